Source: an optimization exercise on an open RTL-to-GDS flow (aim: small area, a short achievable clock period and few clock cycles per item). Production flows keep margins and buffers that such runs may drop. Function was checked by simulation only, so behaviour that the tests miss may differ from the original. The runs stand in the order in which they began. Some may have run side by side, so a run need not build on the results above it, and the first need not be the original design. The series may have gaps, and a smaller design here may also do less where the tests do not look.

`flow/design.v`:
```
module siso_maxlog #(
  parameter int W      = 8,
  parameter int AW     = 12,
  parameter int N      = 64,
  parameter int ADDR_W = $clog2(N)
) (
  input  logic                 clk_p_i,
  input  logic                 reset_n_i,
  input  logic                 in_valid_i,
  output logic                 in_ready_o,
  input  logic signed [W-1:0]  sys_i,
  input  logic signed [W-1:0]  par_i,
  input  logic signed [W-1:0]  apr_i,
  output logic                 out_valid_o,
  input  logic                 out_ready_i,
  output logic signed [W-1:0]  ext_o,
  output logic [ADDR_W-1:0]    out_idx_o,
  output logic                 out_last_o,
  output logic                 busy_o
);
  typedef logic signed [AW-1:0] metric_t;
  typedef logic signed [W-1:0]  llr_t;
  typedef enum logic {LOAD, BACK} state_t;
  localparam metric_t M_MAX    = {1'b0, {(AW-1){1'b1}}};
  localparam metric_t M_MIN    = {1'b1, {(AW-1){1'b0}}};
  localparam metric_t INIT_NEG = {2'b11, {(AW-2){1'b0}}};
  localparam metric_t W_MAX    = metric_t'((2**(W-1)) - 1);
  localparam metric_t W_MIN    = metric_t'(-(2**(W-1)));
  function automatic metric_t sat_add(input metric_t a, input metric_t b);
    logic signed [AW:0] s;
    s = {a[AW-1], a} + {b[AW-1], b};
    if (s[AW] != s[AW-1]) sat_add = s[AW] ? M_MIN : M_MAX;
    else                  sat_add = s[AW-1:0];
  endfunction
  function automatic metric_t sat_sub(input metric_t a, input metric_t b);
    logic signed [AW:0] s;
    s = {a[AW-1], a} - {b[AW-1], b};
    if (s[AW] != s[AW-1]) sat_sub = s[AW] ? M_MIN : M_MAX;
    else                  sat_sub = s[AW-1:0];
  endfunction
  function automatic llr_t sat_w(input metric_t x);
    if (x > W_MAX)      sat_w = W_MAX[W-1:0];
    else if (x < W_MIN) sat_w = W_MIN[W-1:0];
    else                sat_w = x[W-1:0];
  endfunction
  function automatic logic [1:0] nxt(input logic [1:0] s, input logic u);
    nxt = {u ^ s[1] ^ s[0], s[1]};
  endfunction
  function automatic logic pbit(input logic [1:0] s, input logic u);
    pbit = u ^ s[1];
  endfunction
  function automatic metric_t gam(input logic u, input logic p, input metric_t lsa, input metric_t par);
    metric_t gu, gp;
    gu = u ? lsa : '0;
    gp = p ? par : '0;
    gam = sat_add(gu, gp);
  endfunction
  state_t              state;
  logic [ADDR_W-1:0]   k;
  metric_t             alpha_cur [4];
  metric_t             beta_cur  [4];
  metric_t             alpha_nxt [4];
  metric_t             beta_nxt  [4];
  metric_t             acc_f     [4];
  metric_t             acc_b     [4];
  llr_t                sys_mem   [N];
  llr_t                par_mem   [N];
  llr_t                apr_mem   [N];
  metric_t             alpha_mem [N][4];
  metric_t             lsa_in, par_in, lsa_k, par_k;
  metric_t             m1, m0, l_app, ext_full, cand_f, cand_b, br;
  logic [1:0]          ns_f, ns_b;
  assign lsa_in = metric_t'(sys_i) + metric_t'(apr_i);
  assign par_in = metric_t'(par_i);
  assign lsa_k  = metric_t'(sys_mem[k]) + metric_t'(apr_mem[k]);
  assign par_k  = metric_t'(par_mem[k]);
  always_comb begin
    ns_f   = '0;
    cand_f = '0;
    for (int t = 0; t < 4; t++) acc_f[t] = M_MIN;
    for (int s = 0; s < 4; s++) begin
      for (int u = 0; u < 2; u++) begin
        ns_f   = nxt(2'(s), 1'(u));
        cand_f = sat_add(alpha_cur[s], gam(1'(u), pbit(2'(s), 1'(u)), lsa_in, par_in));
        if (cand_f > acc_f[ns_f]) acc_f[ns_f] = cand_f;
      end
    end
    for (int t = 0; t < 4; t++) alpha_nxt[t] = sat_sub(acc_f[t], acc_f[0]);
  end
  always_comb begin
    ns_b   = '0;
    cand_b = '0;
    br     = '0;
    m1     = M_MIN;
    m0     = M_MIN;
    for (int t = 0; t < 4; t++) acc_b[t] = M_MIN;
    for (int s = 0; s < 4; s++) begin
      for (int u = 0; u < 2; u++) begin
        ns_b   = nxt(2'(s), 1'(u));
        br     = gam(1'(u), pbit(2'(s), 1'(u)), lsa_k, par_k);
        cand_b = sat_add(beta_cur[ns_b], br);
        if (cand_b > acc_b[s]) acc_b[s] = cand_b;
        cand_b = sat_add(sat_add(alpha_mem[k][s], br), beta_cur[ns_b]);
        if (u == 1) begin
          if (cand_b > m1) m1 = cand_b;
        end else begin
          if (cand_b > m0) m0 = cand_b;
        end
      end
    end
    for (int t = 0; t < 4; t++) beta_nxt[t] = sat_sub(acc_b[t], acc_b[0]);
    l_app    = sat_sub(m1, m0);
    ext_full = sat_sub(l_app, lsa_k);
  end
  always_ff @(posedge clk_p_i or negedge reset_n_i) begin
    if (!reset_n_i) begin
      state <= LOAD;
      k     <= '0;
      for (int t = 0; t < 4; t++) begin
        alpha_cur[t] <= (t == 0) ? '0 : INIT_NEG;
        beta_cur[t]  <= '0;
      end
    end else begin
      case (state)
        LOAD: if (in_valid_i) begin
          for (int t = 0; t < 4; t++) alpha_cur[t] <= alpha_nxt[t];
          if (k == ADDR_W'(N-1)) state <= BACK;
          else                   k     <= k + ADDR_W'(1);
        end
        BACK: if (out_ready_i) begin
          if (k == '0) begin
            state <= LOAD;
            for (int t = 0; t < 4; t++) begin
              alpha_cur[t] <= (t == 0) ? '0 : INIT_NEG;
              beta_cur[t]  <= '0;
            end
          end else begin
            k <= k - ADDR_W'(1);
            for (int t = 0; t < 4; t++) beta_cur[t] <= beta_nxt[t];
          end
        end
        default: state <= LOAD;
      endcase
    end
  end
  always_ff @(posedge clk_p_i) begin
    if (state == LOAD && in_valid_i) begin
      sys_mem[k] <= sys_i;
      par_mem[k] <= par_i;
      apr_mem[k] <= apr_i;
      for (int t = 0; t < 4; t++) alpha_mem[k][t] <= alpha_cur[t];
    end
  end
  assign in_ready_o  = (state == LOAD);
  assign out_valid_o = (state == BACK);
  assign out_idx_o   = (state == BACK) ? k : '0;
  assign out_last_o  = (state == BACK) && (k == '0);
  assign ext_o       = (state == BACK) ? sat_w(ext_full) : '0;
  assign busy_o      = (state == BACK) || (k != '0);
endmodule
```
`flow/run.sh`:
```
#!/bin/bash
# synth_recipe.tcl (not shown) runs the flow's synth.tcl, then flattens the netlist and writes it again
# the make line also repeats each setting of config.mk as NAME=value (left out here)
make -C /OpenROAD-flow-scripts/flow DESIGN_CONFIG=/design/flow/config.mk WORK_HOME=/design/flow/orfs CLKGATE_MAP_FILE= SYNTH_SCRIPT=/design/flow/synth_recipe.tcl finish
```
`flow/config.mk`:
```
export PLATFORM = sky130hd
export DESIGN_NAME = siso_maxlog
export DESIGN_NICKNAME = siso_maxlog
export VERILOG_FILES = /design/flow/design.v
export SDC_FILE = /design/flow/constraint.sdc
export NUM_CORES = 4
export LEC_CHECK = 0
export CAP_MARGIN = 20
export CORE_MARGIN = 2
export CORE_UTILIZATION = 40
export SLEW_MARGIN = 20
```
`flow/constraint.sdc`:
```
create_clock -name core_clock -period 28.0 [get_ports {clk_p_i}]
set_input_delay 5.6000 -clock core_clock [delete_from_list [all_inputs] [get_ports {clk_p_i}]]
set_output_delay 5.6000 -clock core_clock [all_outputs]
set_load 0.01 [all_outputs]
```
==> impl_metrics.env, run 1 <==
export IMPL_number_of_non_filler_instances_in_the_completed_layout=16650
export IMPL_detailed_place_area_sq_mm=0.1854
export IMPL_grt_pass1_vias=100200
export IMPL_synth_top_cell_area_share_pct=65.98
export IMPL_grt_pass1_wl_um=775300
export IMPL_synth_sequential_area_ratio_pct=67.11
export IMPL_dieHeight_um=665.0
export IMPL_synth_xor_area_share_pct=1.253
export IMPL_final_net_count=11210
export IMPL_post_route_drc_count=0
export IMPL_cp_slowest_stage_delay_ns=0.76
export IMPL_htree_num_levels=5
export IMPL_critical_path_start_type="register"
export IMPL_crit_arrival_ns=21.46
export IMPL_end_kind="output port"
export IMPL_path_class="register to output port"
export IMPL_drt_pass1_iterations=9
export IMPL_synth_simple_gate_area_share_pct=3.748
export IMPL_initial_core_util_pct=40.20
export IMPL_place_ws_ns=-0.05145
export IMPL_synth_area_top_cells="sky130_fd_sc_hd__edfxtp_1 66%, sky130_fd_sc_hd__mux4_2 13%, sky130_fd_sc_hd__ha_1 4.2%, sky130_fd_sc_hd__o21ai_0 1.4%, sky130_fd_sc_hd__mux2i_1 1.2%"
export IMPL_synth_fa_ha_area_share_pct=4.630
export IMPL_yosys_register_bits=3919
export IMPL_cts_buffer_depth=4
export IMPL_report_final_setup_viol=0
export IMPL_cts_root_buf="sky130_fd_sc_hd__clkbuf_16"
export IMPL_synth_area_sq_mm=0.1748
export IMPL_count_of_flip_flops_with_a_built_in_enable_after_synthesis=3840
export IMPL_max_slew_violation_total_from_the_final_report=0
export IMPL_worstPathRequired_ns=22.40
export IMPL_fillCellCount=36560
export IMPL_clock_insertion_delay_worst_skew_ns=1.00
export IMPL_postRouteAntennaNets=0
export IMPL_post_synth_num_cell_types=95
export IMPL_detailed_place_hpwl_um=343900
export IMPL_route_vias_total=102200
export IMPL_postSynth_topFlopCell="sky130_fd_sc_hd__edfxtp_1"
export IMPL_area_of_all_placed_cells_without_fillers_sq_mm=0.1999
export IMPL_holdCritPathClass="register to register"
export IMPL_max_cap_viol_count=0
export IMPL_cts_buffers_inserted=398
export IMPL_numPortBuffers=45
export IMPL_finalCriticalPeriod_ns=27.06
export IMPL_synthCells=10010
export IMPL_setup_ws_ns=0.9423
export IMPL_fmax_ghz=0.03696
export IMPL_critical_path_slowest_cell="sky130_fd_sc_hd__nor2_2"
export IMPL_wirelength_um=561300
export IMPL_placement_rows=242
export IMPL_io_pins=46
export IMPL_synth_comb_area_leader="multiplexers"
export IMPL_hold_viol=0
export IMPL_postSynth_asyncResetShare_pct=2.016
export IMPL_finalWeightedCongestion=0.9097
export IMPL_antenna_found_initial=34
export IMPL_final_layout_size_suffix_gt1_share_pct=23.42
export IMPL_fraction_of_the_mapped_netlist_area_in_compound_gates_pct=6.473
export IMPL_die_area_sq_mm=0.4422
export IMPL_timing_max_slew_rel_slack_pct=13.96
export IMPL_area_delta_synth_final_pct=14.39
export IMPL_cts_tree="built"
export IMPL_dr_first_iter_drc_count=14400
export IMPL_synth_area_leader_cell="sky130_fd_sc_hd__edfxtp_1"
export IMPL_grt_remaining_overflow=0
export IMPL_run_status="complete, no violations"
export IMPL_dieWidth_um=665.0
export IMPL_clk_skew_ns=0.1185
export IMPL_most_repeated_library_cell_on_the_critical_path="sky130_fd_sc_hd__o21a_1"
export IMPL_final_min_period_over_clock_period_pct=96.63
export IMPL_placedCellCount=15840
export IMPL_grt_start_max_net_pins=78
export IMPL_wl_per_cell_um=33.72
export IMPL_avgViaCountPerCell=6.138
export IMPL_critical_path_max_fanout=13
export IMPL_post_synth_mux_area_share_pct=15.06
export IMPL_cts_num_sinks=3919
export IMPL_worst_setup_hold_path_clk_slew_ns=0.06
export IMPL_floorplan_core_area_sq_mm=0.4348
export IMPL_grt_util_all_layers_pct=24.72
export IMPL_post_synth_cell_area_avg_sq_um=17.45
export IMPL_synth_warning_count=7
export IMPL_max_slew_worst_pin_slew_ns=1.277
final timing paths:
check / startpoint / end / slack (ns) / depth (start not counted)
max: k[5] / ext_o[2] / 0.94 / 94
min: alpha_cur[1][2] / alpha_mem[105][2] / 0.62 / 0
max reg2reg: k[0] / beta_cur[3][1] / 14.33 / 53
min reg2reg: alpha_cur[1][2] / alpha_mem[105][2] / 0.62 / 0
max in group asynchronous: reset_n_i / alpha_cur[1][0] / 21.88 / 2
min in group asynchronous: reset_n_i / state / 4.68 / 1
flip-flops by register name, summed over array words and instances, names as in the netlist:
signal and flops:
state 1, k 6, beta_cur 36, par_mem 512
alpha_mem 2304, sys_mem 512, alpha_cur 36, apr_mem 512
placed cells by master, fill, tap and decap left out, types with 79 or more instances in the layout:
cell type                   synthesis  routed
sky130_fd_sc_hd__edfxtp_1        3840    3840
sky130_fd_sc_hd__mux4_2          1042    1042
sky130_fd_sc_hd__buf_4              3     436
sky130_fd_sc_hd__a21o_1            85      85
sky130_fd_sc_hd__nand3_1           93      91
sky130_fd_sc_hd__o21ai_0          502     464
sky130_fd_sc_hd__inv_1            321     318
sky130_fd_sc_hd__nor2b_1           82      79
sky130_fd_sc_hd__xnor2_1          184     178
sky130_fd_sc_hd__clkinv_1           2     102
sky130_fd_sc_hd__a22oi_1           92      91
sky130_fd_sc_hd__mux2i_1          215     212
sky130_fd_sc_hd__nand2_1          382     379
sky130_fd_sc_hd__clkbuf_16          0     415
sky130_fd_sc_hd__clkbuf_1         265      80
sky130_fd_sc_hd__nor2_1           401     277
sky130_fd_sc_hd__a21oi_1          403     383
sky130_fd_sc_hd__ha_1             590     582
sky130_fd_sc_hd__o21a_1           136     133
through the flow:
stage                     utilization (%)  hold WS, ns  TNS (ns)
after global placement              42.63       0.6436   -0.3159
final                               45.98       0.6193         0
after detailed placement            42.64       0.6262  -0.08148
after floorplan                         -       0.5341         0
after global routing                45.97       0.6438    -1.247
after CTS                           45.72       0.6288         0
cells in the mapped netlist (all sizes together), types with 32 or more instances:
| master | count |
|---|---|
| a211oi | 49 |
| a21boi | 48 |
| a21o | 85 |
| a21oi | 403 |
| a221o | 32 |
| a22oi | 93 |
| and2 | 37 |
| and3 | 33 |
| buf | 179 |
| clkbuf | 266 |
| dfrtp | 73 |
| edfxtp | 3840 |
| fa | 34 |
| ha | 590 |
| inv | 321 |
| mux2 | 63 |
| mux2i | 215 |
| mux4 | 1042 |
| nand2 | 382 |
| nand2b | 39 |
| nand3 | 93 |
| nand4 | 35 |
| nor2 | 401 |
| nor2b | 82 |
| nor3 | 91 |
| nor4 | 39 |
| o211ai | 64 |
| o21a | 136 |
| o21ai | 509 |
| o21bai | 48 |
| o31ai | 33 |
| or2 | 38 |
| or3 | 41 |
| xnor2 | 184 |
| xor2 | 66 |
routing by layer:
layer	track usage, %	vias to the layer above	wire length (um)
met1	34.33	53740	221800
li1	-	41880	-
met4	9.505	6	25650
met3	3.709	913	53100
met2	39.48	5650	260700
met5	0	-	41
what timing repair did:
action | 4_1_cts | 5_1_grt
setup buffers | 11 | 26
gates cloned | 9 | 9
hold buffers | 0 | 0
pin swaps | 1 | 19
resized for setup | 31 | 143
setup endpoints to repair | 8 | 8
cell type report:
type	count	area [sq um]	share of cell area (%)
antenna	17	42.54	0.02128
timing repair buffer	565	5430	2.716
tap	5734	7174	3.589
clock inverter	247	2328	1.165
inverter	323	1220	0.6102
clock buffer	488	10490	5.246
sequential	3919	117400	58.70
multi-input combinational	5355	55880	27.95
cell families after synthesis:
family                     count (synthesis)
DFF                                     3919
AOI/OAI and AO/OA                       1757
and+or+nand+nor                         1371
muxes                                   1320
buffers and inverters                    768
adders and majority gates                627
xor gates and xnor gates                 250
other                                      2
critical path: cells and delay by family (launching register included):
family	cells	cell delay (ns)
flip-flops	1	0.62
AO/OA/AOI/OAI	55	10.16
multiplexers	1	0.34
XOR/XNOR	1	0.16
AND/OR/NAND/NOR	12	2.93
buffers and inverters	11	1.94
adder cells (fa/ha/maj)	14	4.26
Testbench counts, summed over its fixed seeds: cycles 16,384, items 8,192.
Power of run 1 is not shown: default switching activity piles up to over one toggle a cycle in this logic, so the estimate is an artifact.
==> run 2, diff against run 1 <==
==> flow/design.v (replaced) <==
module siso_maxlog #(
  parameter int W      = 8,
  parameter int AW     = 12,
  parameter int N      = 64,
  parameter int ADDR_W = $clog2(N)
) (
  input  logic                 clk_p_i,
  input  logic                 reset_n_i,
  input  logic                 in_valid_i,
  output logic                 in_ready_o,
  input  logic signed [W-1:0]  sys_i,
  input  logic signed [W-1:0]  par_i,
  input  logic signed [W-1:0]  apr_i,
  output logic                 out_valid_o,
  input  logic                 out_ready_i,
  output logic signed [W-1:0]  ext_o,
  output logic [ADDR_W-1:0]    out_idx_o,
  output logic                 out_last_o,
  output logic                 busy_o
);
  localparam int MW = 13;                       
  typedef logic signed [MW-1:0] m_t;           
  typedef logic signed [11:0]   d_t;           
  function automatic logic ge(input m_t a, input m_t b);
    m_t d;
    d  = a - b;
    ge = ~d[MW-1];
  endfunction
  function automatic m_t s8(input logic [7:0] v);   s8  = {{5{v[7]}}, v};  endfunction
  function automatic m_t s9(input logic [8:0] v);   s9  = {{4{v[8]}}, v};  endfunction
  function automatic m_t s10(input logic [9:0] v);  s10 = {{3{v[9]}}, v};  endfunction
  function automatic m_t s12(input logic [11:0] v); s12 = {v[11], v};      endfunction
  function automatic m_t mx(input m_t a, input m_t b);
    if (ge(a, b)) mx = a;
    else          mx = b;
  endfunction
  function automatic logic [4*MW-1:0] fwd(input logic [4*MW-1:0] a, input m_t l, input m_t p, input m_t lp);
    m_t a0, a1, a2, a3;
    a0 = a[0*MW +: MW]; a1 = a[1*MW +: MW]; a2 = a[2*MW +: MW]; a3 = a[3*MW +: MW];
    fwd[0*MW +: MW] = mx(a0,      a1 + lp);
    fwd[1*MW +: MW] = mx(a2 + l,  a3 + p);
    fwd[2*MW +: MW] = mx(a0 + lp, a1);
    fwd[3*MW +: MW] = mx(a2 + p,  a3 + l);
  endfunction
  function automatic logic [35:0] nrm(input logic [4*MW-1:0] a);
    m_t t1, t2, t3;
    t1 = a[1*MW +: MW] - a[0*MW +: MW];
    t2 = a[2*MW +: MW] - a[0*MW +: MW];
    t3 = a[3*MW +: MW] - a[0*MW +: MW];
    nrm = {t3[11:0], t2[11:0], t1[11:0]};
  endfunction
  function automatic logic [4*MW-1:0] unnrm(input logic [35:0] d);
    unnrm = {{d[35], d[35:24]}, {d[23], d[23:12]}, {d[11], d[11:0]}, {MW{1'b0}}};
  endfunction
  localparam logic [35:0] INIT_N = {12'hc00, 12'hc00, 12'hc00};    
  logic        in_rdy;
  logic        ir_v, sk_v;
  logic [23:0] ir_d, sk_d;
  logic        f_take;             
  logic [23:0] f_d;
  logic        f_av;
  assign in_ready_o = in_rdy;
  assign f_av = sk_v | ir_v;
  assign f_d  = sk_v ? sk_d : ir_d;
  logic ir_v_n, sk_v_n;
  always_comb begin
    sk_v_n = sk_v;
    if (sk_v) begin
      if (f_take) sk_v_n = ir_v;
    end else begin
      if (ir_v && !f_take) sk_v_n = 1'b1;
    end
    if (in_rdy) ir_v_n = in_valid_i;
    else        ir_v_n = ir_v && !(f_take && sk_v);    
  end
  always_ff @(posedge clk_p_i or negedge reset_n_i) begin
    if (!reset_n_i) begin
      in_rdy <= 1'b1;
      ir_v   <= 1'b0;
      sk_v   <= 1'b0;
    end else begin
      ir_v   <= ir_v_n;
      sk_v   <= sk_v_n;
      in_rdy <= !(ir_v_n && sk_v_n);
    end
  end
  always_ff @(posedge clk_p_i) begin
    if (in_rdy) ir_d <= {sys_i, par_i, apr_i};
    if ((sk_v && f_take) || (!sk_v && !f_take)) sk_d <= ir_d;
  end
  logic [16:0] ram [64];           
  logic [5:0]  ram_wa, ram_ra, ram_rb;
  logic [16:0] ram_qa, ram_qb;
  logic       pf, pb;              
  logic [5:0] fm;                  
  logic [5:0] kb;                  
  logic       b_act, pend;
  logic       b_issue, f_last, b_done;
  logic [2:0] used;                
  logic       pop;
  assign b_issue = b_act && (used != 3'd4);
  assign b_done  = b_issue && (kb == 6'd63);
  assign f_take  = f_av && !pend && (!b_act || (fm < kb) || ((fm == kb) && b_issue));
  assign f_last  = f_take && (fm == 6'd63);
  always_ff @(posedge clk_p_i or negedge reset_n_i) begin
    if (!reset_n_i) begin
      pf    <= 1'b0;
      pb    <= 1'b0;
      fm    <= '0;
      kb    <= '0;
      b_act <= 1'b0;
      pend  <= 1'b0;
    end else begin
      if (f_take) begin
        fm <= fm + 6'd1;
        if (fm == 6'd63) pf <= !pf;
      end
      if (b_act) begin
        if (b_issue) kb <= kb + 6'd1;
        if (b_done) begin
          pb <= !pb;
          if (pend || f_last) begin
            pend <= 1'b0;
          end else begin
            b_act <= 1'b0;
          end
        end else if (f_last) begin
          pend <= 1'b1;
        end
      end else if (pend || f_last) begin
        b_act <= 1'b1;
        kb    <= '0;
        pend  <= 1'b0;
      end
    end
  end
  logic [8:0]  f_lsa;
  logic [9:0]  f_lp;
  assign f_lsa = {f_d[7], f_d[7:0]} + {f_d[23], f_d[23:16]};         
  assign f_lp  = {f_lsa[8], f_lsa} + {{2{f_d[15]}}, f_d[15:8]};       
  assign ram_wa = pf ? ~fm : fm;
  always_ff @(posedge clk_p_i) begin
    if (f_take) ram[ram_wa] <= {f_d[15:8], f_lsa};
  end
  logic        f1_v, f1_p;
  logic [5:0]  f1_m;
  logic [8:0]  f1_lsa;
  logic [7:0]  f1_par;
  logic [9:0]  f1_lp;
  logic [4*MW-1:0] alpha1;
  logic [35:0] alpha1_n;
  always_ff @(posedge clk_p_i or negedge reset_n_i) begin
    if (!reset_n_i) f1_v <= 1'b0;
    else            f1_v <= f_take;
  end
  always_ff @(posedge clk_p_i) begin
    if (f_take) begin
      f1_m   <= fm;
      f1_p   <= pf;
      f1_lsa <= f_lsa;
      f1_par <= f_d[15:8];
      f1_lp  <= f_lp;
    end
  end
  always_ff @(posedge clk_p_i) begin
    if (f1_v && f1_m != 6'd63)
      alpha1 <= fwd((f1_m == 6'd0) ? unnrm(INIT_N) : alpha1,
                    s9(f1_lsa), s8(f1_par), s10(f1_lp));
  end
  assign alpha1_n = nrm(alpha1);
  logic [35:0] ck [6];
  logic [2:0]  ck_wa;
  logic        ck_we;
  assign ck_we = f1_v && (f1_m[2:0] == 3'd0) && (f1_m[5:3] != 3'd0) && (f1_m[5:3] != 3'd7);
  assign ck_wa = f1_p ? (3'd6 - f1_m[5:3]) : (f1_m[5:3] - 3'd1);
  always_ff @(posedge clk_p_i) begin
    if (ck_we) ck[ck_wa] <= alpha1_n;
  end
  logic [35:0] ab [8];
  logic        ab_we;
  logic [2:0]  ab_wa;
  logic [35:0] ab_wd;
  logic [5:0] b_e;                 
  logic [2:0] b_c, b_j;            
  logic [2:0] ab_ra;
  assign b_e   = ~kb;
  assign b_c   = kb[2:0];
  assign b_j   = ~kb[5:3];
  assign ab_ra = kb[3] ? ~kb[2:0] : kb[2:0];
  assign ram_rb = pb ? kb : ~kb;
  assign ram_qb = ram[ram_rb];
  logic        b1_v, b1_first;
  logic [5:0]  b1_e;
  logic [8:0]  b1_lsa;
  logic [7:0]  b1_par;
  logic [9:0]  b1_lp;
  logic [35:0] b1_al;
  always_ff @(posedge clk_p_i or negedge reset_n_i) begin
    if (!reset_n_i) b1_v <= 1'b0;
    else            b1_v <= b_issue;
  end
  always_ff @(posedge clk_p_i) begin
    b1_e     <= b_e;
    b1_first <= (kb == 6'd0);
    b1_lsa   <= ram_qb[8:0];
    b1_par   <= ram_qb[16:9];
    b1_lp    <= {ram_qb[8], ram_qb[8:0]} + {{2{ram_qb[16]}}, ram_qb[16:9]};
    b1_al    <= (kb == 6'd0) ? alpha1_n : ab[ab_ra];
  end
  logic [4*MW-1:0] alpha2;
  logic [8:0]  ra_lsa;
  logic [7:0]  ra_par;
  logic [9:0]  ra_lp;
  logic [5:0]  ra_el;
  logic        ra_p;
  logic [35:0] ld_val;
  logic [2:0]  ld_ck;              
  logic        ld_p;
  always_comb begin
    ra_el = {b_j - 3'd1, 3'd0} + {3'd0, b_c} + 6'd1;
    ra_p  = pb;
    ld_ck = b_j - 3'd2;
    ld_p  = pb;
    if (!b_act || (b_c == 3'd7)) begin
      if (!b_act || b_j == 3'd0) begin
        ra_el = 6'd48;
        ra_p  = b_act ? !pb : pb;
        ld_ck = 3'd6;
        ld_p  = b_act ? !pb : pb;
      end else begin
        ra_el = {b_j - 3'd2, 3'd0};
      end
    end
  end
  assign ram_ra = ra_p ? ~ra_el : ra_el;
  assign ram_qa = ram[ram_ra];
  logic [2:0] ld_slot;
  assign ld_slot = ld_p ? (3'd6 - ld_ck) : (ld_ck - 3'd1);
  assign ld_val  = (ld_ck == 3'd0) ? INIT_N : ck[(ld_slot > 3'd5) ? 3'd0 : ld_slot];
  logic a2_upd;
  assign a2_upd = !b_act || b_issue;
  always_ff @(posedge clk_p_i) begin
    if (a2_upd) begin
      ra_lsa <= ram_qa[8:0];
      ra_par <= ram_qa[16:9];
      ra_lp  <= {ram_qa[8], ram_qa[8:0]} + {{2{ram_qa[16]}}, ram_qa[16:9]};
      if (!b_act || b_c == 3'd7) alpha2 <= unnrm(ld_val);
      else alpha2 <= fwd(alpha2, s9(ra_lsa), s8(ra_par), s10(ra_lp));
    end
  end
  logic f1_abw;
  assign f1_abw = f1_v && (f1_m[5:3] == 3'd7) && (f1_m[2:0] != 3'd7);
  always_comb begin
    if (f1_abw) begin
      ab_we = 1'b1;
      ab_wa = ~f1_m[2:0];
      ab_wd = alpha1_n;
    end else begin
      ab_we = b_issue && (b_j != 3'd0);
      ab_wa = b_j[0] ? b_c : ~b_c;           
      ab_wd = nrm(alpha2);
    end
  end
  always_ff @(posedge clk_p_i) begin
    if (ab_we) ab[ab_wa] <= ab_wd;
  end
  logic [4*MW-1:0] beta;
  m_t bi0, bi1, bi2, bi3, gl, gp, glp;
  m_t bg00, bg01, bg10, bg11, bg20, bg21, bg30, bg31;
  m_t a1, a2, a3;
  m_t c00, c01, c10, c11, c20, c21, c30, c31;
  logic        b2_v;
  logic [5:0]  b2_e;
  logic [8:0]  b2_lsa;
  m_t p1a, p1b, p0a, p0b;
  always_comb begin
    bi0 = b1_first ? '0 : beta[0*MW +: MW];
    bi1 = b1_first ? '0 : beta[1*MW +: MW];
    bi2 = b1_first ? '0 : beta[2*MW +: MW];
    bi3 = b1_first ? '0 : beta[3*MW +: MW];
    gl  = s9(b1_lsa);
    gp  = s8(b1_par);
    glp = s10(b1_lp);
    bg00 = bi0;        bg01 = bi2 + glp;
    bg10 = bi2;        bg11 = bi0 + glp;
    bg20 = bi3 + gp;   bg21 = bi1 + gl;
    bg30 = bi1 + gp;   bg31 = bi3 + gl;
    a1 = s12(b1_al[11:0]);
    a2 = s12(b1_al[23:12]);
    a3 = s12(b1_al[35:24]);
    c00 = bg00;        c01 = bg01;
    c10 = a1 + bg10;   c11 = a1 + bg11;
    c20 = a2 + bg20;   c21 = a2 + bg21;
    c30 = a3 + bg30;   c31 = a3 + bg31;
  end
  always_ff @(posedge clk_p_i) begin
    if (b1_v) beta <= {mx(bg30, bg31), mx(bg20, bg21), mx(bg10, bg11), mx(bg00, bg01)};
  end
  always_ff @(posedge clk_p_i or negedge reset_n_i) begin
    if (!reset_n_i) b2_v <= 1'b0;
    else            b2_v <= b1_v;
  end
  always_ff @(posedge clk_p_i) begin
    b2_e   <= b1_e;
    b2_lsa <= b1_lsa;
    p1a    <= mx(c01, c11);
    p1b    <= mx(c21, c31);
    p0a    <= mx(c00, c10);
    p0b    <= mx(c20, c30);
  end
  m_t   m1, m0, x;
  logic [7:0] r_ext;
  always_comb begin
    m1 = mx(p1a, p1b);
    m0 = mx(p0a, p0b);
    x  = m1 - m0 - s9(b2_lsa);
    if (!x[MW-1] && (x[MW-2:7] != '0))     r_ext = 8'h7f;
    else if (x[MW-1] && (x[MW-2:7] != '1)) r_ext = 8'h80;
    else                                   r_ext = x[7:0];
  end
  logic        ov;
  logic [14:0] oh;                 
  logic [14:0] q [3];
  logic [1:0]  q_rp, q_wp, q_n;
  logic [14:0] r_ent;
  logic        head_free;
  assign r_ent = {b2_e == 6'd0, b2_e, r_ext};
  assign pop   = ov && out_ready_i;
  assign head_free = !ov || out_ready_i;
  always_ff @(posedge clk_p_i or negedge reset_n_i) begin
    if (!reset_n_i) begin
      ov   <= 1'b0;
      q_rp <= '0;
      q_wp <= '0;
      q_n  <= '0;
      used <= '0;
    end else begin
      used <= used + {2'b0, b_issue} - {2'b0, pop};
      if (head_free) begin
        if (q_n != 2'd0) begin
          ov   <= 1'b1;
          q_rp <= (q_rp == 2'd2) ? 2'd0 : q_rp + 2'd1;
          if (b2_v) q_wp <= (q_wp == 2'd2) ? 2'd0 : q_wp + 2'd1;
          else      q_n  <= q_n - 2'd1;
        end else begin
          ov <= b2_v;
        end
      end else if (b2_v) begin
        q_wp <= (q_wp == 2'd2) ? 2'd0 : q_wp + 2'd1;
        q_n  <= q_n + 2'd1;
      end
    end
  end
  always_ff @(posedge clk_p_i) begin
    if (head_free) oh <= (q_n != 2'd0) ? q[q_rp] : r_ent;
    if (b2_v && !(head_free && q_n == 2'd0)) q[q_wp] <= r_ent;
  end
  assign out_valid_o = ov;
  assign ext_o       = oh[7:0];
  assign out_idx_o   = oh[13:8];
  assign out_last_o  = oh[14];
  logic [5:0] in_cnt;
  logic [7:0] owed;
  logic       bsy;
  logic       acc;
  logic [5:0] in_cnt_n;
  logic [7:0] owed_n;
  assign acc = in_valid_i && in_rdy;
  always_comb begin
    in_cnt_n = in_cnt + {5'd0, acc};
    owed_n   = owed + ((acc && in_cnt == 6'd63) ? 8'd64 : 8'd0) - {7'd0, pop};
  end
  always_ff @(posedge clk_p_i or negedge reset_n_i) begin
    if (!reset_n_i) begin
      in_cnt <= '0;
      owed   <= '0;
      bsy    <= 1'b0;
    end else begin
      in_cnt <= in_cnt_n;
      owed   <= owed_n;
      bsy    <= (in_cnt_n != 6'd0) || (owed_n != 8'd0);
    end
  end
  assign busy_o = bsy;
endmodule
==> impl_metrics.env, run 2 <==
export IMPL_detailed_place_hpwl_um=204400
export IMPL_synth_area_leader_cell="sky130_fd_sc_hd__edfxtp_1"
export IMPL_synthCells=7421
export IMPL_hold_end="b2_e[3]"
export IMPL_cts_root_buf="sky130_fd_sc_hd__clkbuf_16"
export IMPL_worstPathRequired_ns=28.74
export IMPL_grt_remaining_overflow=0
export IMPL_post_cts_setup_buffer_count=0
export IMPL_numPortBuffers=45
export IMPL_run_status="complete, no violations"
export IMPL_layout_common_cells="1,917 x sky130_fd_sc_hd__edfxtp_1, 786 x sky130_fd_sc_hd__mux4_2, 633 x sky130_fd_sc_hd__ha_1"
export IMPL_postSynth_topFlopCell="sky130_fd_sc_hd__edfxtp_1"
export IMPL_post_synth_cell_area_avg_sq_um=14.95
export IMPL_critical_path_max_fanout=2
export IMPL_fmax_ghz=0.1181
export IMPL_cts_buffers_inserted=229
export IMPL_post_synth_num_cell_types=88
export IMPL_clock_insertion_delay_worst_skew_ns=0.92
export IMPL_number_of_flip_flops_in_the_largest_register=1088
export IMPL_synth_sequential_area_ratio_pct=55.42
export IMPL_worst_setup_hold_path_clk_slew_ns=0.06
export IMPL_synth_area_sq_mm=0.1109
export IMPL_dr_first_iter_drc_count=6980
export IMPL_floorplan_core_area_sq_mm=0.2763
export IMPL_max_slew_violation_total_from_the_final_report=0
export IMPL_grt_start_max_net_pins=155
export IMPL_drt_pass1_iterations=6
export IMPL_worstHoldStart="b1_e[3]"
export IMPL_initial_core_util_pct=40.16
export IMPL_wl_per_cell_um=27.23
export IMPL_grt_pass1_vias=66710
export IMPL_rsz0062_at_grt="no"
export IMPL_post_route_drc_count=0
export IMPL_wirelength_um=311500
export IMPL_postRouteAntennaNets=0
export IMPL_netlist_top_cells_count="1,917 x sky130_fd_sc_hd__edfxtp_1, 786 x sky130_fd_sc_hd__mux4_2, 635 x sky130_fd_sc_hd__ha_1"
export IMPL_htree_num_levels=4
export IMPL_worstHoldPathCells=0
export IMPL_final_min_period_over_clock_period_pct=30.25
export IMPL_endpoint_of_the_lowest_slack_register_to_register_path="ra_lp[8]"
export IMPL_finalCriticalPeriod_ns=8.469
export IMPL_synth_area_top_cells="sky130_fd_sc_hd__edfxtp_1 52%, sky130_fd_sc_hd__mux4_2 16%, sky130_fd_sc_hd__ha_1 7.2%, sky130_fd_sc_hd__dfxtp_1 2.5%, sky130_fd_sc_hd__xnor2_1 2.1%"
export IMPL_die_area_sq_mm=0.2816
export IMPL_max_slew_worst_pin_slew_ns=1.198
export IMPL_critical_path_slowest_cell="sky130_fd_sc_hd__and2_1"
export IMPL_crit_arrival_ns=9.21
export IMPL_critical_path_buffers_and_inverters=2
export IMPL_yosys_register_bits=2101
export IMPL_end_kind="register"
export IMPL_final_net_count=8254
export IMPL_synth_most_common_cell="sky130_fd_sc_hd__edfxtp_1"
export IMPL_timing_reg2reg_setup_slack_ns=19.71
export IMPL_clk_skew_ns=0.1261
export IMPL_report_final_setup_viol=0
export IMPL_dieHeight_um=530.6
export IMPL_placement_rows=193
export IMPL_final_layout_size_suffix_gt1_share_pct=19.16
export IMPL_io_pins=46
export IMPL_dieWidth_um=530.6
export IMPL_area_delta_synth_final_pct=12.12
export IMPL_worstRegToRegCells=20
export IMPL_finalWeightedCongestion=0.8965
export IMPL_timing_max_slew_rel_slack_pct=20.10
export IMPL_holdCritPathClass="register to register"
export IMPL_cts_buffer_depth=4
export IMPL_path_class="primary input to register"
export IMPL_crit_reg2reg_launch="kb[0]"
export IMPL_avgViaCountPerCell=5.862
export IMPL_layout_cells_most_common="sky130_fd_sc_hd__edfxtp_1"
export IMPL_top_register="ram"
export IMPL_max_cap_viol_count=0
export IMPL_cts_num_sinks=2101
export IMPL_grt_pass1_wl_um=454500
export IMPL_hold_viol=0
export IMPL_critical_path_start_type="primary input"
export IMPL_setup_total_negative_slack_ns=0
export IMPL_cts_hold_buf=0
export IMPL_timing_critical_path_max_delay_family="simple AND/OR/NAND/NOR gates"
export IMPL_route_vias_total=67060
export IMPL_synth_warning_count=1
export IMPL_synth_top_cell_area_share_pct=51.89
export IMPL_antenna_found_initial=13
export IMPL_grt_util_all_layers_pct=21.91
export IMPL_crit_chain="clkdlybuf4s50_1, and2_1, ha_1, inv_1, ha_1, fa_1, a21o_1, a21oi_1, o21bai_1, a21oi_1, xnor2_1, or4b_2"
export IMPL_cp_slowest_stage_delay_ns=0.72
export IMPL_post_cts_resized=0
export IMPL_postSynth_asyncResetShare_pct=2.237
export IMPL_count_of_flip_flops_with_a_built_in_enable_after_synthesis=1917
export IMPL_cts_tree="built"
[run 2: cell count changes in the layout (fill, tap and decap cells not counted), moves of 77 or more]
cell,before,now
sky130_fd_sc_hd__mux4_2,1042,786
sky130_fd_sc_hd__buf_4,436,124
sky130_fd_sc_hd__edfxtp_1,3840,1917
sky130_fd_sc_hd__xnor2_1,178,255
sky130_fd_sc_hd__clkbuf_16,415,233
sky130_fd_sc_hd__a22oi_1,91,9
sky130_fd_sc_hd__o21ai_0,464,164
sky130_fd_sc_hd__xor2_1,64,142
sky130_fd_sc_hd__dfxtp_1,0,136
sky130_fd_sc_hd__o21a_1,133,56
[run 2: worst register-to-register path: cells and delay by family (launching register included)]
kind | cells | cell delay, ns
muxes | 3 | 1.84
DFF | 1 | 0.63
AOI/OAI and AO/OA | 6 | 1.07
xor gates and xnor gates | 2 | 0.83
adders and majority gates | 4 | 1.58
and+or+nand+nor | 3 | 0.62
buffers and inverters | 2 | 1.55
[run 2: layout make-up]
type | count | area, sq um
Inverter | 387 | 1454
Clock buffer | 272 | 6047
Timing Repair Buffer | 179 | 1592
Clock inverter | 144 | 1381
Antenna cell | 7 | 17.52
Multi-Input combinational cell | 4645 | 47770
Tap cell | 3705 | 4636
Sequential cell | 2101 | 61490
Fill cell | 24120 | 151900
[run 2: routing by layer]
metal  track usage, %  vias to the layer above  part of all wire (%)
met5                0                        -                 0.011
met4            8.080                        6                   4.0
met2            34.73                     2839                    46
met1            30.21                    34280                    42
met3            3.807                      537                   7.7
li1                 -                    29400                     -
[run 2: logic make-up (layout without fill, tap and decap cells)]
group                    count (synthesis)  after routing  synth area share (%)
AO/OA/AOI/OAI                         1148           1148                 6.592
XOR/XNOR                               427            427                 3.429
adder cells (fa/ha/maj)                684            684                 8.037
buffers and inverters                  675            982                 2.363
flip-flops                            2101           2101                 55.42
multiplexers                          1056           1056                 18.54
other                                    0              7                     0
AND/OR/NAND/NOR                       1330           1330                 5.613
[run 2: how the worst max path moves through the flow]
stage                startpoint  cells after the start  slack, ns       end
finish              out_ready_i                     12      19.53       bsy
global placement    out_ready_i                     12      18.65       bsy
global route              kb[0]                     20      19.41  ra_lp[8]
detailed placement  out_ready_i                     12      18.67       bsy
floorplan           out_ready_i                     11      20.08       bsy
CTS                 out_ready_i                     12      19.60       bsy
[run 2: per-stage QoR]
step	area (sq um)	utilization, %	setup slack [ns]	instances	hold slack (ns)
global placement	116900	42.31	18.65	11020	0.3105
floorplan	110900	-	20.08	7421	0.3096
CTS	124300	45.01	19.60	11430	0.3271
finish	124400	45.03	19.53	11440	0.3272
global route	124400	45.02	19.41	11430	0.3416
detailed placement	116900	42.32	18.67	11020	0.3121
Testbench counts for the RTL of run 2, summed over its fixed seeds: cycles 8,736, items 8,192.
Power of run 2 is left out for the same reason.
==> run 3, diff against run 2 <==
--- a/flow/design.v
+++ b/flow/design.v
@@ -60,4 +60,6 @@
   logic [23:0] f_d;
   logic        f_av;
+  logic in_rdy_q;                  
+  assign in_rdy_q   = !(ir_v && sk_v);
   assign in_ready_o = in_rdy;
   assign f_av = sk_v | ir_v;
@@ -71,5 +73,5 @@
       if (ir_v && !f_take) sk_v_n = 1'b1;
     end
-    if (in_rdy) ir_v_n = in_valid_i;
+    if (in_rdy_q) ir_v_n = in_valid_i;
     else        ir_v_n = ir_v && !(f_take && sk_v);    
   end
@@ -86,10 +88,26 @@
   end
   always_ff @(posedge clk_p_i) begin
-    if (in_rdy) ir_d <= {sys_i, par_i, apr_i};
+    if (in_rdy_q) ir_d <= {sys_i, par_i, apr_i};
     if ((sk_v && f_take) || (!sk_v && !f_take)) sk_d <= ir_d;
   end
-  logic [16:0] ram [64];           
+  logic [16:0] ram0 [24];          
+  logic [16:0] ram1 [24];          
+  logic [16:0] ram2 [16];          
   logic [5:0]  ram_wa, ram_ra, ram_rb;
   logic [16:0] ram_qa, ram_qb;
+  function automatic logic [1:0] bnk(input logic [2:0] ss);
+    case (ss)
+      3'd0, 3'd3, 3'd6: bnk = 2'd0;
+      3'd1, 3'd4, 3'd7: bnk = 2'd1;
+      default:          bnk = 2'd2;
+    endcase
+  endfunction
+  function automatic logic [1:0] bhi(input logic [2:0] ss);
+    case (ss)
+      3'd0, 3'd1, 3'd2: bhi = 2'd0;
+      3'd3, 3'd4, 3'd5: bhi = 2'd1;
+      default:          bhi = 2'd2;
+    endcase
+  endfunction
   logic       pf, pb;              
   logic [5:0] fm;                  
@@ -103,4 +121,26 @@
   assign f_take  = f_av && !pend && (!b_act || (fm < kb) || ((fm == kb) && b_issue));
   assign f_last  = f_take && (fm == 6'd63);
+  logic [5:0] kb_n;
+  logic       pb_n, b_act_n, pend_n;
+  always_comb begin
+    kb_n    = kb;
+    pb_n    = pb;
+    b_act_n = b_act;
+    pend_n  = pend;
+    if (b_act) begin
+      if (b_issue) kb_n = kb + 6'd1;
+      if (b_done) begin
+        pb_n = !pb;
+        if (pend || f_last) pend_n  = 1'b0;
+        else                b_act_n = 1'b0;
+      end else if (f_last) begin
+        pend_n = 1'b1;
+      end
+    end else if (pend || f_last) begin
+      b_act_n = 1'b1;
+      kb_n    = '0;
+      pend_n  = 1'b0;
+    end
+  end
   always_ff @(posedge clk_p_i or negedge reset_n_i) begin
     if (!reset_n_i) begin
@@ -116,21 +156,8 @@
         if (fm == 6'd63) pf <= !pf;
       end
-      if (b_act) begin
-        if (b_issue) kb <= kb + 6'd1;
-        if (b_done) begin
-          pb <= !pb;
-          if (pend || f_last) begin
-            pend <= 1'b0;
-          end else begin
-            b_act <= 1'b0;
-          end
-        end else if (f_last) begin
-          pend <= 1'b1;
-        end
-      end else if (pend || f_last) begin
-        b_act <= 1'b1;
-        kb    <= '0;
-        pend  <= 1'b0;
-      end
+      kb    <= kb_n;
+      pb    <= pb_n;
+      b_act <= b_act_n;
+      pend  <= pend_n;
     end
   end
@@ -140,7 +167,40 @@
   assign f_lp  = {f_lsa[8], f_lsa} + {{2{f_d[15]}}, f_d[15:8]};       
   assign ram_wa = pf ? ~fm : fm;
-  always_ff @(posedge clk_p_i) begin
-    if (f_take) ram[ram_wa] <= {f_d[15:8], f_lsa};
+  logic [1:0] wbk, rbk_a, rbk_b;
+  logic [4:0] wli, rli_a, rli_b, rl0, rl1, rl2;
+  assign wbk   = bnk(ram_wa[5:3]);
+  assign wli   = {bhi(ram_wa[5:3]), ram_wa[2:0]};
+  always_ff @(posedge clk_p_i) begin
+    if (f_take && wbk == 2'd0) ram0[wli] <= {f_d[15:8], f_lsa};
+    if (f_take && wbk == 2'd1) ram1[wli] <= {f_d[15:8], f_lsa};
+    if (f_take && wbk == 2'd2) ram2[wli[3:0]] <= {f_d[15:8], f_lsa};
+  end
+  logic [16:0] rq0, rq1, rq2;
+  logic [1:0]  rbk_a_r, rbk_b_r;
+  logic [4:0]  rl0_r, rl1_r, rl2_r;
+  assign rbk_a = bnk(ram_ra[5:3]);
+  assign rbk_b = bnk(ram_rb[5:3]);
+  assign rli_a = {bhi(ram_ra[5:3]), ram_ra[2:0]};
+  assign rli_b = {bhi(ram_rb[5:3]), ram_rb[2:0]};
+  assign rl0 = (rbk_b == 2'd0) ? rli_b : rli_a;
+  assign rl1 = (rbk_b == 2'd1) ? rli_b : rli_a;
+  assign rl2 = (rbk_b == 2'd2) ? rli_b : rli_a;
+  always_ff @(posedge clk_p_i) begin
+    rbk_a_r <= rbk_a;
+    rbk_b_r <= rbk_b;
+    rl0_r   <= rl0;
+    rl1_r   <= rl1;
+    rl2_r   <= rl2;
+  end
+  always_comb begin
+    rq0 = '0; rq1 = '0; rq2 = '0;
+    for (int i = 0; i < 24; i++) begin
+      rq0 = rq0 | (ram0[i] & {17{rl0_r == 5'(i)}});
+      rq1 = rq1 | (ram1[i] & {17{rl1_r == 5'(i)}});
+    end
+    for (int i = 0; i < 16; i++) rq2 = rq2 | (ram2[i] & {17{rl2_r[3:0] == 4'(i)}});
   end
+  assign ram_qa = (rbk_a_r == 2'd0) ? rq0 : (rbk_a_r == 2'd1) ? rq1 : rq2;
+  assign ram_qb = (rbk_b_r == 2'd0) ? rq0 : (rbk_b_r == 2'd1) ? rq1 : rq2;
   logic        f1_v, f1_p;
   logic [5:0]  f1_m;
@@ -155,11 +215,9 @@
   end
   always_ff @(posedge clk_p_i) begin
-    if (f_take) begin
-      f1_m   <= fm;
-      f1_p   <= pf;
-      f1_lsa <= f_lsa;
-      f1_par <= f_d[15:8];
-      f1_lp  <= f_lp;
-    end
+    f1_m   <= fm;
+    f1_p   <= pf;
+    f1_lsa <= f_lsa;
+    f1_par <= f_d[15:8];
+    f1_lp  <= f_lp;
   end
   always_ff @(posedge clk_p_i) begin
@@ -187,7 +245,16 @@
   assign b_c   = kb[2:0];
   assign b_j   = ~kb[5:3];
-  assign ab_ra = kb[3] ? ~kb[2:0] : kb[2:0];
-  assign ram_rb = pb ? kb : ~kb;
-  assign ram_qb = ram[ram_rb];
+  logic [2:0] ab_ra_r;
+  logic       kb0_r;
+  always_ff @(posedge clk_p_i) begin
+    ab_ra_r <= kb_n[3] ? ~kb_n[2:0] : kb_n[2:0];
+    kb0_r   <= (kb_n == 6'd0);
+  end
+  assign ram_rb = pb_n ? kb_n : ~kb_n;
+  logic [35:0] ab_q;
+  always_comb begin
+    ab_q = '0;
+    for (int i = 0; i < 8; i++) ab_q = ab_q | (ab[i] & {36{ab_ra_r == 3'(i)}});
+  end
   logic        b1_v, b1_first;
   logic [5:0]  b1_e;
@@ -202,9 +269,9 @@
   always_ff @(posedge clk_p_i) begin
     b1_e     <= b_e;
-    b1_first <= (kb == 6'd0);
+    b1_first <= kb0_r;
     b1_lsa   <= ram_qb[8:0];
     b1_par   <= ram_qb[16:9];
     b1_lp    <= {ram_qb[8], ram_qb[8:0]} + {{2{ram_qb[16]}}, ram_qb[16:9]};
-    b1_al    <= (kb == 6'd0) ? alpha1_n : ab[ab_ra];
+    b1_al    <= kb0_r ? alpha1_n : ab_q;
   end
   logic [4*MW-1:0] alpha2;
@@ -217,25 +284,36 @@
   logic [2:0]  ld_ck;              
   logic        ld_p;
+  logic [2:0] nb_c, nb_j;
+  assign nb_c = kb_n[2:0];
+  assign nb_j = ~kb_n[5:3];
   always_comb begin
-    ra_el = {b_j - 3'd1, 3'd0} + {3'd0, b_c} + 6'd1;
-    ra_p  = pb;
-    ld_ck = b_j - 3'd2;
-    ld_p  = pb;
-    if (!b_act || (b_c == 3'd7)) begin
-      if (!b_act || b_j == 3'd0) begin
+    ra_el = {nb_j - 3'd1, 3'd0} + {3'd0, nb_c} + 6'd1;
+    ra_p  = pb_n;
+    ld_ck = nb_j - 3'd2;
+    ld_p  = pb_n;
+    if (!b_act_n || (nb_c == 3'd7)) begin
+      if (!b_act_n || nb_j == 3'd0) begin
         ra_el = 6'd48;
-        ra_p  = b_act ? !pb : pb;
+        ra_p  = b_act_n ? !pb_n : pb_n;
         ld_ck = 3'd6;
-        ld_p  = b_act ? !pb : pb;
+        ld_p  = b_act_n ? !pb_n : pb_n;
       end else begin
-        ra_el = {b_j - 3'd2, 3'd0};
+        ra_el = {nb_j - 3'd2, 3'd0};
       end
     end
   end
   assign ram_ra = ra_p ? ~ra_el : ra_el;
-  assign ram_qa = ram[ram_ra];
-  logic [2:0] ld_slot;
-  assign ld_slot = ld_p ? (3'd6 - ld_ck) : (ld_ck - 3'd1);
-  assign ld_val  = (ld_ck == 3'd0) ? INIT_N : ck[(ld_slot > 3'd5) ? 3'd0 : ld_slot];
+  logic [2:0] ld_slot_r;
+  logic       ld_init_r;
+  always_ff @(posedge clk_p_i) begin
+    ld_slot_r <= ld_p ? (3'd6 - ld_ck) : (ld_ck - 3'd1);
+    ld_init_r <= (ld_ck == 3'd0);
+  end
+  logic [35:0] ck_q;
+  always_comb begin
+    ck_q = '0;
+    for (int i = 0; i < 6; i++) ck_q = ck_q | (ck[i] & {36{ld_slot_r == 3'(i)}});
+  end
+  assign ld_val  = ld_init_r ? INIT_N : ck_q;
   logic a2_upd;
   assign a2_upd = !b_act || b_issue;
@@ -336,5 +414,6 @@
       used <= '0;
     end else begin
-      used <= used + {2'b0, b_issue} - {2'b0, pop};
+      if (b_issue && !pop)      used <= used + 3'd1;
+      else if (!b_issue && pop) used <= used - 3'd1;
       if (head_free) begin
         if (q_n != 2'd0) begin
@@ -354,5 +433,5 @@
   always_ff @(posedge clk_p_i) begin
     if (head_free) oh <= (q_n != 2'd0) ? q[q_rp] : r_ent;
-    if (b2_v && !(head_free && q_n == 2'd0)) q[q_wp] <= r_ent;
+    if (b2_v) q[q_wp] <= r_ent;           
   end
   assign out_valid_o = ov;
@@ -366,8 +445,10 @@
   logic [5:0] in_cnt_n;
   logic [7:0] owed_n;
-  assign acc = in_valid_i && in_rdy;
+  assign acc = in_valid_i && in_rdy_q;
   always_comb begin
     in_cnt_n = in_cnt + {5'd0, acc};
-    owed_n   = owed + ((acc && in_cnt == 6'd63) ? 8'd64 : 8'd0) - {7'd0, pop};
+    owed_n   = owed;
+    if (acc && in_cnt == 6'd63) owed_n = pop ? owed + 8'd63 : owed + 8'd64;
+    else if (pop)               owed_n = owed - 8'd1;
   end
   always_ff @(posedge clk_p_i or negedge reset_n_i) begin
@@ -379,5 +460,6 @@
       in_cnt <= in_cnt_n;
       owed   <= owed_n;
-      bsy    <= (in_cnt_n != 6'd0) || (owed_n != 8'd0);
+      bsy    <= (acc ? (in_cnt != 6'd63) : (in_cnt != 6'd0)) ||
+                (acc && in_cnt == 6'd63) || (pop ? (owed != 8'd1) : (owed != 8'd0));
     end
   end
==> impl_metrics.env, run 3 <==
export IMPL_synthCells=7642
export IMPL_grt_pass1_vias=64740
export IMPL_detailed_place_hpwl_um=203200
export IMPL_critical_path_start_type="register"
export IMPL_crit_chain="clkdlybuf4s50_1"
export IMPL_postSynth_topFlopCell="sky130_fd_sc_hd__edfxtp_1"
export IMPL_timing_max_slew_rel_slack_pct=20.58
export IMPL_fmax_ghz=0.1308
export IMPL_critical_path_max_fanout=5
export IMPL_layout_cells_most_common="sky130_fd_sc_hd__edfxtp_1"
export IMPL_die_area_sq_mm=0.2572
export IMPL_timing_reg2reg_setup_slack_ns=21.55
export IMPL_worstRegToRegCells=25
export IMPL_dieWidth_um=507.1
export IMPL_max_slew_worst_pin_slew_ns=1.191
export IMPL_synth_area_top_cells="sky130_fd_sc_hd__edfxtp_1 56%, sky130_fd_sc_hd__ha_1 7.8%, sky130_fd_sc_hd__dfxtp_1 3.9%, sky130_fd_sc_hd__a22oi_1 3.4%, sky130_fd_sc_hd__xnor2_1 2.4%"
export IMPL_report_final_setup_viol=0
export IMPL_final_min_period_over_clock_period_pct=27.31
export IMPL_cts_buffer_depth=3
export IMPL_synth_sequential_area_ratio_pct=60.91
export IMPL_synth_warning_count=1
export IMPL_synth_area_leader_cell="sky130_fd_sc_hd__edfxtp_1"
export IMPL_setup_total_negative_slack_ns=0
export IMPL_avgViaCountPerCell=5.770
export IMPL_worstPathRequired_ns=22.40
export IMPL_htree_num_levels=4
export IMPL_final_net_count=8589
export IMPL_holdCritPathClass="register to register"
export IMPL_cts_buffers_inserted=214
export IMPL_grt_remaining_overflow=0
export IMPL_endpoint_of_the_lowest_slack_register_to_register_path="p0b[4]"
export IMPL_crit_reg2reg_launch="b1_first"
export IMPL_numPortBuffers=45
export IMPL_hold_viol=0
export IMPL_finalWeightedCongestion=0.8984
export IMPL_post_synth_cell_area_avg_sq_um=13.25
export IMPL_dieHeight_um=507.1
export IMPL_post_route_drc_count=0
export IMPL_end_kind="output port"
export IMPL_worst_setup_hold_path_clk_slew_ns=0.07
export IMPL_cp_slowest_stage_delay_ns=0.61
export IMPL_floorplan_core_area_sq_mm=0.2516
export IMPL_synth_top_cell_area_share_pct=55.85
export IMPL_layout_common_cells="1,883 x sky130_fd_sc_hd__edfxtp_1, 631 x sky130_fd_sc_hd__ha_1, 483 x sky130_fd_sc_hd__nor2_1"
export IMPL_critical_path_startpoint="ov"
export IMPL_post_cts_resized=0
export IMPL_timing_critical_path_max_delay_family="buffers and inverters"
export IMPL_cts_num_sinks=2127
export IMPL_synth_most_common_cell="sky130_fd_sc_hd__edfxtp_1"
export IMPL_clk_skew_ns=0.06529
export IMPL_antenna_found_initial=13
export IMPL_grt_pass1_wl_um=440900
export IMPL_max_slew_violation_total_from_the_final_report=0
export IMPL_grt_util_all_layers_pct=23.21
export IMPL_placement_rows=184
export IMPL_cts_root_buf="sky130_fd_sc_hd__clkbuf_16"
export IMPL_critical_path_buffers_and_inverters=1
export IMPL_rsz0062_at_grt="no"
export IMPL_wirelength_um=304800
export IMPL_dr_first_iter_drc_count=6986
export IMPL_postRouteAntennaNets=0
export IMPL_worst_path_stages=1
export IMPL_postSynth_asyncResetShare_pct=2.210
export IMPL_synth_area_sq_mm=0.1012
export IMPL_netlist_top_cells_count="1,883 x sky130_fd_sc_hd__edfxtp_1, 632 x sky130_fd_sc_hd__ha_1, 541 x sky130_fd_sc_hd__nor2_1"
export IMPL_critical_path_endpoint="out_valid_o"
export IMPL_cts_tree="built"
export IMPL_final_layout_size_suffix_gt1_share_pct=11.54
export IMPL_path_class="register to output port"
export IMPL_grt_start_max_net_pins=69
export IMPL_wl_per_cell_um=26.69
export IMPL_area_delta_synth_final_pct=13.14
export IMPL_route_vias_total=65900
export IMPL_io_pins=46
export IMPL_post_cts_setup_buffer_count=0
export IMPL_crit_arrival_ns=2.05
export IMPL_count_of_flip_flops_with_a_built_in_enable_after_synthesis=1883
export IMPL_cts_hold_buf=0
export IMPL_post_synth_num_cell_types=96
export IMPL_finalCriticalPeriod_ns=7.647
export IMPL_critical_path_slowest_cell="sky130_fd_sc_hd__clkdlybuf4s50_1"
export IMPL_drt_pass1_iterations=6
export IMPL_max_cap_viol_count=0
export IMPL_yosys_register_bits=2127
export IMPL_clock_insertion_delay_worst_skew_ns=0.88
export IMPL_initial_core_util_pct=40.24
export IMPL_run_status="complete, no violations"
-- run 3: logic make-up after synthesis --
logic type      after synthesis  synth area share [%]
fa+ha+maj                   680                 8.749
simple gates               1542                 7.300
flops                      2127                 60.91
mux                         392                 4.308
buf+inv                     619                 2.320
xor+xnor                    440                 3.875
compound gates             1842                 12.54
-- run 3: worst min path at each step --
stage | startpoint | endpoint | slack [ns] | cells after the start
finish | b1_lsa[0] | b2_lsa[0] | 0.43 | 0
global route | b1_e[1] | b2_e[1] | 0.41 | 0
detailed placement | ir_d[0] | sk_d[0] | 0.44 | 0
global placement | ir_d[12] | sk_d[12] | 0.43 | 0
floorplan | b1_e[0] | b2_e[0] | 0.31 | 0
CTS | b1_e[1] | b2_e[1] | 0.40 | 0
-- run 3: metrics by stage --
step | instances | util [%] | setup WS, ns | cell area, sq um | hold WS [ns]
final | 11420 | 45.52 | 20.35 | 114500 | 0.4267
after floorplan | 7642 | - | 21.13 | 101200 | 0.3096
after detailed placement | 11010 | 42.58 | 20.22 | 107100 | 0.4408
after global routing | 11420 | 45.52 | 20.27 | 114500 | 0.4102
after global placement | 11010 | 42.57 | 20.18 | 107100 | 0.4338
after CTS | 11420 | 45.49 | 20.29 | 114500 | 0.4014
-- run 3: layout make-up --
type,instances,area (sq um)
Clock buffer,269,5747
Timing Repair Buffer,259,2049
Inverter,384,1441
Antenna cell,5,12.51
Clock inverter,134,1577
Multi-Input combinational cell,4896,37850
Fill cell,22220,137100
Sequential cell,2127,61680
Tap cell,3348,4189
-- run 3: routing by layer --
metal | vias up | part of all wire [%] | GRT usage, %
li1 | 29830 | - | -
met1 | 33020 | 42 | 31.72
met2 | 2559 | 46 | 37.31
met3 | 493 | 8.0 | 3.977
met4 | 6 | 3.7 | 8.130
met5 | - | 0.013 | 0
Testbench counts for the RTL of run 3, summed over its fixed seeds: cycles 8,736, items 8,192.
Power of run 3 is left out for the same reason.
==> run 4, diff against run 3 <==
--- a/flow/design.v
+++ b/flow/design.v
@@ -35,21 +35,38 @@
     else          mx = b;
   endfunction
-  function automatic logic [4*MW-1:0] fwd(input logic [4*MW-1:0] a, input m_t l, input m_t p, input m_t lp);
-    m_t a0, a1, a2, a3;
-    a0 = a[0*MW +: MW]; a1 = a[1*MW +: MW]; a2 = a[2*MW +: MW]; a3 = a[3*MW +: MW];
-    fwd[0*MW +: MW] = mx(a0,      a1 + lp);
-    fwd[1*MW +: MW] = mx(a2 + l,  a3 + p);
-    fwd[2*MW +: MW] = mx(a0 + lp, a1);
-    fwd[3*MW +: MW] = mx(a2 + p,  a3 + l);
+  localparam int FW = 12;
+  typedef logic signed [FW-1:0] f_t;
+  function automatic f_t fmx(input f_t a, input f_t b);
+    f_t d;
+    d = a - b;
+    if (!d[FW-1]) fmx = a;
+    else          fmx = b;
   endfunction
-  function automatic logic [35:0] nrm(input logic [4*MW-1:0] a);
-    m_t t1, t2, t3;
-    t1 = a[1*MW +: MW] - a[0*MW +: MW];
-    t2 = a[2*MW +: MW] - a[0*MW +: MW];
-    t3 = a[3*MW +: MW] - a[0*MW +: MW];
-    nrm = {t3[11:0], t2[11:0], t1[11:0]};
+  function automatic logic [4*FW-1:0] fwd(input logic [4*FW-1:0] a, input logic [8:0] l9, input logic [7:0] p8, input logic [9:0] lp10);
+    f_t a0, a1, a2, a3, l, p, lp;
+    a0 = a[0*FW +: FW]; a1 = a[1*FW +: FW]; a2 = a[2*FW +: FW]; a3 = a[3*FW +: FW];
+    l  = {{3{l9[8]}}, l9};
+    p  = {{4{p8[7]}}, p8};
+    lp = {{2{lp10[9]}}, lp10};
+    fwd[0*FW +: FW] = fmx(a0,      a1 + lp);
+    fwd[1*FW +: FW] = fmx(a2 + l,  a3 + p);
+    fwd[2*FW +: FW] = fmx(a0 + lp, a1);
+    fwd[3*FW +: FW] = fmx(a2 + p,  a3 + l);
   endfunction
-  function automatic logic [4*MW-1:0] unnrm(input logic [35:0] d);
-    unnrm = {{d[35], d[35:24]}, {d[23], d[23:12]}, {d[11], d[11:0]}, {MW{1'b0}}};
+  function automatic logic [35:0] nrm(input logic [4*FW-1:0] a);
+    f_t t1, t2, t3;
+    t1 = a[1*FW +: FW] - a[0*FW +: FW];
+    t2 = a[2*FW +: FW] - a[0*FW +: FW];
+    t3 = a[3*FW +: FW] - a[0*FW +: FW];
+    nrm = {t3, t2, t1};
+  endfunction
+  function automatic logic [4*FW-1:0] unnrm(input logic [35:0] d);
+    unnrm = {d, {FW{1'b0}}};
+  endfunction
+  function automatic logic [32:0] pk(input logic [35:0] d);
+    pk = {d[34:24], d[22:12], d[10:0]};
+  endfunction
+  function automatic logic [35:0] upk(input logic [32:0] v);
+    upk = {v[32], v[32:22], v[21], v[21:11], v[10], v[10:0]};
   endfunction
   localparam logic [35:0] INIT_N = {12'hc00, 12'hc00, 12'hc00};    
@@ -61,5 +78,6 @@
   logic        f_av;
   logic in_rdy_q;                  
-  assign in_rdy_q   = !(ir_v && sk_v);
+  logic started;                   
+  assign in_rdy_q   = started && !(ir_v && sk_v);
   assign in_ready_o = in_rdy;
   assign f_av = sk_v | ir_v;
@@ -78,5 +96,6 @@
   always_ff @(posedge clk_p_i or negedge reset_n_i) begin
     if (!reset_n_i) begin
-      in_rdy <= 1'b1;
+      in_rdy <= 1'b0;
+      started <= 1'b0;
       ir_v   <= 1'b0;
       sk_v   <= 1'b0;
@@ -85,4 +104,5 @@
       sk_v   <= sk_v_n;
       in_rdy <= !(ir_v_n && sk_v_n);
+      started <= 1'b1;
     end
   end
@@ -208,5 +228,5 @@
   logic [7:0]  f1_par;
   logic [9:0]  f1_lp;
-  logic [4*MW-1:0] alpha1;
+  logic [4*FW-1:0] alpha1;
   logic [35:0] alpha1_n;
   always_ff @(posedge clk_p_i or negedge reset_n_i) begin
@@ -224,8 +244,8 @@
     if (f1_v && f1_m != 6'd63)
       alpha1 <= fwd((f1_m == 6'd0) ? unnrm(INIT_N) : alpha1,
-                    s9(f1_lsa), s8(f1_par), s10(f1_lp));
+                    f1_lsa, f1_par, f1_lp);
   end
   assign alpha1_n = nrm(alpha1);
-  logic [35:0] ck [6];
+  logic [32:0] ck [6];
   logic [2:0]  ck_wa;
   logic        ck_we;
@@ -233,10 +253,12 @@
   assign ck_wa = f1_p ? (3'd6 - f1_m[5:3]) : (f1_m[5:3] - 3'd1);
   always_ff @(posedge clk_p_i) begin
-    if (ck_we) ck[ck_wa] <= alpha1_n;
+    if (ck_we) ck[ck_wa] <= pk(alpha1_n);
   end
-  logic [35:0] ab [8];
+  logic [32:0] ab [8];
   logic        ab_we;
   logic [2:0]  ab_wa;
-  logic [35:0] ab_wd;
+  logic [32:0] ab_wd;
+  logic [35:0] a2_n;
+  assign a2_n = nrm(alpha2);
   logic [5:0] b_e;                 
   logic [2:0] b_c, b_j;            
@@ -252,8 +274,16 @@
   end
   assign ram_rb = pb_n ? kb_n : ~kb_n;
-  logic [35:0] ab_q;
+  logic [32:0] ab_q;
+  logic [35:0] ab_u;
+  logic        e1_r;                 
+  always_ff @(posedge clk_p_i) e1_r <= (kb_n == 6'd62);
   always_comb begin
     ab_q = '0;
-    for (int i = 0; i < 8; i++) ab_q = ab_q | (ab[i] & {36{ab_ra_r == 3'(i)}});
+    for (int i = 0; i < 8; i++) ab_q = ab_q | (ab[i] & {33{ab_ra_r == 3'(i)}});
+    ab_u = upk(ab_q);
+    if (e1_r) begin
+      ab_u[35:34] = {ab_q[32], ab_q[32]} - 2'd1;
+      ab_u[11:10] = {ab_q[10], ab_q[10]} - 2'd1;
+    end
   end
   logic        b1_v, b1_first;
@@ -273,7 +303,7 @@
     b1_par   <= ram_qb[16:9];
     b1_lp    <= {ram_qb[8], ram_qb[8:0]} + {{2{ram_qb[16]}}, ram_qb[16:9]};
-    b1_al    <= kb0_r ? alpha1_n : ab_q;
+    b1_al    <= kb0_r ? alpha1_n : ab_u;
   end
-  logic [4*MW-1:0] alpha2;
+  logic [4*FW-1:0] alpha2;
   logic [8:0]  ra_lsa;
   logic [7:0]  ra_par;
@@ -310,10 +340,10 @@
     ld_init_r <= (ld_ck == 3'd0);
   end
-  logic [35:0] ck_q;
+  logic [32:0] ck_q;
   always_comb begin
     ck_q = '0;
-    for (int i = 0; i < 6; i++) ck_q = ck_q | (ck[i] & {36{ld_slot_r == 3'(i)}});
+    for (int i = 0; i < 6; i++) ck_q = ck_q | (ck[i] & {33{ld_slot_r == 3'(i)}});
   end
-  assign ld_val  = ld_init_r ? INIT_N : ck_q;
+  assign ld_val  = ld_init_r ? INIT_N : upk(ck_q);
   logic a2_upd;
   assign a2_upd = !b_act || b_issue;
@@ -324,5 +354,5 @@
       ra_lp  <= {ram_qa[8], ram_qa[8:0]} + {{2{ram_qa[16]}}, ram_qa[16:9]};
       if (!b_act || b_c == 3'd7) alpha2 <= unnrm(ld_val);
-      else alpha2 <= fwd(alpha2, s9(ra_lsa), s8(ra_par), s10(ra_lp));
+      else alpha2 <= fwd(alpha2, ra_lsa, ra_par, ra_lp);
     end
   end
@@ -333,9 +363,13 @@
       ab_we = 1'b1;
       ab_wa = ~f1_m[2:0];
-      ab_wd = alpha1_n;
+      ab_wd = pk(alpha1_n);
     end else begin
       ab_we = b_issue && (b_j != 3'd0);
       ab_wa = b_j[0] ? b_c : ~b_c;           
-      ab_wd = nrm(alpha2);
+      ab_wd = pk(a2_n);
+      if (b_j == 3'd1 && b_c == 3'd1) begin    
+        ab_wd[32] = !a2_n[34];
+        ab_wd[10] = !a2_n[10];
+      end
     end
   end
@@ -397,5 +431,6 @@
     else                                   r_ext = x[7:0];
   end
-  logic        ov;
+  logic        ov;                 
+  logic        ov_i;               
   logic [14:0] oh;                 
   logic [14:0] q [3];
@@ -404,9 +439,10 @@
   logic        head_free;
   assign r_ent = {b2_e == 6'd0, b2_e, r_ext};
-  assign pop   = ov && out_ready_i;
-  assign head_free = !ov || out_ready_i;
+  assign pop   = ov_i && out_ready_i;
+  assign head_free = !ov_i || out_ready_i;
   always_ff @(posedge clk_p_i or negedge reset_n_i) begin
     if (!reset_n_i) begin
       ov   <= 1'b0;
+      ov_i <= 1'b0;
       q_rp <= '0;
       q_wp <= '0;
@@ -414,4 +450,5 @@
       used <= '0;
     end else begin
+      ov_i <= !head_free || (q_n != 2'd0) || b2_v;
       if (b_issue && !pop)      used <= used + 3'd1;
       else if (!b_issue && pop) used <= used - 3'd1;
==> flow/flow/run.sh (new file) <==
#!/bin/bash
# Layout: the standard flow (standard synthesis, floorplan, placement, CTS, routing),
# unchanged except that the port buffers are sky130_fd_sc_hd__buf_4 instead of the cell
# buffer_ports picks by default. Every port still gets its own buffer.
# The full output of the flow goes to flow_standard.log; ORFS keeps each step's log under orfs/logs.
set -euo pipefail
bash standard.sh "BUFFER_PORTS_ARGS=-buffer_cell sky130_fd_sc_hd__buf_4" finish > flow_standard.log 2>&1
==> flow/standard.sh (new file) <==
#!/bin/bash
# synth_recipe.tcl (not shown) runs the flow's synth.tcl, then flattens the netlist and writes it again
# the make line also repeats each setting of config.mk as NAME=value (left out here)
make -C /OpenROAD-flow-scripts/flow DESIGN_CONFIG=/design/flow/config.mk WORK_HOME=/design/flow/orfs CLKGATE_MAP_FILE= SYNTH_SCRIPT=/design/flow/synth_recipe.tcl "${@:-finish}"
removed: flow/run.sh
==> impl_metrics.env, run 4 <==
export IMPL_run_status="complete, no violations"
export IMPL_netlist_top_cells_count="1,833 x sky130_fd_sc_hd__edfxtp_1, 613 x sky130_fd_sc_hd__ha_1, 498 x sky130_fd_sc_hd__nor2_1"
export IMPL_layout_common_cells="1,833 x sky130_fd_sc_hd__edfxtp_1, 612 x sky130_fd_sc_hd__ha_1, 454 x sky130_fd_sc_hd__a22oi_1"
export IMPL_crit_arrival_ns=1.45
export IMPL_fillCellCount=21300
export IMPL_critical_path_max_fanout=1
export IMPL_post_synth_cell_area_avg_sq_um=13.45
export IMPL_max_slew_worst_pin_slew_ns=1.172
export IMPL_post_cts_resized=0
export IMPL_cts_num_sinks=2080
export IMPL_synth_sequential_area_ratio_pct=61.41
export IMPL_io_pins=46
export IMPL_max_cap_viol_count=0
export IMPL_hold_viol=0
export IMPL_multiInputGateArea_sq_mm=0.03592
export IMPL_critical_path_start_type="register"
export IMPL_worstRegToRegCells=22
export IMPL_cts_buffer_depth=3
export IMPL_clock_insertion_delay_worst_skew_ns=0.88
export IMPL_postSynth_topFlopCell="sky130_fd_sc_hd__edfxtp_1"
export IMPL_post_route_drc_count=0
export IMPL_setup_total_negative_slack_ns=0
export IMPL_cts_tree="built"
export IMPL_cts_buffers_inserted=209
export IMPL_crit_reg2reg_launch="p0b[2]"
export IMPL_dieHeight_um=499.2
export IMPL_worst_setup_hold_path_clk_slew_ns=0.06
export IMPL_worstHoldPathCells=0
export IMPL_number_of_non_filler_instances_in_the_completed_layout=10930
export IMPL_detailed_place_hpwl_um=192600
export IMPL_dieWidth_um=499.2
export IMPL_placement_rows=181
export IMPL_timing_critical_path_max_delay_family="flip-flops"
export IMPL_synth_area_sq_mm=0.09809
export IMPL_synth_most_common_cell="sky130_fd_sc_hd__edfxtp_1"
export IMPL_max_slew_violation_total_from_the_final_report=0
export IMPL_rsz0062_at_grt="no"
export IMPL_wirelength_um=291800
export IMPL_postRouteAntennaNets=0
export IMPL_numPortBuffers=45
export IMPL_critical_path_buffers_and_inverters=1
export IMPL_final_min_period_over_clock_period_pct=25.17
export IMPL_placedCellCount=10530
export IMPL_fmax_ghz=0.1419
export IMPL_timing_reg2reg_setup_slack_ns=21.34
export IMPL_synth_top_cell_area_share_pct=56.11
export IMPL_dr_first_iter_drc_count=6918
export IMPL_postSynth_asyncResetShare_pct=2.356
export IMPL_report_final_setup_viol=0
export IMPL_drt_pass1_iterations=6
export IMPL_synthCells=7295
export IMPL_hold_end="b2_e[5]"
export IMPL_cp_slowest_stage_delay_ns=0.41
export IMPL_yosys_register_bits=2080
export IMPL_finalWeightedCongestion=0.8813
export IMPL_htree_num_levels=4
export IMPL_synth_warning_count=1
export IMPL_path_class="register to output port"
export IMPL_critical_path_slowest_cell="sky130_fd_sc_hd__edfxtp_1"
export IMPL_layout_cells_most_common="sky130_fd_sc_hd__edfxtp_1"
export IMPL_grt_util_all_layers_pct=22.91
export IMPL_route_vias_total=62930
export IMPL_worstPathRequired_ns=22.40
export IMPL_end_kind="output port"
export IMPL_area_delta_synth_final_pct=12.88
export IMPL_grt_remaining_overflow=0
export IMPL_layout_area_seq_sq_mm=0.06025
export IMPL_post_cts_setup_buffer_count=0
export IMPL_cts_root_buf="sky130_fd_sc_hd__clkbuf_16"
export IMPL_timing_max_slew_rel_slack_pct=21.06
export IMPL_floorplan_core_area_sq_mm=0.2435
export IMPL_final_net_count=8230
export IMPL_endpoint_of_the_lowest_slack_register_to_register_path="oh[4]"
export IMPL_post_synth_num_cell_types=98
export IMPL_avgViaCountPerCell=5.760
export IMPL_wl_per_cell_um=26.71
export IMPL_count_of_flip_flops_with_a_built_in_enable_after_synthesis=1833
export IMPL_grt_pass1_vias=60930
export IMPL_die_area_sq_mm=0.2492
export IMPL_initial_core_util_pct=40.29
export IMPL_grt_start_max_net_pins=68
export IMPL_finalCriticalPeriod_ns=7.047
export IMPL_final_core_utilization_pct=45.48
export IMPL_synth_area_leader_cell="sky130_fd_sc_hd__edfxtp_1"
export IMPL_worstHoldStart="b1_e[5]"
export IMPL_cts_hold_buf=0
export IMPL_antenna_found_initial=9
export IMPL_clk_skew_ns=0.08395
export IMPL_final_layout_size_suffix_gt1_share_pct=12.29
export IMPL_synth_area_top_cells="sky130_fd_sc_hd__edfxtp_1 56%, sky130_fd_sc_hd__ha_1 7.8%, sky130_fd_sc_hd__dfxtp_1 4.0%, sky130_fd_sc_hd__a22oi_1 3.5%, sky130_fd_sc_hd__xnor2_1 2.6%"
export IMPL_grt_pass1_wl_um=421200
export IMPL_crit_chain="buf_4"
export IMPL_holdCritPathClass="register to register"
-- run 4: how the worst max path moves through the flow --
stage,to,startpoint,cells past startpoint,slack (ns)
floorplan,used[2],out_ready_i,7,21.13
global placement,owed[7],in_valid_i,7,20.71
detailed placement,owed[7],in_valid_i,7,20.69
CTS,out_idx_o[3],oh[11],1,20.89
global route,p0b[0],b1_first,23,20.86
finish,out_idx_o[3],oh[11],1,20.95
-- run 4: cells by family after synthesis --
kind of cell	count (synthesis)	share of synthesized area [%]
AOI/OAI and AO/OA	1775	12.67
xor gates and xnor gates	428	3.913
adders and majority gates	661	8.789
buffers and inverters	632	2.464
DFF	2080	61.41
muxes	363	4.228
other	1	0.003823
and+or+nand+nor	1355	6.531
-- run 4: stage by stage --
stage	hold slack (ns)	setup slack (ns)	cell area [sq um]
2_1_floorplan	0.3096	21.13	98090
3_3_place_gp	0.3101	20.71	103600
3_5_place_dp	0.3128	20.69	103600
4_1_cts	0.3241	20.89	110700
5_1_grt	0.3285	20.86	110700
6_report	0.3249	20.95	110700
-- run 4: layout make-up --
type | instances | area share [%]
inverters | 405 | 1.373
flip-flops and latches | 2080 | 54.41
clock buffers | 279 | 5.319
well taps | 3202 | 3.618
repair buffers | 263 | 1.783
clock inverters | 109 | 1.041
diodes | 4 | 0.009040
multi-input cells | 4583 | 32.44
-- run 4: routing by layer --
metal | global-route usage [%] | vias up | part of all wire (%)
met1 | 32.49 | 31420 | 43
li1 | - | 28410 | -
met5 | 0 | - | 0
met3 | 3.436 | 442 | 7.9
met2 | 36.26 | 2658 | 45
met4 | 6.969 | 0 | 3.2
Testbench counts for the RTL of run 4, summed over its fixed seeds: cycles 8,736, items 8,192.
Power of run 4 is not shown: the default activity estimate is doubtful for this run.
==> run 5, diff against run 4 <==
--- a/flow/design.v
+++ b/flow/design.v
@@ -288,5 +288,4 @@
   end
   logic        b1_v, b1_first;
-  logic [5:0]  b1_e;
   logic [8:0]  b1_lsa;
   logic [7:0]  b1_par;
@@ -298,5 +297,4 @@
   end
   always_ff @(posedge clk_p_i) begin
-    b1_e     <= b_e;
     b1_first <= kb0_r;
     b1_lsa   <= ram_qb[8:0];
@@ -383,5 +381,4 @@
   m_t c00, c01, c10, c11, c20, c21, c30, c31;
   logic        b2_v;
-  logic [5:0]  b2_e;
   logic [8:0]  b2_lsa;
   m_t p1a, p1b, p0a, p0b;
@@ -414,5 +411,4 @@
   end
   always_ff @(posedge clk_p_i) begin
-    b2_e   <= b1_e;
     b2_lsa <= b1_lsa;
     p1a    <= mx(c01, c11);
@@ -433,10 +429,12 @@
   logic        ov;                 
   logic        ov_i;               
-  logic [14:0] oh;                 
-  logic [14:0] q [3];
+  logic [7:0]  oh;                 
+  logic [5:0]  oidx;               
+  logic        olast;
+  logic [7:0]  q [3];
   logic [1:0]  q_rp, q_wp, q_n;
-  logic [14:0] r_ent;
+  logic [7:0]  r_ent;
   logic        head_free;
-  assign r_ent = {b2_e == 6'd0, b2_e, r_ext};
+  assign r_ent = r_ext;
   assign pop   = ov_i && out_ready_i;
   assign head_free = !ov_i || out_ready_i;
@@ -473,7 +471,16 @@
   end
   assign out_valid_o = ov;
-  assign ext_o       = oh[7:0];
-  assign out_idx_o   = oh[13:8];
-  assign out_last_o  = oh[14];
+  assign ext_o       = oh;
+  assign out_idx_o   = oidx;
+  assign out_last_o  = olast;
+  always_ff @(posedge clk_p_i or negedge reset_n_i) begin
+    if (!reset_n_i) begin
+      oidx  <= 6'd63;
+      olast <= 1'b0;
+    end else if (pop) begin
+      oidx  <= oidx - 6'd1;
+      olast <= (oidx == 6'd1);
+    end
+  end
   logic [5:0] in_cnt;
   logic [7:0] owed;
--- a/flow/config.mk
+++ b/flow/config.mk
@@ -9,3 +9,5 @@
 export CORE_MARGIN = 2
 export CORE_UTILIZATION = 40
+export CTS_CLUSTER_DIAMETER = 80
+export CTS_CLUSTER_SIZE = 30
 export SLEW_MARGIN = 20
==> impl_metrics.env, run 5 <==
export IMPL_finalCriticalPeriod_ns=7.273
export IMPL_final_min_period_over_clock_period_pct=25.98
export IMPL_worstPathRequired_ns=22.40
export IMPL_timing_reg2reg_setup_slack_ns=21.38
export IMPL_cp_slowest_stage_delay_ns=0.60
export IMPL_multiInputGateArea_sq_mm=0.03602
export IMPL_layout_cells_most_common="sky130_fd_sc_hd__edfxtp_1"
export IMPL_count_of_flip_flops_with_a_built_in_enable_after_synthesis=1805
export IMPL_postSynth_asyncResetShare_pct=2.736
export IMPL_clock_insertion_delay_worst_skew_ns=0.87
export IMPL_crit_arrival_ns=1.67
export IMPL_grt_remaining_overflow=0
export IMPL_max_slew_violation_total_from_the_final_report=0
export IMPL_io_pins=46
export IMPL_endpoint_of_the_lowest_slack_register_to_register_path="oh[5]"
export IMPL_post_cts_resized=0
export IMPL_grt_util_all_layers_pct=22.80
export IMPL_area_delta_synth_final_pct=9.534
export IMPL_drt_pass1_iterations=6
export IMPL_floorplan_core_area_sq_mm=0.2425
export IMPL_netlist_top_cells_count="1,805 x sky130_fd_sc_hd__edfxtp_1, 615 x sky130_fd_sc_hd__ha_1, 483 x sky130_fd_sc_hd__nor2_1"
export IMPL_rsz0062_at_grt="no"
export IMPL_critical_path_start_type="register"
export IMPL_numPortBuffers=45
export IMPL_holdCritPathClass="register to register"
export IMPL_cts_hold_buf=0
export IMPL_synth_sequential_area_ratio_pct=60.99
export IMPL_crit_reg2reg_launch="p0b[2]"
export IMPL_wirelength_um=288000
export IMPL_worst_setup_hold_path_clk_slew_ns=0.10
export IMPL_synth_warning_count=1
export IMPL_max_cap_viol_count=0
export IMPL_initial_core_util_pct=40.11
export IMPL_crit_chain="buf_4"
export IMPL_post_cts_setup_buffer_count=0
export IMPL_final_net_count=8073
export IMPL_avgViaCountPerCell=5.764
export IMPL_layout_common_cells="1,805 x sky130_fd_sc_hd__edfxtp_1, 614 x sky130_fd_sc_hd__ha_1, 434 x sky130_fd_sc_hd__a22oi_1"
export IMPL_yosys_register_bits=2047
export IMPL_critical_path_max_fanout=1
export IMPL_end_kind="output port"
export IMPL_worst_path_stages=1
export IMPL_synthCells=7240
export IMPL_grt_start_max_net_pins=68
export IMPL_post_route_drc_count=0
export IMPL_grt_pass1_vias=60560
export IMPL_postSynth_topFlopCell="sky130_fd_sc_hd__edfxtp_1"
export IMPL_dr_first_iter_drc_count=6115
export IMPL_die_area_sq_mm=0.2472
export IMPL_cts_root_buf="sky130_fd_sc_hd__clkbuf_16"
export IMPL_critical_path_slowest_cell="sky130_fd_sc_hd__dfrtp_1"
export IMPL_clk_skew_ns=0.1064
export IMPL_antenna_found_initial=7
export IMPL_dieWidth_um=497.2
export IMPL_report_final_setup_viol=0
export IMPL_cts_buffers_inserted=103
export IMPL_layout_area_seq_sq_mm=0.05935
export IMPL_path_class="register to output port"
export IMPL_detailed_place_hpwl_um=193900
export IMPL_final_layout_size_suffix_gt1_share_pct=10.64
export IMPL_post_synth_num_cell_types=102
export IMPL_synth_most_common_cell="sky130_fd_sc_hd__edfxtp_1"
export IMPL_setup_total_negative_slack_ns=0
export IMPL_cts_num_sinks=2047
export IMPL_fillCellCount=21680
export IMPL_cts_tree="built"
export IMPL_critical_path_buffers_and_inverters=1
export IMPL_grt_pass1_wl_um=417800
export IMPL_synth_area_sq_mm=0.09729
export IMPL_htree_num_levels=3
export IMPL_placement_rows=181
export IMPL_timing_critical_path_max_delay_family="flip-flops"
export IMPL_fmax_ghz=0.1375
export IMPL_critical_path_startpoint="in_rdy"
export IMPL_synth_area_top_cells="sky130_fd_sc_hd__edfxtp_1 56%, sky130_fd_sc_hd__ha_1 7.9%, sky130_fd_sc_hd__dfxtp_1 3.8%, sky130_fd_sc_hd__a22oi_1 3.3%, sky130_fd_sc_hd__xnor2_1 2.8%"
export IMPL_post_synth_cell_area_avg_sq_um=13.44
export IMPL_worstRegToRegCells=25
export IMPL_route_vias_total=61470
export IMPL_cts_buffer_depth=3
export IMPL_hold_viol=0
export IMPL_max_slew_worst_pin_slew_ns=1.253
export IMPL_synth_area_leader_cell="sky130_fd_sc_hd__edfxtp_1"
export IMPL_finalWeightedCongestion=0.9068
export IMPL_synth_top_cell_area_share_pct=55.71
export IMPL_critical_path_endpoint="in_ready_o"
export IMPL_postRouteAntennaNets=0
export IMPL_wl_per_cell_um=27.00
export IMPL_dieHeight_um=497.2
export IMPL_run_status="complete, no violations"
export IMPL_timing_max_slew_rel_slack_pct=15.89
==> run 5: cell types whose count changed after synthesis, sizes merged, moves of 12 or more <==
| cell | change |
|---|---|
| a221oi | -12 |
| a21oi | -15 |
| or3 | +12 |
| nand3 | +19 |
| xnor2 | +16 |
| a22oi | -21 |
| edfxtp | -28 |
| o211ai | +14 |
| dfxtp | -12 |
| nor2 | -16 |
==> run 5: per-stage QoR <==
step / worst slack (ns) / instance area [sq um] / instances / hold WS [ns] / utilization [%]
floorplan: 20.63 / 97290 / 7240 / 0.3290 / -
global placement: 20.31 / 102800 / 10480 / 0.4168 / 42.40
detailed placement: 20.36 / 102900 / 10480 / 0.4209 / 42.41
CTS: 20.71 / 106600 / 10660 / 0.4325 / 43.93
global route: 20.73 / 106600 / 10660 / 0.4316 / 43.94
finish: 20.73 / 106600 / 10670 / 0.4227 / 43.94
==> run 5: worst min path at each step <==
stage / endpoint / slack, ns / start / depth (start not counted)
floorplan: b1_first / 0.33 / kb0_r / 0
global placement: b2_lsa[0] / 0.42 / b1_lsa[0] / 0
detailed placement: b2_lsa[0] / 0.42 / b1_lsa[0] / 0
CTS: b2_lsa[0] / 0.43 / b1_lsa[0] / 0
global route: b2_lsa[0] / 0.43 / b1_lsa[0] / 0
finish: b2_lsa[0] / 0.42 / b1_lsa[0] / 0
==> run 5: per-layer routing <==
metal | track usage, % | routed length [um] | vias to the layer above
met3 | 2.931 | 20090 | 419
met2 | 37.66 | 136400 | 2330
met5 | 0 | 11 | -
li1 | - | - | 27860
met4 | 8.171 | 11540 | 2
met1 | 30.82 | 119900 | 30860
==> run 5: final cells by class <==
| cell class | count | area share (%) |
|---|---|---|
| Antenna cell | 4 | 0.009393 |
| Clock buffer | 118 | 2.501 |
| Clock inverter | 63 | 0.9569 |
| Inverter | 399 | 1.405 |
| Multi-Input combinational cell | 4567 | 33.80 |
| Sequential cell | 2047 | 55.69 |
| Tap cell | 3202 | 3.759 |
| Timing Repair Buffer | 265 | 1.874 |
==> run 5: kinds of logic after synthesis <==
logic type	after synthesis	synth area share [%]
AO/OA/AOI/OAI	1728	12.48
XOR/XNOR	442	4.041
adder cells (fa/ha/maj)	663	8.886
buffers and inverters	626	2.472
flip-flops	2047	60.99
multiplexers	367	4.405
other	1	0.003854
AND/OR/NAND/NOR	1366	6.730
Testbench counts for the RTL of run 5, summed over its fixed seeds: cycles 8,736, items 8,192.
Power of run 5 is not shown: the default activity estimate is doubtful for this run.
==> run 6, diff against run 5 <==
--- a/flow/design.v
+++ b/flow/design.v
@@ -73,7 +73,8 @@
   logic        in_rdy;
   logic        ir_v, sk_v;
-  logic [23:0] ir_d, sk_d;
+  logic [23:0] ir_d;
+  logic [16:0] ir_x, sk_d;          
   logic        f_take;             
-  logic [23:0] f_d;
+  logic [16:0] f_d;                 
   logic        f_av;
   logic in_rdy_q;                  
@@ -82,5 +83,6 @@
   assign in_ready_o = in_rdy;
   assign f_av = sk_v | ir_v;
-  assign f_d  = sk_v ? sk_d : ir_d;
+  assign ir_x = {ir_d[15:8], {ir_d[7], ir_d[7:0]} + {ir_d[23], ir_d[23:16]}};    
+  assign f_d  = sk_v ? sk_d : ir_x;
   logic ir_v_n, sk_v_n;
   always_comb begin
@@ -109,5 +111,5 @@
   always_ff @(posedge clk_p_i) begin
     if (in_rdy_q) ir_d <= {sys_i, par_i, apr_i};
-    if ((sk_v && f_take) || (!sk_v && !f_take)) sk_d <= ir_d;
+    if ((sk_v && f_take) || (!sk_v && !f_take)) sk_d <= ir_x;
   end
   logic [16:0] ram0 [24];          
@@ -184,6 +186,6 @@
   logic [8:0]  f_lsa;
   logic [9:0]  f_lp;
-  assign f_lsa = {f_d[7], f_d[7:0]} + {f_d[23], f_d[23:16]};         
-  assign f_lp  = {f_lsa[8], f_lsa} + {{2{f_d[15]}}, f_d[15:8]};       
+  assign f_lsa = f_d[8:0];
+  assign f_lp  = {f_lsa[8], f_lsa} + {{2{f_d[16]}}, f_d[16:9]};       
   assign ram_wa = pf ? ~fm : fm;
   logic [1:0] wbk, rbk_a, rbk_b;
@@ -192,7 +194,7 @@
   assign wli   = {bhi(ram_wa[5:3]), ram_wa[2:0]};
   always_ff @(posedge clk_p_i) begin
-    if (f_take && wbk == 2'd0) ram0[wli] <= {f_d[15:8], f_lsa};
-    if (f_take && wbk == 2'd1) ram1[wli] <= {f_d[15:8], f_lsa};
-    if (f_take && wbk == 2'd2) ram2[wli[3:0]] <= {f_d[15:8], f_lsa};
+    if (f_take && wbk == 2'd0) ram0[wli] <= f_d;
+    if (f_take && wbk == 2'd1) ram1[wli] <= f_d;
+    if (f_take && wbk == 2'd2) ram2[wli[3:0]] <= f_d;
   end
   logic [16:0] rq0, rq1, rq2;
@@ -238,5 +240,5 @@
     f1_p   <= pf;
     f1_lsa <= f_lsa;
-    f1_par <= f_d[15:8];
+    f1_par <= f_d[16:9];
     f1_lp  <= f_lp;
   end
--- a/flow/config.mk
+++ b/flow/config.mk
@@ -6,8 +6,8 @@
 export NUM_CORES = 4
 export LEC_CHECK = 0
-export CAP_MARGIN = 20
+export CAP_MARGIN = 10
 export CORE_MARGIN = 2
 export CORE_UTILIZATION = 40
 export CTS_CLUSTER_DIAMETER = 80
 export CTS_CLUSTER_SIZE = 30
-export SLEW_MARGIN = 20
+export SLEW_MARGIN = 10
==> impl_metrics.env, run 6 <==
export IMPL_cts_buffer_depth=3
export IMPL_post_synth_num_cell_types=109
export IMPL_synth_area_leader_cell="sky130_fd_sc_hd__edfxtp_1"
export IMPL_layout_common_cells="1,798 x sky130_fd_sc_hd__edfxtp_1, 615 x sky130_fd_sc_hd__ha_1, 456 x sky130_fd_sc_hd__a22oi_1"
export IMPL_end_kind="output port"
export IMPL_path_class="register to output port"
export IMPL_dr_first_iter_drc_count=6449
export IMPL_cp_slowest_stage_delay_ns=0.57
export IMPL_wirelength_um=284000
export IMPL_count_of_flip_flops_with_a_built_in_enable_after_synthesis=1798
export IMPL_report_final_setup_viol=0
export IMPL_area_of_all_placed_cells_without_fillers_sq_mm=0.1063
export IMPL_wl_per_cell_um=26.59
export IMPL_post_route_drc_count=0
export IMPL_synth_warning_count=1
export IMPL_post_cts_resized=0
export IMPL_netlist_top_cells_count="1,798 x sky130_fd_sc_hd__edfxtp_1, 615 x sky130_fd_sc_hd__ha_1, 501 x sky130_fd_sc_hd__nor2_1"
export IMPL_finalCriticalPeriod_ns=7.249
export IMPL_grt_util_all_layers_pct=22.60
export IMPL_synth_most_common_cell="sky130_fd_sc_hd__edfxtp_1"
export IMPL_antenna_found_initial=17
export IMPL_die_area_sq_mm=0.2463
export IMPL_dieWidth_um=496.3
export IMPL_floorplan_core_area_sq_mm=0.2408
export IMPL_cts_tree="built"
export IMPL_detailed_place_hpwl_um=190200
export IMPL_post_cts_setup_buffer_count=0
export IMPL_critical_path_buffers_and_inverters=1
export IMPL_avgViaCountPerCell=5.765
export IMPL_grt_remaining_overflow=0
export IMPL_hold_end="b2_lsa[0]"
export IMPL_timing_critical_path_max_delay_family="flip-flops"
export IMPL_grt_start_max_net_pins=67
export IMPL_hold_viol=0
export IMPL_drt_pass1_iterations=6
export IMPL_detailed_place_area_sq_mm=0.1025
export IMPL_postSynth_topFlopCell="sky130_fd_sc_hd__edfxtp_1"
export IMPL_timing_max_slew_rel_slack_pct=17.47
export IMPL_grt_pass1_vias=59890
export IMPL_dieHeight_um=496.3
export IMPL_critical_path_slowest_cell="sky130_fd_sc_hd__dfrtp_1"
export IMPL_run_status="complete, no violations"
export IMPL_crit_reg2reg_launch="b1_first"
export IMPL_cts_hold_buf=0
export IMPL_final_min_period_over_clock_period_pct=25.89
export IMPL_fmax_ghz=0.1380
export IMPL_critical_path_max_fanout=1
export IMPL_finalWeightedCongestion=0.8940
export IMPL_cts_buffers_inserted=106
export IMPL_cts_num_sinks=2040
export IMPL_synth_top_cell_area_share_pct=55.69
export IMPL_route_vias_total=61580
export IMPL_final_layout_size_suffix_gt1_share_pct=10.49
export IMPL_setup_total_negative_slack_ns=0
export IMPL_postSynth_asyncResetShare_pct=2.745
export IMPL_critical_path_start_type="register"
export IMPL_cts_root_buf="sky130_fd_sc_hd__clkbuf_16"
export IMPL_placement_rows=180
export IMPL_htree_num_levels=3
export IMPL_worstHoldStart="b1_lsa[0]"
export IMPL_final_net_count=8102
export IMPL_max_cap_viol_count=0
export IMPL_yosys_register_bits=2040
export IMPL_io_pins=46
export IMPL_max_slew_violation_total_from_the_final_report=0
export IMPL_rsz0062_at_grt="no"
export IMPL_worstRegToRegCells=24
export IMPL_clock_insertion_delay_worst_skew_ns=0.88
export IMPL_timing_reg2reg_setup_slack_ns=21.30
export IMPL_initial_core_util_pct=40.27
export IMPL_endpoint_of_the_lowest_slack_register_to_register_path="p0b[0]"
export IMPL_grt_pass1_wl_um=409000
export IMPL_holdCritPathClass="register to register"
export IMPL_synth_area_sq_mm=0.09695
export IMPL_worstHoldPathCells=0
export IMPL_numPortBuffers=45
export IMPL_max_slew_worst_pin_slew_ns=1.229
export IMPL_synth_area_top_cells="sky130_fd_sc_hd__edfxtp_1 56%, sky130_fd_sc_hd__ha_1 7.9%, sky130_fd_sc_hd__dfxtp_1 3.8%, sky130_fd_sc_hd__a22oi_1 3.5%, sky130_fd_sc_hd__xnor2_1 2.7%"
export IMPL_layout_cells_most_common="sky130_fd_sc_hd__edfxtp_1"
export IMPL_crit_arrival_ns=1.65
export IMPL_crit_chain="buf_4"
export IMPL_synthCells=7263
export IMPL_area_delta_synth_final_pct=9.665
export IMPL_synth_sequential_area_ratio_pct=60.98
export IMPL_clk_skew_ns=0.1034
export IMPL_worstPathRequired_ns=22.40
export IMPL_postRouteAntennaNets=0
export IMPL_worst_setup_hold_path_clk_slew_ns=0.11
export IMPL_post_synth_cell_area_avg_sq_um=13.35
run 6: per-layer routing:
metal	wire (um)	track usage (%)
met1	119700	31.21
met5	62	0
met3	22390	3.297
met4	7768	5.779
met2	134100	37.37
run 6: cell families after synthesis:
family | Yosys count | synth area share (%)
DFF | 2040 | 60.98
xor gates and xnor gates | 438 | 4.048
and+or+nand+nor | 1359 | 6.627
muxes | 362 | 4.208
AOI/OAI and AO/OA | 1765 | 12.70
buffers and inverters | 635 | 2.509
other | 1 | 0.003868
adders and majority gates | 663 | 8.918
run 6: worst max-delay path by stage:
stage	startpoint	to	slack, ns	depth (start not counted)
5_1_grt	oidx[5]	out_idx_o[5]	20.70	1
3_3_place_gp	out_ready_i	used[2]	20.17	10
3_5_place_dp	out_ready_i	used[2]	20.28	10
6_report	in_rdy	in_ready_o	20.75	1
4_1_cts	oidx[5]	out_idx_o[5]	20.69	1
2_1_floorplan	out_ready_i	used[2]	20.63	10
run 6: cell type report:
cell class / instances / area (sq um)
Clock inverter: 65 / 1089
Antenna cell: 3 / 7.507
Timing Repair Buffer: 260 / 1952
Clock buffer: 125 / 2765
Tap cell: 3185 / 3985
Multi-Input combinational cell: 4588 / 35830
Fill cell: 21380 / 134400
Inverter: 416 / 1562
Sequential cell: 2040 / 59130
run 6: worst register-to-register path, delay by kind of cell, from the launching register on:
kind / cells / cell delay [ns]
AO/OA/AOI/OAI: 11 / 2.16
XOR/XNOR: 4 / 1.45
adder cells (fa/ha/maj): 3 / 0.98
buffers and inverters: 1 / 0.52
flip-flops: 1 / 0.32
multiplexers: 1 / 0.42
AND/OR/NAND/NOR: 4 / 0.70
run 6: through the flow:
step	std cells	worst slack, ns	utilization (%)	hold slack, ns
after floorplan	7263	20.63	-	0.3290
after global placement	10490	20.17	42.55	0.4131
after detailed placement	10490	20.28	42.55	0.4151
after CTS	10680	20.69	44.16	0.4154
after global routing	10680	20.70	44.16	0.4084
final	10680	20.75	44.16	0.4093
Testbench counts for the RTL of run 6, summed over its fixed seeds: cycles 8,736, items 8,192.
Power of run 6 is not shown: the default activity estimate is doubtful for this run.
==> run 7, diff against run 6 <==
--- a/flow/design.v
+++ b/flow/design.v
@@ -474,13 +474,13 @@
   assign out_valid_o = ov;
   assign ext_o       = oh;
-  assign out_idx_o   = oidx;
+  assign out_idx_o   = ~oidx;
   assign out_last_o  = olast;
   always_ff @(posedge clk_p_i or negedge reset_n_i) begin
     if (!reset_n_i) begin
-      oidx  <= 6'd63;
+      oidx  <= 6'd0;
       olast <= 1'b0;
     end else if (pop) begin
-      oidx  <= oidx - 6'd1;
-      olast <= (oidx == 6'd1);
+      oidx  <= oidx + 6'd1;
+      olast <= (oidx == 6'd62);
     end
   end
--- a/flow/config.mk
+++ b/flow/config.mk
@@ -6,8 +6,8 @@
 export NUM_CORES = 4
 export LEC_CHECK = 0
-export CAP_MARGIN = 10
+export CAP_MARGIN = 20
 export CORE_MARGIN = 2
 export CORE_UTILIZATION = 40
 export CTS_CLUSTER_DIAMETER = 80
 export CTS_CLUSTER_SIZE = 30
-export SLEW_MARGIN = 10
+export SLEW_MARGIN = 20
==> impl_metrics.env, run 7 <==
export IMPL_run_status="complete, no violations"
export IMPL_drt_pass1_iterations=6
export IMPL_grt_start_max_net_pins=67
export IMPL_grt_pass1_wl_um=417300
export IMPL_floorplan_core_area_sq_mm=0.2428
export IMPL_worstPathRequired_ns=28.69
export IMPL_post_synth_cell_area_avg_sq_um=13.35
export IMPL_area_delta_synth_final_pct=9.890
export IMPL_placement_rows=181
export IMPL_post_cts_setup_buffer_count=0
export IMPL_crit_arrival_ns=7.84
export IMPL_netlist_top_cells_count="1,798 x sky130_fd_sc_hd__edfxtp_1, 615 x sky130_fd_sc_hd__ha_1, 501 x sky130_fd_sc_hd__nor2_1"
export IMPL_grt_remaining_overflow=0
export IMPL_post_cts_resized=0
export IMPL_post_synth_num_cell_types=94
export IMPL_hold_viol=0
export IMPL_max_slew_worst_pin_slew_ns=1.061
export IMPL_detailed_place_hpwl_um=193700
export IMPL_cts_buffer_depth=3
export IMPL_synth_most_common_cell="sky130_fd_sc_hd__edfxtp_1"
export IMPL_critical_path_max_fanout=11
export IMPL_synth_area_leader_cell="sky130_fd_sc_hd__edfxtp_1"
export IMPL_clock_insertion_delay_worst_skew_ns=0.81
export IMPL_cts_hold_buf=0
export IMPL_finalCriticalPeriod_ns=7.146
export IMPL_grt_util_all_layers_pct=22.81
export IMPL_grt_pass1_vias=61030
export IMPL_wirelength_um=290200
export IMPL_antenna_found_initial=19
export IMPL_count_of_flip_flops_with_a_built_in_enable_after_synthesis=1798
export IMPL_critical_path_start_type="primary input"
export IMPL_route_vias_total=62680
export IMPL_finalWeightedCongestion=0.9168
export IMPL_setup_total_negative_slack_ns=0
export IMPL_final_net_count=8130
export IMPL_yosys_register_bits=2040
export IMPL_postRouteAntennaNets=0
export IMPL_layout_common_cells="1,798 x sky130_fd_sc_hd__edfxtp_1, 615 x sky130_fd_sc_hd__ha_1, 454 x sky130_fd_sc_hd__a22oi_1"
export IMPL_avgViaCountPerCell=5.840
export IMPL_path_class="primary input to register"
export IMPL_dieHeight_um=497.5
export IMPL_cts_tree="built"
export IMPL_fmax_ghz=0.1399
export IMPL_timing_max_slew_rel_slack_pct=28.68
export IMPL_final_layout_size_suffix_gt1_share_pct=10.66
export IMPL_die_area_sq_mm=0.2475
export IMPL_io_pins=46
export IMPL_max_slew_violation_total_from_the_final_report=0
export IMPL_synthCells=7300
export IMPL_cts_root_buf="sky130_fd_sc_hd__clkbuf_16"
export IMPL_dr_first_iter_drc_count=6587
export IMPL_synth_area_sq_mm=0.09742
export IMPL_initial_core_util_pct=40.13
export IMPL_clk_skew_ns=0.04971
export IMPL_synth_area_top_cells="sky130_fd_sc_hd__edfxtp_1 55%, sky130_fd_sc_hd__ha_1 7.9%, sky130_fd_sc_hd__dfxtp_1 3.8%, sky130_fd_sc_hd__a22oi_1 3.5%, sky130_fd_sc_hd__xnor2_1 2.5%"
export IMPL_postSynth_topFlopCell="sky130_fd_sc_hd__edfxtp_1"
export IMPL_holdCritPathClass="register to register"
export IMPL_max_cap_viol_count=0
export IMPL_cts_num_sinks=2040
export IMPL_cts_buffers_inserted=108
export IMPL_synth_warning_count=1
export IMPL_rsz0062_at_grt="no"
export IMPL_layout_cells_most_common="sky130_fd_sc_hd__edfxtp_1"
export IMPL_dieWidth_um=497.5
export IMPL_postSynth_asyncResetShare_pct=2.745
export IMPL_report_final_setup_viol=0
export IMPL_wl_per_cell_um=27.04
export IMPL_numPortBuffers=45
export IMPL_synth_top_cell_area_share_pct=55.42
export IMPL_htree_num_levels=3
export IMPL_worst_setup_hold_path_clk_slew_ns=0.10
export IMPL_post_route_drc_count=0
export IMPL_end_kind="register"
export IMPL_synth_sequential_area_ratio_pct=60.68
export IMPL_final_min_period_over_clock_period_pct=25.52
[run 7: cell type report]
cell class	instances	area, sq um
Timing Repair Buffer	253	1917
Antenna cell	6	15.01
Fill cell	21620	135700
Sequential cell	2040	59130
Tap cell	3202	4006
Clock inverter	70	1200
Clock buffer	125	2851
Inverter	394	1483
Multi-Input combinational cell	4643	36460
[run 7: kinds of logic (layout without fill, tap and decap cells)]
family	count (synthesis)	after routing	share of synthesized area, %
xor gates and xnor gates	421	421	3.907
DFF	2040	2040	60.68
other	1	7	0.003849
and+or+nand+nor	1430	1430	7.030
buffers and inverters	617	842	2.420
muxes	352	352	4.307
adders and majority gates	663	663	8.874
AOI/OAI and AO/OA	1776	1776	12.78
[run 7: stage by stage]
step	instance area, sq um	setup WS [ns]	instances	hold WS (ns)	util (%)
2_1_floorplan	97420	21.04	7300	0.3290	-
3_3_place_gp	102900	19.99	10530	0.4659	42.40
3_5_place_dp	103000	19.99	10530	0.4592	42.41
4_1_cts	107000	20.86	10730	0.4796	44.07
5_1_grt	107100	20.82	10730	0.4947	44.10
6_report	107100	20.85	10730	0.4771	44.10
[run 7: per-layer routing]
layer  GRT usage [%]  up-vias  share of wire [%]
met5               0        -             0.0041
met4           6.823        2                3.0
li1                -    28250                  -
met3           2.908      367                7.2
met2           38.17     2370                 48
met1           30.99    31690                 42
[run 7: final timing paths]
check / start / endpoint / slack (ns) / depth (start not counted)
setup / recovery: out_ready_i / used[1] / 20.85 / 7
hold / removal: owed[5] / owed[5] / 0.48 / 1
setup reg to reg: b1_first / p1b[5] / 21.53 / 25
hold reg to reg: owed[5] / owed[5] / 0.48 / 1
max in group asynchronous: reset_n_i / b1_v / 22.31 / 1
min in group asynchronous: reset_n_i / oidx[5] / 4.94 / 1
[run 7: worst max-delay path: stages]
cell	delay [ns]
sky130_fd_sc_hd__buf_4	0.08
sky130_fd_sc_hd__and2_1	0.60
sky130_fd_sc_hd__clkinv_1	0.47
sky130_fd_sc_hd__ha_1	0.34
sky130_fd_sc_hd__inv_1	0.07
sky130_fd_sc_hd__fa_1	0.40
sky130_fd_sc_hd__mux2_2	0.26
Testbench counts for the RTL of run 7, summed over its fixed seeds: cycles 8,736, items 8,192.
Power of run 7 is not shown: the default activity estimate is doubtful for this run.
==> run 8, diff against run 7 <==
--- a/flow/design.v
+++ b/flow/design.v
@@ -440,4 +440,7 @@
   assign r_ent = r_ext;
   assign pop   = ov_i && out_ready_i;
+  logic [2:0] used_p, used_np;
+  assign used_np = b_issue ? used + 3'd1 : used;
+  assign used_p  = b_issue ? used : used - 3'd1;
   assign head_free = !ov_i || out_ready_i;
   always_ff @(posedge clk_p_i or negedge reset_n_i) begin
@@ -451,6 +454,5 @@
     end else begin
       ov_i <= !head_free || (q_n != 2'd0) || b2_v;
-      if (b_issue && !pop)      used <= used + 3'd1;
-      else if (!b_issue && pop) used <= used - 3'd1;
+      used <= (out_ready_i && ov_i) ? used_p : used_np;      
       if (head_free) begin
         if (q_n != 2'd0) begin
==> flow/flow/run.sh (replaced) <==
#!/bin/bash
# Layout: the standard flow (standard synthesis, floorplan, placement, CTS, routing) with two
# changes to how cells are chosen and placed; neither changes the design, its registers, its
# clock tree rules or its constraints.
# * The port buffers are sky130_fd_sc_hd__buf_4 instead of the cell buffer_ports picks by default.
#   Every port still gets its own buffer.
# * Before detailed placement, flow/pre_dp.tcl moves each output port's buffer next to the cell
#   that drives it; detailed placement then legalizes as usual.
# The full output of the flow goes to flow_standard.log; ORFS keeps each step's log under orfs/logs.
set -euo pipefail
bash standard.sh "BUFFER_PORTS_ARGS=-buffer_cell sky130_fd_sc_hd__buf_4" \
  "PRE_DETAIL_PLACE_TCL=$PWD/flow/pre_dp.tcl" finish > flow_standard.log 2>&1
==> flow/flow/pre_dp.tcl (new file) <==
# Runs before detailed placement (ORFS PRE_DETAIL_PLACE_TCL hook). Each output port has its own
# buffer; place that buffer next to the cell that drives it, so that the strong port buffer,
# rather than the driving register, drives the wire to the pin. Detailed placement then
# legalizes the cells as usual.
set block [ord::get_db_block]
foreach bterm [$block getBTerms] {
  if {[$bterm getIoType] != "OUTPUT"} { continue }
  set pnet [$bterm getNet]
  if {$pnet == "NULL"} { continue }
  foreach it [$pnet getITerms] {
    if {![$it isOutputSignal]} { continue }
    set buf [$it getInst]
    foreach bi [$buf getITerms] {
      if {![$bi isInputSignal]} { continue }
      set n2 [$bi getNet]
      if {$n2 == "NULL"} { continue }
      foreach it2 [$n2 getITerms] {
        if {![$it2 isOutputSignal]} { continue }
        set drv [$it2 getInst]
        set loc [$drv getLocation]
        puts "pre_dp: [$buf getName] to [$drv getName] at $loc"
        $buf setLocation [lindex $loc 0] [lindex $loc 1]
      }
    }
  }
}
==> impl_metrics.env, run 8 <==
export IMPL_finalCriticalPeriod_ns=7.126
export IMPL_wl_per_cell_um=26.86
export IMPL_io_pins=46
export IMPL_cts_buffer_depth=3
export IMPL_post_route_drc_count=0
export IMPL_fillCellCount=21670
export IMPL_rsz0062_at_grt="no"
export IMPL_placement_rows=180
export IMPL_cts_hold_buf=0
export IMPL_synth_area_top_cells="sky130_fd_sc_hd__edfxtp_1 56%, sky130_fd_sc_hd__ha_1 7.9%, sky130_fd_sc_hd__dfxtp_1 3.8%, sky130_fd_sc_hd__a22oi_1 3.7%, sky130_fd_sc_hd__xnor2_1 2.8%"
export IMPL_final_layout_size_suffix_gt1_share_pct=10.03
export IMPL_report_final_setup_viol=0
export IMPL_floorplan_core_area_sq_mm=0.2408
export IMPL_max_cap_viol_count=0
export IMPL_area_of_all_placed_cells_without_fillers_sq_mm=0.1059
export IMPL_post_synth_num_cell_types=98
export IMPL_antenna_found_initial=10
export IMPL_grt_start_max_net_pins=68
export IMPL_synth_most_common_cell="sky130_fd_sc_hd__edfxtp_1"
export IMPL_avgViaCountPerCell=5.761
export IMPL_dr_first_iter_drc_count=6218
export IMPL_post_cts_setup_buffer_count=0
export IMPL_crit_arrival_ns=1.53
export IMPL_finalWeightedCongestion=0.8957
export IMPL_synth_warning_count=1
export IMPL_cts_num_sinks=2040
export IMPL_run_status="complete, no violations"
export IMPL_grt_util_all_layers_pct=22.71
export IMPL_max_slew_violation_total_from_the_final_report=0
export IMPL_hold_viol=0
export IMPL_synth_area_sq_mm=0.09694
export IMPL_dieHeight_um=496.3
export IMPL_detailed_place_hpwl_um=189900
export IMPL_htree_num_levels=3
export IMPL_dieWidth_um=496.3
export IMPL_critical_path_start_type="register"
export IMPL_netlist_top_cells_count="1,798 x sky130_fd_sc_hd__edfxtp_1, 614 x sky130_fd_sc_hd__ha_1, 478 x sky130_fd_sc_hd__nor2_1"
export IMPL_critical_path_max_fanout=5
export IMPL_area_delta_synth_final_pct=9.283
export IMPL_fmax_ghz=0.1403
export IMPL_synth_top_cell_area_share_pct=55.70
export IMPL_post_cts_resized=0
export IMPL_grt_remaining_overflow=0
export IMPL_layout_cells_most_common="sky130_fd_sc_hd__edfxtp_1"
export IMPL_numPortBuffers=45
export IMPL_setup_total_negative_slack_ns=0
export IMPL_clock_insertion_delay_worst_skew_ns=0.84
export IMPL_synthCells=7245
export IMPL_worstPathRequired_ns=22.40
export IMPL_synth_sequential_area_ratio_pct=60.98
export IMPL_detailed_place_area_sq_mm=0.1023
export IMPL_end_kind="output port"
export IMPL_grt_pass1_wl_um=411200
export IMPL_synth_area_leader_cell="sky130_fd_sc_hd__edfxtp_1"
export IMPL_post_synth_cell_area_avg_sq_um=13.38
export IMPL_initial_core_util_pct=40.26
export IMPL_final_min_period_over_clock_period_pct=25.45
export IMPL_die_area_sq_mm=0.2463
export IMPL_final_net_count=8053
export IMPL_postSynth_topFlopCell="sky130_fd_sc_hd__edfxtp_1"
export IMPL_holdCritPathClass="register to register"
export IMPL_worst_setup_hold_path_clk_slew_ns=0.10
export IMPL_clk_skew_ns=0.07334
export IMPL_timing_max_slew_rel_slack_pct=20.03
export IMPL_cts_tree="built"
export IMPL_route_vias_total=61230
export IMPL_count_of_flip_flops_with_a_built_in_enable_after_synthesis=1798
export IMPL_path_class="register to output port"
export IMPL_drt_pass1_iterations=8
export IMPL_max_slew_worst_pin_slew_ns=1.191
export IMPL_cts_buffers_inserted=100
export IMPL_postSynth_asyncResetShare_pct=2.745
export IMPL_cts_root_buf="sky130_fd_sc_hd__clkbuf_16"
export IMPL_yosys_register_bits=2040
export IMPL_layout_common_cells="1,798 x sky130_fd_sc_hd__edfxtp_1, 614 x sky130_fd_sc_hd__ha_1, 474 x sky130_fd_sc_hd__a22oi_1"
export IMPL_grt_pass1_vias=59680
export IMPL_wirelength_um=285500
export IMPL_postRouteAntennaNets=0
[run 8: cell types whose count changed in the layout (fill, tap and decap cells not counted), sizes merged, moves of 14 or more]
| cell | change |
|---|---|
| xnor2 | +32 |
| a21o | +37 |
| o21ai | -27 |
| nand3 | -20 |
| o21bai | +14 |
| o211ai | -17 |
| nor3 | -20 |
| a22oi | +20 |
| inv | +19 |
| nor2 | -23 |
[run 8: cell type report]
class                           instances  area (sq um)  share of cell area [%]
Sequential cell                      2040         59130                   55.82
Multi-Input combinational cell       4558         35830                   33.82
Tap cell                             3185          3985                   3.762
Clock buffer                          114          2565                   2.421
Timing Repair Buffer                  246          1867                   1.762
Inverter                              418          1570                   1.482
Clock inverter                         63         977.2                  0.9224
Antenna cell                            3         7.507                0.007086
[run 8: final timing paths]
kind	start	end	slack [ns]	depth (start not counted)
max in group asynchronous	reset_n_i	b1_v	22.34	1
worst max register to register	b1_first	p0b[0]	21.55	25
worst min register to register	b1_lsa[0]	b2_lsa[0]	0.44	0
min in group asynchronous	reset_n_i	b2_v	4.92	1
worst max-delay path	oidx[2]	out_idx_o[2]	20.87	2
worst min-delay path	b1_lsa[0]	b2_lsa[0]	0.44	0
[run 8: cells by family (layout without fill, tap and decap cells)]
kind of cell | after synthesis | in the layout | synth area share (%)
flops | 2040 | 2040 | 60.98
xor+xnor | 439 | 439 | 4.012
simple gates | 1368 | 1368 | 6.770
other cells | 1 | 4 | 0.003868
compound gates | 1737 | 1737 | 12.54
buf+inv | 647 | 841 | 2.550
mux | 350 | 350 | 4.219
fa+ha+maj | 663 | 663 | 8.916
[run 8: worst max-delay path: stages (launching register included)]
cell                      delay [ns]
sky130_fd_sc_hd__dfrtp_1        0.45
sky130_fd_sc_hd__inv_1          0.08
sky130_fd_sc_hd__buf_4          0.18
[run 8: per-stage QoR]
stage                     util [%]  std cells  hold slack (ns)  setup slack (ns)
after floorplan                  -       7245           0.3290             21.16
after global placement       42.50      10450           0.4337             20.32
after detailed placement     42.51      10450           0.4362             20.42
after CTS                    43.98      10620           0.4554             20.81
after global routing         44.00      10630           0.4518             20.80
final                        44.00      10630           0.4431             20.87
[run 8: layer usage]
layer / vias up / share of wire [%] / GRT usage (%)
met3: 393 / 7.1 / 3.363
met4: 2 / 3.5 / 7.347
li1: 27770 / - / -
met1: 30770 / 42 / 30.72
met5: - / 0.0046 / 0
met2: 2293 / 47 / 37.53
Testbench counts for the RTL of run 8, summed over its fixed seeds: cycles 8,736, items 8,192.
Power of run 8 is not shown: the default activity estimate is doubtful for this run.
==> run 9, diff against run 8 <==
--- a/flow/design.v
+++ b/flow/design.v
@@ -476,13 +476,13 @@
   assign out_valid_o = ov;
   assign ext_o       = oh;
-  assign out_idx_o   = ~oidx;
+  assign out_idx_o   = oidx;
   assign out_last_o  = olast;
-  always_ff @(posedge clk_p_i or negedge reset_n_i) begin
-    if (!reset_n_i) begin
-      oidx  <= 6'd0;
-      olast <= 1'b0;
+  always_ff @(posedge clk_p_i) begin
+    if (used == 3'd0) begin
+      oidx  <= b_act ? ~kb : 6'd63;
+      olast <= b_act && (kb == 6'd63);
     end else if (pop) begin
-      oidx  <= oidx + 6'd1;
-      olast <= (oidx == 6'd62);
+      oidx  <= oidx - 6'd1;
+      olast <= (oidx == 6'd1);
     end
   end
--- a/flow/config.mk
+++ b/flow/config.mk
@@ -8,5 +8,5 @@
 export CAP_MARGIN = 20
 export CORE_MARGIN = 2
-export CORE_UTILIZATION = 40
+export CORE_UTILIZATION = 55
 export CTS_CLUSTER_DIAMETER = 80
 export CTS_CLUSTER_SIZE = 30
==> impl_metrics.env, run 9 <==
export IMPL_hold_viol=0
export IMPL_cp_slowest_stage_delay_ns=0.47
export IMPL_postSynth_topFlopCell="sky130_fd_sc_hd__edfxtp_1"
export IMPL_post_cts_resized=0
export IMPL_grt_remaining_overflow=0
export IMPL_grt_pass1_vias=60370
export IMPL_grt_pass1_wl_um=417000
export IMPL_path_class="register to output port"
export IMPL_placement_rows=154
export IMPL_yosys_register_bits=2040
export IMPL_finalWeightedCongestion=0.8914
export IMPL_cts_buffer_depth=3
export IMPL_postSynth_asyncResetShare_pct=2.402
export IMPL_floorplan_core_area_sq_mm=0.1757
export IMPL_die_area_sq_mm=0.1800
export IMPL_dr_first_iter_drc_count=6527
export IMPL_setup_total_negative_slack_ns=0
export IMPL_detailed_place_hpwl_um=193300
export IMPL_cts_buffers_inserted=112
export IMPL_cts_tree="built"
export IMPL_post_synth_cell_area_avg_sq_um=13.35
export IMPL_end_kind="output port"
export IMPL_htree_num_levels=3
export IMPL_critical_path_startpoint="oidx[4]"
export IMPL_count_of_flip_flops_with_a_built_in_enable_after_synthesis=1805
export IMPL_avgViaCountPerCell=6.239
export IMPL_max_slew_violation_total_from_the_final_report=0
export IMPL_synth_area_leader_cell="sky130_fd_sc_hd__edfxtp_1"
export IMPL_fmax_ghz=0.1416
export IMPL_critical_path_buffers_and_inverters=1
export IMPL_synthCells=7274
export IMPL_run_status="complete, no violations"
export IMPL_synth_sequential_area_ratio_pct=60.91
export IMPL_crit_chain="buf_4"
export IMPL_layout_common_cells="1,805 x sky130_fd_sc_hd__edfxtp_1, 614 x sky130_fd_sc_hd__ha_1, 473 x sky130_fd_sc_hd__a22oi_1"
export IMPL_cts_num_sinks=2040
export IMPL_numPortBuffers=45
export IMPL_critical_path_start_type="register"
export IMPL_drt_pass1_iterations=6
export IMPL_layout_cells_most_common="sky130_fd_sc_hd__edfxtp_1"
export IMPL_final_layout_size_suffix_gt1_share_pct=11.02
export IMPL_synth_most_common_cell="sky130_fd_sc_hd__edfxtp_1"
export IMPL_clock_insertion_delay_worst_skew_ns=0.83
export IMPL_synth_area_top_cells="sky130_fd_sc_hd__edfxtp_1 56%, sky130_fd_sc_hd__ha_1 7.9%, sky130_fd_sc_hd__dfxtp_1 3.8%, sky130_fd_sc_hd__a22oi_1 3.7%, sky130_fd_sc_hd__xnor2_1 2.7%"
export IMPL_worstPathRequired_ns=22.40
export IMPL_dieWidth_um=424.2
export IMPL_area_delta_synth_final_pct=9.065
export IMPL_max_cap_viol_count=0
export IMPL_post_synth_num_cell_types=98
export IMPL_initial_core_util_pct=55.27
export IMPL_cts_hold_buf=0
export IMPL_route_vias_total=61590
export IMPL_critical_path_max_fanout=4
export IMPL_max_slew_worst_pin_slew_ns=1.265
export IMPL_wirelength_um=288300
export IMPL_cts_root_buf="sky130_fd_sc_hd__clkbuf_16"
export IMPL_antenna_found_initial=8
export IMPL_grt_start_max_net_pins=68
export IMPL_clk_skew_ns=0.06920
export IMPL_synth_warning_count=1
export IMPL_timing_reg2reg_setup_slack_ns=21.22
export IMPL_final_min_period_over_clock_period_pct=25.22
export IMPL_postRouteAntennaNets=0
export IMPL_timing_max_slew_rel_slack_pct=15.65
export IMPL_fillCellCount=13830
export IMPL_finalCriticalPeriod_ns=7.061
export IMPL_synth_area_sq_mm=0.09712
export IMPL_post_cts_setup_buffer_count=0
export IMPL_crit_reg2reg_launch="b1_first"
export IMPL_crit_arrival_ns=1.46
export IMPL_critical_path_slowest_cell="sky130_fd_sc_hd__edfxtp_1"
export IMPL_timing_critical_path_max_delay_family="flip-flops"
export IMPL_rsz0062_at_grt="no"
export IMPL_io_pins=46
export IMPL_wl_per_cell_um=29.20
export IMPL_dieHeight_um=424.2
export IMPL_report_final_setup_viol=0
export IMPL_multiInputGateArea_sq_mm=0.03600
export IMPL_worstHoldStart="b1_lsa[0]"
export IMPL_post_route_drc_count=0
export IMPL_layout_area_seq_sq_mm=0.05916
export IMPL_synth_top_cell_area_share_pct=55.81
export IMPL_holdCritPathClass="register to register"
export IMPL_final_net_count=8120
export IMPL_grt_util_all_layers_pct=31.86
export IMPL_worst_setup_hold_path_clk_slew_ns=0.10
export IMPL_netlist_top_cells_count="1,805 x sky130_fd_sc_hd__edfxtp_1, 614 x sky130_fd_sc_hd__ha_1, 477 x sky130_fd_sc_hd__nor2_1"
==> run 9: cell types whose count changed in the layout (fill, tap and decap cells not counted), moves of 11 or more <==
| cell | change |
|---|---|
| sky130_fd_sc_hd__a21o_1 | -18 |
| sky130_fd_sc_hd__o21ai_0 | +18 |
| sky130_fd_sc_hd__nor3_2 | +11 |
| sky130_fd_sc_hd__nand2_1 | +19 |
| sky130_fd_sc_hd__buf_4 | +30 |
| sky130_fd_sc_hd__clkbuf_16 | +13 |
| sky130_fd_sc_hd__o31ai_1 | +11 |
| sky130_fd_sc_hd__a21oi_1 | -17 |
| sky130_fd_sc_hd__inv_8 | +12 |
==> run 9: cells by family (layout without fill, tap and decap cells) <==
logic type                 count (synthesis)  count (layout)  synth area share, %
buffers and inverters                    655             905                2.582
DFF                                     2040            2040                60.91
other                                      1               9             0.003861
adders and majority gates                662             662                8.889
muxes                                    354             354                4.237
and+or+nand+nor                         1386            1386                6.783
AOI/OAI and AO/OA                       1748            1748                12.60
xor gates and xnor gates                 428             428                3.995
==> run 9: area by class of cell <==
class                      instances  share of cell area (%)
sequential                      2040                   55.86
multi-input combinational       4579                   33.99
tap                             2340                   2.764
clock buffer                     119                   2.700
timing repair buffer             276                   1.960
inverter                         422                   1.495
clock inverter                    88                   1.219
antenna                            8                 0.01890
==> run 9: metrics by stage <==
step	hold WS [ns]	utilization (%)	area (sq um)	cells	setup WS, ns
after global placement	0.4097	57.88	101700	9655	20.66
final	0.4373	60.28	105900	9872	20.94
after floorplan	0.3290	-	97120	7274	21.00
after CTS	0.4411	60.25	105900	9862	20.89
after global routing	0.4463	60.27	105900	9865	20.86
after detailed placement	0.4200	57.89	101700	9655	20.73
==> run 9: worst paths after layout <==
kind,endpoint,depth (start not counted)
max,out_idx_o[4],1
min,b2_lsa[0],0
max reg2reg,p1b[0],24
min reg2reg,b2_lsa[0],0
max in group asynchronous,b1_v,2
min in group asynchronous,q_rp[0],1
==> run 9: layer usage <==
metal	vias to the layer above	global-route usage (%)	wire length, um
met1	30890	42.53	117300
li1	28050	-	-
met5	-	0	13
met4	2	10.79	10990
met3	466	3.730	17860
met2	2189	54.27	142100
Testbench counts for the RTL of run 9, summed over its fixed seeds: cycles 8,736, items 8,192.
Power of run 9 is not shown: the default activity estimate is doubtful for this run.
==> run 10, diff against run 9 <==
--- a/flow/config.mk
+++ b/flow/config.mk
@@ -8,5 +8,5 @@
 export CAP_MARGIN = 20
 export CORE_MARGIN = 2
-export CORE_UTILIZATION = 55
+export CORE_UTILIZATION = 40
 export CTS_CLUSTER_DIAMETER = 80
 export CTS_CLUSTER_SIZE = 30
==> impl_metrics.env, run 10 <==
export IMPL_run_status="complete, no violations"
export IMPL_synth_sequential_area_ratio_pct=60.91
export IMPL_htree_num_levels=3
export IMPL_end_kind="output port"
export IMPL_finalCriticalPeriod_ns=7.066
export IMPL_critical_path_start_type="register"
export IMPL_post_route_drc_count=0
export IMPL_cts_num_sinks=2040
export IMPL_drt_pass1_iterations=6
export IMPL_hold_viol=0
export IMPL_count_of_flip_flops_with_a_built_in_enable_after_synthesis=1805
export IMPL_critical_path_buffers_and_inverters=1
export IMPL_grt_remaining_overflow=0
export IMPL_yosys_register_bits=2040
export IMPL_wirelength_um=286700
export IMPL_io_pins=46
export IMPL_worstHoldStart="b1_lsa[4]"
export IMPL_grt_start_max_net_pins=67
export IMPL_postRouteAntennaNets=0
export IMPL_crit_chain="buf_4"
export IMPL_synthCells=7274
export IMPL_worst_hold_slack_ns=0.4115
export IMPL_cts_hold_buf=0
export IMPL_critical_path_slowest_cell="sky130_fd_sc_hd__edfxtp_1"
export IMPL_final_net_count=8089
export IMPL_post_cts_resized=0
export IMPL_layout_common_cells="1,805 x sky130_fd_sc_hd__edfxtp_1, 614 x sky130_fd_sc_hd__ha_1, 473 x sky130_fd_sc_hd__a22oi_1"
export IMPL_max_slew_worst_pin_slew_ns=1.152
export IMPL_setup_total_negative_slack_ns=0
export IMPL_synth_top_cell_area_share_pct=55.81
export IMPL_max_slew_violation_total_from_the_final_report=0
export IMPL_cts_root_buf="sky130_fd_sc_hd__clkbuf_16"
export IMPL_critical_path_max_fanout=4
export IMPL_grt_util_all_layers_pct=22.81
export IMPL_avgViaCountPerCell=5.778
export IMPL_postSynth_asyncResetShare_pct=2.402
export IMPL_area_delta_synth_final_pct=9.503
export IMPL_synth_area_leader_cell="sky130_fd_sc_hd__edfxtp_1"
export IMPL_grt_pass1_wl_um=414400
export IMPL_fmax_ghz=0.1415
export IMPL_critical_path_startpoint="oidx[3]"
export IMPL_max_cap_viol_count=0
export IMPL_timing_critical_path_max_delay_family="flip-flops"
export IMPL_grt_pass1_vias=60990
export IMPL_dr_first_iter_drc_count=5864
export IMPL_antenna_found_initial=6
export IMPL_rsz0062_at_grt="no"
export IMPL_synth_area_sq_mm=0.09712
export IMPL_post_cts_setup_buffer_count=0
export IMPL_layout_cells_most_common="sky130_fd_sc_hd__edfxtp_1"
export IMPL_clk_skew_ns=0.07472
export IMPL_final_min_period_over_clock_period_pct=25.23
export IMPL_placement_rows=180
export IMPL_wl_per_cell_um=26.88
export IMPL_dieWidth_um=496.7
export IMPL_cp_slowest_stage_delay_ns=0.47
export IMPL_postSynth_topFlopCell="sky130_fd_sc_hd__edfxtp_1"
export IMPL_worstPathRequired_ns=22.40
export IMPL_crit_arrival_ns=1.47
export IMPL_worst_setup_hold_path_clk_slew_ns=0.10
export IMPL_detailed_place_hpwl_um=190800
export IMPL_die_area_sq_mm=0.2468
export IMPL_finalWeightedCongestion=0.8690
export IMPL_path_class="register to output port"
export IMPL_dieHeight_um=496.7
export IMPL_timing_max_slew_rel_slack_pct=22.91
export IMPL_cts_buffer_depth=3
export IMPL_synth_warning_count=1
export IMPL_report_final_setup_viol=0
export IMPL_cts_buffers_inserted=102
export IMPL_post_synth_cell_area_avg_sq_um=13.35
export IMPL_final_layout_size_suffix_gt1_share_pct=10.45
export IMPL_area_of_all_placed_cells_without_fillers_sq_mm=0.1063
export IMPL_synth_most_common_cell="sky130_fd_sc_hd__edfxtp_1"
export IMPL_post_synth_num_cell_types=98
export IMPL_crit_reg2reg_launch="b1_first"
export IMPL_route_vias_total=61650
export IMPL_clock_insertion_delay_worst_skew_ns=0.82
export IMPL_detailed_place_area_sq_mm=0.1026
export IMPL_floorplan_core_area_sq_mm=0.2410
export IMPL_netlist_top_cells_count="1,805 x sky130_fd_sc_hd__edfxtp_1, 614 x sky130_fd_sc_hd__ha_1, 477 x sky130_fd_sc_hd__nor2_1"
export IMPL_numPortBuffers=45
export IMPL_initial_core_util_pct=40.30
export IMPL_synth_area_top_cells="sky130_fd_sc_hd__edfxtp_1 56%, sky130_fd_sc_hd__ha_1 7.9%, sky130_fd_sc_hd__dfxtp_1 3.8%, sky130_fd_sc_hd__a22oi_1 3.7%, sky130_fd_sc_hd__xnor2_1 2.7%"
export IMPL_cts_tree="built"
export IMPL_holdCritPathClass="register to register"
## run 10: cell counts after synthesis
Identical to the previous run, type by type.
## run 10: metrics by stage
| step | utilization (%) | std cells | setup WS, ns |
|---|---|---|---|
| 2_1_floorplan | - | 7274 | 21.00 |
| 3_3_place_gp | 42.57 | 10480 | 20.25 |
| 3_5_place_dp | 42.59 | 10480 | 20.27 |
| 4_1_cts | 44.12 | 10670 | 20.87 |
| 5_1_grt | 44.13 | 10670 | 20.59 |
| 6_report | 44.13 | 10670 | 20.93 |
## run 10: path summary, 6_finish.rpt
| kind | to | slack (ns) | cells after the start |
|---|---|---|---|
| min in group asynchronous | ov_i | 4.85 | 1 |
| worst min-delay path | b2_lsa[4] | 0.41 | 0 |
| worst min register to register | b2_lsa[4] | 0.41 | 0 |
| worst max-delay path | out_idx_o[3] | 20.93 | 1 |
| worst max register to register | p1a[0] | 21.18 | 21 |
| max in group asynchronous | started | 22.52 | 1 |
## run 10: kinds of logic after synthesis
logic type	after synthesis	synth area share [%]
other cells	1	0.003861
fa+ha+maj	662	8.889
compound gates	1748	12.60
simple gates	1386	6.783
flops	2040	60.91
buf+inv	655	2.582
mux	354	4.237
xor+xnor	428	3.995
## run 10: final cells by class
type	count	area (sq um)
Fill cell	21560	134600
Tap cell	3185	3985
Timing Repair Buffer	255	1912
Inverter	422	1584
Multi-Input combinational cell	4579	36000
Clock inverter	67	1056
Antenna cell	2	5.005
Clock buffer	119	2638
Sequential cell	2040	59160
## run 10: routing by layer
metal	vias up	GRT usage [%]	part of all wire (%)
li1	27910	-	-
met3	372	3.357	7.1
met5	-	0	0
met2	2246	38.54	48
met4	0	6.896	3.3
met1	31130	30.32	41
Power of run 10 is not shown: the default activity estimate is doubtful for this run.
==> run 11, diff against run 10 <==
--- a/flow/config.mk
+++ b/flow/config.mk
@@ -6,8 +6,8 @@
 export NUM_CORES = 4
 export LEC_CHECK = 0
-export CAP_MARGIN = 20
+export CAP_MARGIN = 10
 export CORE_MARGIN = 2
 export CORE_UTILIZATION = 40
 export CTS_CLUSTER_DIAMETER = 80
 export CTS_CLUSTER_SIZE = 30
-export SLEW_MARGIN = 20
+export SLEW_MARGIN = 10
==> impl_metrics.env, run 11 <==
export IMPL_run_status="complete, no violations"
export IMPL_post_synth_cell_area_avg_sq_um=13.35
export IMPL_numPortBuffers=45
export IMPL_route_layer_met1_wl_um=119900
export IMPL_max_slew_violation_total_from_the_final_report=0
export IMPL_avgViaCountPerCell=5.798
export IMPL_netlist_top_cells_count="1,805 x sky130_fd_sc_hd__edfxtp_1, 614 x sky130_fd_sc_hd__ha_1, 477 x sky130_fd_sc_hd__nor2_1"
export IMPL_synthCells=7274
export IMPL_timing_critical_path_max_delay_family="flip-flops"
export IMPL_antenna_found_initial=8
export IMPL_cts_hold_buf=0
export IMPL_routed_wl_met3_um=19020
export IMPL_synth_area_top_cells="sky130_fd_sc_hd__edfxtp_1 56%, sky130_fd_sc_hd__ha_1 7.9%, sky130_fd_sc_hd__dfxtp_1 3.8%, sky130_fd_sc_hd__a22oi_1 3.7%, sky130_fd_sc_hd__xnor2_1 2.7%"
export IMPL_layout_common_cells="1,805 x sky130_fd_sc_hd__edfxtp_1, 614 x sky130_fd_sc_hd__ha_1, 473 x sky130_fd_sc_hd__a22oi_1"
export IMPL_worst_setup_hold_path_clk_slew_ns=0.10
export IMPL_postSynth_asyncResetShare_pct=2.402
export IMPL_area_delta_synth_final_pct=9.432
export IMPL_clk_skew_ns=0.07098
export IMPL_max_cap_viol_count=0
export IMPL_path_class="register to output port"
export IMPL_htree_num_levels=3
export IMPL_finalWeightedCongestion=0.8690
export IMPL_wirelength_um=286900
export IMPL_grt_pass1_vias=60770
export IMPL_yosys_register_bits=2040
export IMPL_post_cts_resized=0
export IMPL_crit_chain="buf_4"
export IMPL_io_pins=46
export IMPL_final_min_period_over_clock_period_pct=25.21
export IMPL_rsz0062_at_grt="no"
export IMPL_final_layout_size_suffix_gt1_share_pct=10.40
export IMPL_wl_per_cell_um=26.90
export IMPL_post_cts_setup_buffer_count=0
export IMPL_postRouteAntennaNets=0
export IMPL_hold_viol=0
export IMPL_dieWidth_um=496.7
export IMPL_crit_arrival_ns=1.46
export IMPL_initial_core_util_pct=40.30
export IMPL_critical_path_max_fanout=4
export IMPL_layout_cells_most_common="sky130_fd_sc_hd__edfxtp_1"
export IMPL_setup_total_negative_slack_ns=0
export IMPL_post_synth_num_cell_types=98
export IMPL_route_vias_total=61850
export IMPL_synth_most_common_cell="sky130_fd_sc_hd__edfxtp_1"
export IMPL_layout_area_seq_sq_mm=0.05916
export IMPL_cts_tree="built"
export IMPL_dr_first_iter_drc_count=6052
export IMPL_cts_num_sinks=2040
export IMPL_timing_max_slew_rel_slack_pct=11.48
export IMPL_cp_slowest_stage_delay_ns=0.46
export IMPL_grt_remaining_overflow=0
export IMPL_post_route_drc_count=0
export IMPL_met2RoutedLength_um=138600
export IMPL_grt_start_max_net_pins=67
export IMPL_report_final_setup_viol=0
export IMPL_floorplan_core_area_sq_mm=0.2410
export IMPL_drt_pass1_iterations=6
export IMPL_worstPathRequired_ns=22.40
export IMPL_die_area_sq_mm=0.2468
export IMPL_synth_warning_count=1
export IMPL_end_kind="output port"
export IMPL_highest_metal_layer_with_signal_wires="met5"
export IMPL_cts_buffer_depth=3
export IMPL_synth_sequential_area_ratio_pct=60.91
export IMPL_dieHeight_um=496.7
export IMPL_synth_area_sq_mm=0.09712
export IMPL_critical_path_slowest_cell="sky130_fd_sc_hd__edfxtp_1"
export IMPL_clock_insertion_delay_worst_skew_ns=0.82
export IMPL_critical_path_start_type="register"
export IMPL_count_of_flip_flops_with_a_built_in_enable_after_synthesis=1805
export IMPL_synth_area_leader_cell="sky130_fd_sc_hd__edfxtp_1"
export IMPL_timing_reg2reg_setup_slack_ns=21.16
export IMPL_fmax_ghz=0.1417
export IMPL_grt_util_all_layers_pct=22.84
export IMPL_synth_top_cell_area_share_pct=55.81
export IMPL_critical_path_buffers_and_inverters=1
export IMPL_grt_pass1_wl_um=414600
export IMPL_cts_root_buf="sky130_fd_sc_hd__clkbuf_16"
export IMPL_holdCritPathClass="register to register"
export IMPL_detailed_place_hpwl_um=190800
export IMPL_max_slew_worst_pin_slew_ns=1.317
export IMPL_placement_rows=180
export IMPL_final_net_count=8088
export IMPL_multiInputGateArea_sq_mm=0.03596
export IMPL_cts_buffers_inserted=102
export IMPL_finalCriticalPeriod_ns=7.059
export IMPL_postSynth_topFlopCell="sky130_fd_sc_hd__edfxtp_1"
export IMPL_fillCellCount=21630
## run 11: changes by cell type in the layout (fill, tap and decap cells not counted), sizes merged
cell / change
clkinv: -3
clkinvlp: +3
bufinv: -2
inv: +2
buf: -1
clkbuf: -1
## run 11: worst paths after layout
kind | from | to | cells past startpoint
min in group asynchronous | reset_n_i | ov_i | 1
min reg2reg | b1_lsa[4] | b2_lsa[4] | 0
min | b1_lsa[4] | b2_lsa[4] | 0
max | oidx[4] | out_idx_o[4] | 1
max reg2reg | b1_first | p1b[0] | 23
max in group asynchronous | reset_n_i | b1_v | 1
## run 11: area by class of cell
class                           count  share of cell area, %
Tap cell                         3185                  3.750
Clock buffer                      118                  2.508
Sequential cell                  2040                  55.67
Clock inverter                     67                 0.9501
Inverter                          422                  1.490
Multi-Input combinational cell   4579                  33.83
Antenna cell                        2               0.004709
Timing Repair Buffer              254                  1.794
## run 11: kinds of logic (layout without fill, tap and decap cells)
family / count (synthesis) / in the layout / share of synthesized area, %
flops: 2040 / 2040 / 60.91
compound gates: 1748 / 1748 / 12.60
simple gates: 1386 / 1386 / 6.783
fa+ha+maj: 662 / 662 / 8.889
buf+inv: 655 / 861 / 2.582
xor+xnor: 428 / 428 / 3.995
mux: 354 / 354 / 4.237
other cells: 1 / 3 / 0.003861
## run 11: through the flow
| step | cell area (sq um) | cells | util [%] | worst slack, ns | hold WS, ns |
|---|---|---|---|---|---|
| after floorplan | 97120 | 7274 | - | 21.00 | 0.3290 |
| after global placement | 102600 | 10480 | 42.57 | 20.25 | 0.4227 |
| after detailed placement | 102600 | 10480 | 42.57 | 20.28 | 0.4234 |
| after CTS | 106300 | 10670 | 44.10 | 20.87 | 0.3975 |
| after global routing | 106300 | 10670 | 44.10 | 20.60 | 0.3954 |
| final | 106300 | 10670 | 44.10 | 20.94 | 0.4138 |
## run 11: routing by layer
| metal | track usage, % | vias to the layer above |
|---|---|---|
| met5 | 0 | - |
| met4 | 6.913 | 4 |
| met3 | 3.093 | 395 |
| met2 | 38.51 | 2216 |
| met1 | 30.61 | 31320 |
| li1 | - | 27910 |
Power of run 11 is not shown: the default activity estimate is doubtful for this run.

## port drivers added, routing unchanged
How much do the figures lean on ideal ports? The routed layouts below were timed once more, with nothing changed but the port constraints. Step 1, drivers: a clkbuf_16 drives clk_p_i and a buf_2 each remaining input, both assumed. Step 2 times the ports against the registers' clock, not the clock port: input delays grow and output delays shrink by t, the midpoint of the rising clock arrivals with the driver on. Three values: ideal, step 1, step 2; two values: the first two.
run | shift t [ns] | setup slack, ns | worst hold slack (ns) | worst setup path after step 2 | worst data-port slew with drivers (ns)
run 1 | 1.058 | 0.942 / 0.830 / 1.887 | 0.619 / 0.619 / 0.619 | register to output | 0.19
run 2 | 0.953 | 19.531 / 19.588 / 18.635 | 0.327 / 0.327 / 0.327 | input to register | 0.04
run 3 | 0.941 | 20.353 / 20.258 / 20.208 | 0.427 / 0.427 / 0.427 | input to register | 0.04
run 4 | 0.931 | 20.954 / 20.859 / 20.663 | 0.325 / 0.325 / 0.325 | input to register | 0.11
run 5 | 0.919 | 20.727 / 20.632 / 20.393 | 0.423 / 0.423 / 0.423 | input to register | 0.12
run 6 | 0.917 | 20.751 / 20.661 / 20.228 | 0.409 / 0.409 / 0.409 | input to register | 0.04
run 7 | 0.880 | 20.854 / 20.848 / 20.033 | 0.477 / 0.477 / 0.477 | input to register | 0.04
run 8 | 0.887 | 20.874 / 20.784 / 20.415 | 0.443 / 0.443 / 0.443 | input to register | 0.04
run 9 | 0.879 | 20.939 / 20.854 / 20.735 | 0.437 / 0.437 / 0.437 | input to register | 0.08
run 10 | 0.873 | 20.934 / 20.844 / 20.274 | 0.412 / 0.412 / 0.412 | input to register | 0.12
run 11 | 0.883 | 20.941 / 20.848 / 20.281 | 0.414 / 0.414 / 0.414 | input to register | 0.12
After both steps every run listed still meets setup and hold. For run 2, which loses most, drivers alone change the setup slack by +0.057 ns; drivers and shift together by -0.896 ns.
